Context: an optimization exercise on an open-source flow, tuned for small area. The choices shown serve that exercise and are no tape-out recipe.
The RTL was checked by simulation tests, not by an equivalence proof against the original design.
The runs stand in the order in which they began. Some may have run side by side, so a run need not build on the results above it, and the first need not be the original design.
The series may have gaps, and a smaller design here may also do less where the tests do not look.
Power figures rest on the tool's default switching activity, not on a simulated workload.

**design/flow/run.sh**
```bash
#!/bin/bash
# synth_recipe.tcl (not shown) runs the flow's synth.tcl, then flattens the netlist and writes it again
# the make line also repeats each setting of config.mk as NAME=value (left out here)
make -C /OpenROAD-flow-scripts/flow DESIGN_CONFIG=/design/flow/config.mk WORK_HOME=/design/flow/orfs CLKGATE_MAP_FILE= SYNTH_SCRIPT=/design/flow/synth_recipe.tcl finish
```
**design/flow/config.mk**
```make
export PLATFORM = sky130hd
export DESIGN_NAME = reg_file_mp
export DESIGN_NICKNAME = reg_file_mp
export VERILOG_FILES = /design/flow/design.v
export SDC_FILE = /design/flow/constraint.sdc
export NUM_CORES = 4
export LEC_CHECK = 0
export CAP_MARGIN = 20
export CORE_MARGIN = 2
export CORE_UTILIZATION = 40
export SLEW_MARGIN = 20
```
**design/flow/constraint.sdc**
```tcl
create_clock -name core_clock -period 7.5 [get_ports {clk}]
set_input_delay 1.5000 -clock core_clock [delete_from_list [all_inputs] [get_ports {clk}]]
set_output_delay 1.5000 -clock core_clock [all_outputs]
set_load 0.01 [all_outputs]
```
**design/flow/design.v**
```verilog
module reg_file_mp #(
    parameter int XLEN     = 32,
    parameter int NREGS    = 32,
    parameter int NREAD    = 2,
    parameter int ZERO_REG = 1,
    parameter int BYPASS   = 1,
    parameter int RD_LAT   = 0
) (
    input  logic                      clk,
    input  logic                      rst_n,
    input  logic [NREAD*$clog2(NREGS)-1:0] rs_addr,
    output logic [NREAD*XLEN-1:0]     rs_data,
    output logic [NREAD-1:0]          rs_busy,
    input  logic                      wr_en,
    input  logic [$clog2(NREGS)-1:0]  wr_addr,
    input  logic [XLEN-1:0]           wr_data,
    input  logic                      issue_en,
    input  logic [$clog2(NREGS)-1:0]  issue_rd,
    output logic [$clog2(NREGS):0]    busy_cnt
);
    localparam int AW = $clog2(NREGS);
    logic [XLEN-1:0]       regs_q [NREGS];
    logic [XLEN-1:0]       regs_d [NREGS];
    logic [NREGS-1:0]      busy_q;
    logic [NREGS-1:0]      busy_d;
    logic [AW:0]           busy_cnt_q;
    logic [AW:0]           busy_cnt_d;
    logic                  wr_ok_s;
    logic                  issue_ok_s;
    logic [AW-1:0]         rd_addr_s [NREAD];
    logic [NREAD*XLEN-1:0] rd_data_d;
    logic [NREAD-1:0]      rs_busy_s;
    function automatic logic [AW:0] popcount(input logic [NREGS-1:0] v);
        logic [AW:0] c;
        c = {(AW+1){1'b0}};
        for (int i = 0; i < NREGS; i++) begin
            c = c + {{AW{1'b0}}, v[i]};
        end
        popcount = c;
    endfunction
    always_comb begin
        wr_ok_s    = wr_en;
        issue_ok_s = issue_en;
        if ((ZERO_REG != 0) && (wr_addr == {AW{1'b0}})) begin
            wr_ok_s = 1'b0;
        end else begin
            wr_ok_s = wr_en;
        end
        if ((ZERO_REG != 0) && (issue_rd == {AW{1'b0}})) begin
            issue_ok_s = 1'b0;
        end else begin
            issue_ok_s = issue_en;
        end
    end
    always_comb begin
        for (int r = 0; r < NREGS; r++) begin
            if (wr_ok_s && (wr_addr == AW'(r))) begin
                regs_d[r] = wr_data;
            end else begin
                regs_d[r] = regs_q[r];
            end
            if (issue_ok_s && (issue_rd == AW'(r))) begin
                busy_d[r] = 1'b1;
            end else if (wr_en && (wr_addr == AW'(r))) begin
                busy_d[r] = 1'b0;
            end else begin
                busy_d[r] = busy_q[r];
            end
        end
        if (ZERO_REG != 0) begin
            busy_d[0] = 1'b0;
        end else begin
            busy_d[0] = busy_d[0];
        end
        busy_cnt_d = popcount(busy_d);
    end
    always_comb begin
        for (int i = 0; i < NREAD; i++) begin
            rd_addr_s[i] = rs_addr[i*AW +: AW];
        end
    end
    always_comb begin
        rd_data_d = {(NREAD*XLEN){1'b0}};
        rs_busy_s = {NREAD{1'b0}};
        for (int i = 0; i < NREAD; i++) begin
            if ((ZERO_REG != 0) && (rd_addr_s[i] == {AW{1'b0}})) begin
                rd_data_d[i*XLEN +: XLEN] = {XLEN{1'b0}};
            end else if ((BYPASS != 0) && wr_ok_s && (wr_addr == rd_addr_s[i])) begin
                rd_data_d[i*XLEN +: XLEN] = wr_data;
            end else begin
                rd_data_d[i*XLEN +: XLEN] = regs_q[rd_addr_s[i]];
            end
            if ((BYPASS != 0) && wr_ok_s && (wr_addr == rd_addr_s[i])) begin
                rs_busy_s[i] = 1'b0;
            end else begin
                rs_busy_s[i] = busy_q[rd_addr_s[i]];
            end
        end
    end
    always_ff @(posedge clk or negedge rst_n) begin
        if (!rst_n) begin
            for (int r = 0; r < NREGS; r++) begin
                regs_q[r] <= {XLEN{1'b0}};
            end
            busy_q     <= {NREGS{1'b0}};
            busy_cnt_q <= {(AW+1){1'b0}};
        end else begin
            for (int r = 0; r < NREGS; r++) begin
                regs_q[r] <= regs_d[r];
            end
            busy_q     <= busy_d;
            busy_cnt_q <= busy_cnt_cap(busy_cnt_d);
        end
    end
    function automatic logic [AW:0] busy_cnt_cap(input logic [AW:0] v);
        busy_cnt_cap = v;
    endfunction
    assign rs_busy  = rs_busy_s;
    assign busy_cnt = busy_cnt_q;
    generate
        if (RD_LAT != 0) begin : g_rd_reg
            logic [NREAD*XLEN-1:0] rd_data_q;
            always_ff @(posedge clk or negedge rst_n) begin
                if (!rst_n) begin
                    rd_data_q <= {(NREAD*XLEN){1'b0}};
                end else begin
                    rd_data_q <= rd_data_d;
                end
            end
            assign rs_data = rd_data_q;
        end else begin : g_rd_comb
            assign rs_data = rd_data_d;
        end
    endgenerate
endmodule
```
==> results of run 1 <==
[placed cells by master, fill, tap and decap left out, drive strengths merged, types with 67 or more instances in the layout]
cell type / instances
a2111oi: 125
a22oi: 602
and3: 387
buf: 336
clkbuf: 168
clkdlybuf4s50: 98
dfrtp: 1029
mux2: 979
nand2: 203
nand3: 121
nand4: 115
nor2: 129
nor4: 67
o21ai: 92
[critical path, stage by stage]
cell and delay, ns:
buf_2 0.20, buf_4 0.31, and3_1 0.57, buf_4 0.42
and3_1 0.23, a2111oi_0 0.47, nand4_1 0.16, nor4_1 0.78
o31ai_1 0.27, clkdlybuf4s50_1 0.59
[layer usage]
metal	part of all wire, %	up-vias	track usage, %
li1	-	18400	-
met1	36	25300	51.8
met2	39	5145	55.2
met3	16	1653	19.6
met4	8.9	34	27.4
met5	0.11	-	0
[path summary, 6_finish.rpt]
path	start	end	slack (ns)	depth (start not counted)
setup reg to reg	busy_q[28]$_DFF_PN0_	busy_cnt_q[4]$_DFF_PN0_	2.15	17
hold / removal	regs_q[4][9]$_DFFE_PN0P_	regs_q[4][9]$_DFFE_PN0P_	0.51	1
setup / recovery	rs_addr[1]	rs_data[26]	0.47	10
min in group asynchronous	rst_n	regs_q[27][29]$_DFFE_PN0P_	0.80	1
hold reg to reg	regs_q[4][9]$_DFFE_PN0P_	regs_q[4][9]$_DFFE_PN0P_	0.51	1
max in group asynchronous	rst_n	regs_q[1][8]$_DFFE_PN0P_	5.05	2
[state kept, by name, indices dropped and copies added, names as in the netlist]
name,flops
busy_cnt_q,6
busy_q,31
regs_q,992
[kinds of logic after synthesis]
logic type | count (synthesis) | share of synthesized area [%]
multiplexers | 1008 | 21.3
AO/OA/AOI/OAI | 1006 | 13.7
buffers and inverters | 535 | 4.29
AND/OR/NAND/NOR | 1160 | 12.0
flip-flops | 1029 | 47.5
XOR/XNOR | 13 | 0.210
adder cells (fa/ha/maj) | 30 | 1.01
[through the flow]
stage | utilization [%] | area, um^2 | power, mW
after global placement | 43.6 | 58900 | 12.1
after detailed placement | 43.7 | 59000 | 12.2
after CTS | 46.5 | 62800 | 18.0
after floorplan | - | 54300 | 10.4
after global routing | 46.5 | 62800 | 18.9
final | 46.6 | 62900 | 18.1
[power by group through the flow]
stage	sequential [mW]	combinational [mW]	clock, mW
2_1_floorplan	7.35	3.05	0
3_3_place_gp	7.73	4.34	0
3_5_place_dp	7.76	4.41	0
4_1_cts	7.67	4.43	5.87
5_1_grt	7.83	4.93	6.10
6_report	7.76	4.45	5.89
[layout make-up]
type                            instances  area [um^2]
Clock inverter                         45          469
Timing Repair Buffer                  434         4010
Multi-Input combinational cell       3217        26800
Antenna cell                           19         47.5
Inverter                               57          214
Tap cell                             1781         2230
Fill cell                           12300        72100
Clock buffer                          168         3370
Sequential cell                      1029        25700
==> flow_summary_export.csv, run 1 <==
group,metric,value,unit
power,p_clk_share,32.5,%
placement,place_congestion,0.994,
critical_path,arrival,5.53,ns
synth,async_flop_share,100,%
clocking,clk_latency,0.81,ns
synth,yosysMostFrequentCell,"dfrtp_1",
clocking,path_clk_slew,0.06,ns
critical_path,end_kind,"primary output",
layout,fin_cells,6750,
synth,synth.cell_area,0.0543,mm^2
clocking,cts_tree,"built",
power,p_per_area,288,mW/mm^2
floorplanning,rows,135,
placement,port_buffers,127,
critical_path,cp-start-kind,"input pin",
timing,final_max_slew_viol_count,0,
clocking,clockBufferDepth,3,
synth,post_synth_num_cell_types,69,
critical_path,path_class,"in2out",
synth,synth_common_cells,"1,029 x dfrtp_1, 979 x mux2_2, 602 x a22oi_1, 387 x and3_1, 303 x clkbuf_1",
floorplanning,ios,128,
power,combPwrFrac,24.6,%
layout,layout-drive-gt1-share,33.8,%
clocking,cts-root-buf,"clkbuf_16",
floorplanning,dieHeight,372,um
critical_path,path_max_fanout,19,
timing,setup_ws,0.472,ns
drt,via_per_inst,7.48,
floorplanning,start_util,40.2,%
timing,relSlewSlack,8.74,%
power,p_switching,5.89,mW
timing,final.setup_skew,0.0301,ns
synth,synth_edf_count,0,
synth,synth.area.top_cells,"dfrtp_1 47%, mux2_2 20%, a22oi_1 8.3%, and3_1 4.5%, clkbuf_1 2.1%",
clocking,postCtsHoldBufs,0,
grt,grt_start_max_net_pins,166,
timing,layout_min_cycle_time,7.03,ns
drt,vias,50500,
clocking,clock-sinks,1029,
drt,routed_wl,290000,um
synth,synth_top_area_share,47.5,%
clocking,post_cts_buffers,0,
synth,synth_largest_area_cell,"dfrtp_1",
placement,dp_slack,-0.0250,ns
timing,whs,0.514,ns
floorplanning,core_area,0.135,mm^2
synth,yosysWarnings,4,
drt,drc_errors,0,
power,vdd_drop_max,441,uV
timing,finalSetupTns,0,ns
placement,post-dp-hpwl,174000,um
synth,yosys_register_bits,1029,
power,switching_share,32.5,%
placement,placed_cells,6515,
critical_path,cp.required,6.00,ns
timing,setup_viol,0,
power,leakage,28.5,nW
power,sequentialPowerShare,42.9,%
run_status,status,"timing/DRC/antenna clean",
drt,wl_per_cell,42.9,um
layout,area_delta_synth_final,15.9,%
grt,grt_pass1_vias,47900,
job,drv.max_cap_violation_count,0,
grt,grt.overflow.total,0,
timing,max_freq,142,MHz
grt,antenna_found_initial,42,
synth,ys_seq_area_share,47.5,%
timing,min_period_over_period,93.7,%
synth,synth-main-ff-cell,"dfrtp_1",
floorplanning,fp.dieW,372,um
drt,dr.first_iter.drc_count,10700,
synth,synth.avg_cell_area,11.3,um^2
hold_path,hold_class,"reg2reg",
synth,synthCells,4781,
clocking,post_cts_resized,0,
clocking,cts_buffers,115,
power,p_int,12.2,mW
grt,grt_use_total,41.1,%
drt,final_antenna_net_count,0,
layout,nets,4940,
timing,hold_viol,0,
floorplanning,die_area,0.139,mm^2
grt,grt_pass1_wl,394000,um
timing,rsz0062_at_grt,"false",
clocking,htreeDepth,3,
timing,worst_pin_slew,1.36,ns
drt,dr.pass1.iters,12,
synth,synth_nets,4867,
==> run 2: changes to the inputs <==
==> design/flow/design.v (replaced) <==
module rf_ao22 (input logic a1, a2, b1, b2, output logic y);
    assign y = (a1 & a2) | (b1 & b2);
endmodule
module rf_aoi222 (input logic a1, a2, b1, b2, c1, c2, output logic y);
    assign y = ~((a1 & a2) | (b1 & b2) | (c1 & c2));
endmodule
module rf_ao221 (input logic a1, a2, b1, b2, c1, output logic y);
    assign y = (a1 & a2) | (b1 & b2) | c1;
endmodule
module rf_nand4 (input logic a, b, c, d, output logic y);
    assign y = ~(a & b & c & d);
endmodule
module rf_nand2 (input logic a, b, output logic y);
    assign y = ~(a & b);
endmodule
module rf_or3 (input logic a, b, c, output logic y);
    assign y = a | b | c;
endmodule
module rf_rd_bit (
    input  logic [31:1] sel,
    input  logic [31:1] x,
    input  logic        byp,
    input  logic        wd,
    output logic        y
);
    logic [9:0] g;
    logic [2:0] h;
    logic       w;
    for (genvar k = 0; k < 10; k++) begin : g_aoi
        rf_aoi222 u (.a1(sel[3*k+1]), .a2(x[3*k+1]), .b1(sel[3*k+2]), .b2(x[3*k+2]),
                     .c1(sel[3*k+3]), .c2(x[3*k+3]), .y(g[k]));
    end
    rf_nand4 u_n0 (.a(g[0]), .b(g[1]), .c(g[2]), .d(g[3]), .y(h[0]));
    rf_nand4 u_n1 (.a(g[4]), .b(g[5]), .c(g[6]), .d(g[7]), .y(h[1]));
    rf_nand2 u_n2 (.a(g[8]), .b(g[9]), .y(h[2]));
    rf_or3   u_or (.a(h[0]), .b(h[1]), .c(h[2]), .y(w));
    rf_ao221 u_out (.a1(sel[31]), .a2(x[31]), .b1(byp), .b2(wd), .c1(w), .y(y));
endmodule
module reg_file_mp #(
    parameter int XLEN     = 32,
    parameter int NREGS    = 32,
    parameter int NREAD    = 2,
    parameter int ZERO_REG = 1,
    parameter int BYPASS   = 1,
    parameter int RD_LAT   = 0
) (
    input  logic                      clk,
    input  logic                      rst_n,
    input  logic [NREAD*$clog2(NREGS)-1:0] rs_addr,
    output logic [NREAD*XLEN-1:0]     rs_data,
    output logic [NREAD-1:0]          rs_busy,
    input  logic                      wr_en,
    input  logic [$clog2(NREGS)-1:0]  wr_addr,
    input  logic [XLEN-1:0]           wr_data,
    input  logic                      issue_en,
    input  logic [$clog2(NREGS)-1:0]  issue_rd,
    output logic [$clog2(NREGS):0]    busy_cnt
);
    localparam int AW = $clog2(NREGS);
    logic [XLEN-1:0]  regs_q [1:NREGS-1];
    logic [XLEN-1:0]  regs_d [1:NREGS-1];
    logic [NREGS-1:1] valid_q;
    logic [NREGS-1:1] busy_q;
    logic [NREGS-1:1] wr_sel;
    logic [NREGS-1:1] wr_seln;
    logic [NREGS-1:1] iss_sel;
    always_comb begin
        for (int r = 1; r < NREGS; r++) begin
            wr_sel[r]  = wr_en && (wr_addr == AW'(r));
            wr_seln[r] = ~wr_sel[r];
            iss_sel[r] = issue_en && (issue_rd == AW'(r));
        end
    end
    for (genvar r = 1; r < NREGS; r++) begin : g_reg
        for (genvar b = 0; b < XLEN; b++) begin : g_bit
            rf_ao22 u_hold (.a1(wr_sel[r]), .a2(wr_data[b]), .b1(wr_seln[r]), .b2(regs_q[r][b]),
                            .y(regs_d[r][b]));
        end
    end
    always_ff @(posedge clk) begin
        for (int r = 1; r < NREGS; r++) begin
            regs_q[r] <= regs_d[r];
        end
    end
    always_ff @(posedge clk or negedge rst_n) begin
        if (!rst_n) begin
            valid_q <= '0;
            busy_q  <= '0;
        end else begin
            valid_q <= valid_q | wr_sel;
            busy_q  <= iss_sel | (busy_q & ~wr_sel);
        end
    end
    for (genvar i = 0; i < NREAD; i++) begin : g_port
        logic [AW-1:0]    a;
        logic             byp;
        logic [NREGS-1:1] sel;
        always_comb begin
            a   = rs_addr[i*AW +: AW];
            byp = wr_en && (wr_addr == a) && (a != '0);
            rs_busy[i] = 1'b0;
            for (int r = 1; r < NREGS; r++) begin
                sel[r] = (a == AW'(r)) & valid_q[r] & ~byp;
                if (a == AW'(r)) rs_busy[i] = busy_q[r] & ~byp;
            end
        end
        for (genvar b = 0; b < XLEN; b++) begin : g_bit
            logic [NREGS-1:1] xb;
            for (genvar r = 1; r < NREGS; r++) begin : g_x
                assign xb[r] = regs_q[r][b];
            end
            rf_rd_bit u_rd (.sel(sel), .x(xb), .byp(byp), .wd(wr_data[b]),
                            .y(rs_data[i*XLEN + b]));
        end
    end
    always_comb begin
        busy_cnt = '0;
        for (int r = 1; r < NREGS; r++) begin
            busy_cnt = busy_cnt + {{AW{1'b0}}, busy_q[r]};
        end
    end
endmodule
--- a/design/flow/config.mk
+++ b/design/flow/config.mk
@@ -5,7 +5,10 @@
 export SDC_FILE = /design/flow/constraint.sdc
 export NUM_CORES = 4
 export LEC_CHECK = 0
+export ABC_AREA = 0
 export CAP_MARGIN = 20
 export CORE_MARGIN = 2
-export CORE_UTILIZATION = 40
+export CORE_UTILIZATION = 55
 export SLEW_MARGIN = 20
+export SYNTH_HIERARCHICAL = 1
+export SYNTH_MINIMUM_KEEP_SIZE = 0
==> flow_summary_export.csv, run 2 <==
group,metric,value,unit
run_status,status,"finished with violations",
run_status,so_faults,"setup timing",
timing,final_max_slew_viol_count,0,
floorplanning,core_area,0.0758,mm^2
synth,synth.avg_cell_area,11.9,um^2
layout,fin_util,66.3,%
floorplanning,rows,101,
timing,setup_viol,2,
layout,num-fill-cells,5722,
timing,relSlewSlack,22.2,%
synth,synth_nets,3634,
drt,m1WireLength,66500,um
floorplanning,ios,128,
drt,routed_wl,199000,um
grt,grt_start_max_net_pins,63,
placement,post-dp-hpwl,120000,um
critical_path,crit_path_max_incr_delay,0.58,ns
clocking,clock-sinks,1054,
timing,max_freq,132,MHz
placement,port_buffers,127,
drt,dr.pass1.iters,14,
synth,synth-main-ff-cell,"dfxtp_1",
drt,drc_errors,0,
critical_path,cp_slowest_cell,"clkdlybuf4s50_1",
drt,met2_length,80200,um
layout,final_cell_mix,"1,003 x a22o_1, 992 x dfxtp_1, 640 x a222oi_1, 194 x buf_4, 131 x nand4_1",
drt,top_layer,"met5",
critical_path,arrival,6.07,ns
layout,nets,4063,
grt,grt.overflow.total,0,
synth,synth_compound_area_share,39.3,%
critical_path,cp.required,6.00,ns
critical_path,end_kind,"primary output",
power,p_per_area,371,mW/mm^2
power,vdd_drop_max,4530,uV
synth,synthCells,3548,
job,drv.max_cap_violation_count,0,
clocking,postCtsHoldBufs,0,
synth,synth_edf_count,0,
synth,synth_xor_area_share,0.250,%
placement,placed_cells,4843,
synth,synth_top_area_share,47.2,%
timing,worst_pin_slew,1.17,ns
layout,reg_top3,"regs_q (992), busy_q (31), valid_q (31)",
synth,yosysMostFrequentCell,"a22o_1",
synth,post_synth_num_cell_types,66,
timing,layout_min_cycle_time,7.57,ns
critical_path,crit_chain,"clkdlybuf4s50_1 > nor2_4 > a311o_1 > a211oi_4 > buf_12 > nor2_1 > and4_1 > buf_4 > a222oi_1 > nand4_1 > or3_1 > a221o_1 > clkdlybuf4s50_1",
critical_path,crit_buf_inv,4,
layout,final_common_cell,"a22o_1",
clocking,path_clk_slew,0.06,ns
timing,hold_viol,0,
clocking,cts_buffers,108,
timing,final.setup_skew,0,ns
timing,rsz0062_at_grt,"false",
synth,synthAdderAreaFrac,1.30,%
grt,grt_use_total,48.7,%
synth,synthMuxAreaShare,0.333,%
synth,ys_seq_area_share,50.9,%
synth,synth_common_cells,"1,003 x a22o_1, 992 x dfxtp_1, 640 x a222oi_1, 132 x nand2_1, 131 x nand4_1",
placement,place_congestion,1.06,
layout,layout-drive-gt1-share,11.1,%
synth,synth.cell_area,0.0421,mm^2
layout,largest_register,"regs_q",
synth,yosys_register_bits,1054,
clocking,cts_tree,"built",
clocking,cts-root-buf,"clkbuf_16",
grt,antenna_found_initial,9,
critical_path,cp_common_cell,"clkdlybuf4s50_1",
critical_path,path_max_fanout,21,
drt,wl_per_cell,39.4,um
synth,synth-simple-area-share,6.94,%
floorplanning,fp.dieW,281,um
critical_path,path_class,"in2out",
layout,multi_input_area,0.0203,mm^2
grt,grt_pass1_wl,286000,um
floorplanning,start_util,55.5,%
drt,via_per_inst,8.68,
floorplanning,dieHeight,281,um
layout,fin_cells,5049,
critical_path,cp_top_family,"buffers and inverters",
grt,grt_pass1_vias,42400,
synth,yosysWarnings,10,
power,leakage,21.2,nW
floorplanning,die_area,0.0787,mm^2
synth,async_flop_share,5.88,%
timing,setup_ws,-0.0706,ns
drt,vias,43800,
critical_path,cp-start-kind,"input pin",
drt,final_antenna_net_count,0,
hold_path,hold_class,"reg2reg",
clocking,clockBufferDepth,3,
drt,dr.first_iter.drc_count,11100,
layout,seqCellArea,0.0214,mm^2
timing,min_period_over_period,101,%
synth,synth_largest_area_cell,"dfxtp_1",
layout,area_delta_synth_final,19.6,%
synth,synth.area.top_cells,"dfxtp_1 47%, a22o_1 21%, a222oi_1 15%, dfrtp_1 3.7%, nand4_1 1.9%",
layout,largest_reg_flops,992,
synth,synth_comb_area_leader,"compound AO/OA/AOI/OAI gates",
clocking,htreeDepth,3,
clocking,clk_latency,0.68,ns
drt,met3_length,32600,um
==> run 2: area by class of cell <==
type | count | share of cell area, %
repair buffers | 351 | 6.60
inverters | 69 | 0.515
diodes | 4 | 0.0199
multi-input cells | 2393 | 40.4
flip-flops and latches | 1054 | 42.6
clock inverters | 39 | 1.08
well taps | 978 | 2.43
clock buffers | 161 | 6.35
==> run 2: per-stage QoR <==
step	TNS, ns	power (mW)	cell area (um^2)	setup WS (ns)	hold slack [ns]
6_report	-0.0917	18.7	50300	-0.0706	0.489
5_1_grt	0	19.4	50300	0.00753	0.502
4_1_cts	0	18.6	50200	0.00998	0.484
3_5_place_dp	0	13.0	46500	0.0388	0.469
3_3_place_gp	0	12.8	46500	0.106	0.462
2_1_floorplan	0	10.5	42100	0.121	0.440
==> run 2: worst paths after layout <==
path | depth (start not counted) | to | slack, ns | from
min in group asynchronous | 2 | busy_q[24]$_DFF_PN0_ | 1.01 | rst_n
worst min-delay path | 1 | valid_q[9]$_DFF_PN0_ | 0.49 | valid_q[9]$_DFF_PN0_
worst max-delay path | 13 | rs_data[43] | -0.07 | rs_addr[8]
worst max register to register | 2 | busy_q[21]$_DFF_PN0_ | 6.48 | busy_q[21]$_DFF_PN0_
max in group asynchronous | 2 | busy_q[14]$_DFF_PN0_ | 5.83 | rst_n
worst min register to register | 1 | valid_q[9]$_DFF_PN0_ | 0.49 | valid_q[9]$_DFF_PN0_
==> run 2: logic make-up after synthesis <==
group           count (synthesis)
buf+inv                       101
flops                        1054
mux                            12
fa+ha+maj                      30
simple gates                  530
xor+xnor                       12
compound gates               1809
==> run 2: what timing repair did <==
action / 4_1_cts / 5_1_grt
endpoints found under the setup margin: 5 / 31
gates resized for setup: 9 / 21
pin swaps: 1 / 12
setup buffers: 1 / 1
==> run 2: routing by layer <==
| metal | global-route usage [%] | vias to the layer above |
|---|---|---|
| met5 | 0.438 | - |
| met4 | 37.7 | 8 |
| met3 | 16.6 | 1158 |
| met2 | 69.5 | 4753 |
| met1 | 60.1 | 20900 |
| li1 | - | 17000 |
==> run 2: where the power goes <==
part | switching [mW] | internal [mW] | leakage (nW)
clock network | 2.37 | 3.30 | 1.83
registers | 0.980 | 6.74 | 8.96
logic | 2.57 | 2.71 | 10.4
total | 5.91 | 12.7 | 21.2
==> run 2: modules after synthesis, one instance, submodules excluded, a selection <==
module       cells  flip-flops and latches  times used  cell area [um^2]
reg_file_mp   1596                    1054           1             24900
rf_ao221         1                       0          64              10.0
rf_aoi222        1                       0         640              10.0
rf_ao22          1                       0         992              8.76
rf_nand4         1                       0         128              6.26
rf_or3           1                       0          64              6.26
rf_nand2         1                       0          64              3.75
==> run 3: changes to the inputs <==
==> design/flow/design.v (replaced) <==
module rf_ao22 (input logic a1, a2, b1, b2, output logic y);
    assign y = (a1 & a2) | (b1 & b2);
endmodule
module rf_aoi222 (input logic a1, a2, b1, b2, c1, c2, output logic y);
    assign y = ~((a1 & a2) | (b1 & b2) | (c1 & c2));
endmodule
module rf_nand3 (input logic a, b, c, output logic y);
    assign y = ~(a & b & c);
endmodule
module rf_nand4 (input logic a, b, c, d, output logic y);
    assign y = ~(a & b & c & d);
endmodule
module rf_nand2 (input logic a, b, output logic y);
    assign y = ~(a & b);
endmodule
module rf_inv (input logic a, output logic y);
    assign y = ~a;
endmodule
module rf_and3 (input logic a, b, c, output logic y);
    assign y = a & b & c;
endmodule
module rf_or2 (input logic a, b, output logic y);
    assign y = a | b;
endmodule
module rf_or3 (input logic a, b, c, output logic y);
    assign y = a | b | c;
endmodule
module rf_predec2 (input logic en, input logic [1:0] a, output logic [3:0] y);
    assign y[0] = en & ~a[1] & ~a[0];
    assign y[1] = en & ~a[1] &  a[0];
    assign y[2] = en &  a[1] & ~a[0];
    assign y[3] = en &  a[1] &  a[0];
endmodule
module rf_predec2n (input logic [1:0] a, output logic [3:0] y);
    for (genvar k = 0; k < 4; k++) begin : g_k
        assign y[k] = (a == 2'(k));
    end
endmodule
module rf_predec3 (input logic [2:0] a, output logic [7:0] y);
    for (genvar k = 0; k < 8; k++) begin : g_k
        assign y[k] = (a == 3'(k));
    end
endmodule
module rf_busy_rd (input logic [31:1] keep, input logic [3:0] lo, input logic [7:0] hi,
                   output logic y);
    always_comb begin
        y = 1'b0;
        for (int r = 1; r < 32; r++) begin
            y = y | (lo[r % 4] & hi[r / 4] & keep[r]);
        end
    end
endmodule
module rf_rd_bit (
    input  logic [31:1] sel,
    input  logic [31:1] x,
    output logic        y
);
    logic [10:0] g;
    logic [2:0]  h;
    for (genvar k = 0; k < 10; k++) begin : g_aoi
        rf_aoi222 u (.a1(sel[3*k+1]), .a2(x[3*k+1]), .b1(sel[3*k+2]), .b2(x[3*k+2]),
                     .c1(sel[3*k+3]), .c2(x[3*k+3]), .y(g[k]));
    end
    rf_nand2 u_t31 (.a(sel[31]), .b(x[31]), .y(g[10]));
    rf_nand4 u_n0 (.a(g[0]), .b(g[1]), .c(g[2]), .d(g[3]), .y(h[0]));
    rf_nand4 u_n1 (.a(g[4]), .b(g[5]), .c(g[6]), .d(g[7]), .y(h[1]));
    rf_nand3 u_n2 (.a(g[8]), .b(g[9]), .c(g[10]), .y(h[2]));
    rf_or3   u_or (.a(h[0]), .b(h[1]), .c(h[2]), .y(y));
endmodule
module reg_file_mp #(
    parameter int XLEN     = 32,
    parameter int NREGS    = 32,
    parameter int NREAD    = 2,
    parameter int ZERO_REG = 1,
    parameter int BYPASS   = 1,
    parameter int RD_LAT   = 0
) (
    input  logic                      clk,
    input  logic                      rst_n,
    input  logic [NREAD*$clog2(NREGS)-1:0] rs_addr,
    output logic [NREAD*XLEN-1:0]     rs_data,
    output logic [NREAD-1:0]          rs_busy,
    input  logic                      wr_en,
    input  logic [$clog2(NREGS)-1:0]  wr_addr,
    input  logic [XLEN-1:0]           wr_data,
    input  logic                      issue_en,
    input  logic [$clog2(NREGS)-1:0]  issue_rd,
    output logic [$clog2(NREGS):0]    busy_cnt
);
    localparam int AW = $clog2(NREGS);
    logic [XLEN-1:0]  regs_q [1:NREGS-1];
    logic [XLEN-1:0]  regs_d [1:NREGS-1];
    logic [NREGS-1:1] valid_q, valid_d;
    logic [NREGS-1:1] busy_q, busy_d;
    logic [3:0]       wlo, ilo;
    logic [7:0]       whi, ihi;
    logic [NREGS-1:1] wr_sel, wr_seln, iss_seln, keepn, keep;
    rf_predec2 u_wlo (.en(wr_en), .a(wr_addr[1:0]), .y(wlo));
    rf_predec3 u_whi (.a(wr_addr[4:2]), .y(whi));
    rf_predec2 u_ilo (.en(issue_en), .a(issue_rd[1:0]), .y(ilo));
    rf_predec3 u_ihi (.a(issue_rd[4:2]), .y(ihi));
    for (genvar r = 1; r < NREGS; r++) begin : g_reg
        rf_nand2 u_wsn (.a(wlo[r % 4]), .b(whi[r / 4]), .y(wr_seln[r]));
        rf_inv   u_ws  (.a(wr_seln[r]), .y(wr_sel[r]));
        rf_nand2 u_isn (.a(ilo[r % 4]), .b(ihi[r / 4]), .y(iss_seln[r]));
        rf_nand2 u_kpn (.a(busy_q[r]), .b(wr_seln[r]), .y(keepn[r]));
        rf_nand2 u_bd  (.a(iss_seln[r]), .b(keepn[r]), .y(busy_d[r]));
        rf_inv   u_kp  (.a(keepn[r]), .y(keep[r]));
        rf_or2   u_vd  (.a(valid_q[r]), .b(wr_sel[r]), .y(valid_d[r]));
        for (genvar b = 0; b < XLEN; b++) begin : g_bit
            rf_ao22 u_hold (.a1(wr_sel[r]), .a2(wr_data[b]), .b1(wr_seln[r]), .b2(regs_q[r][b]),
                            .y(regs_d[r][b]));
        end
    end
    always_ff @(posedge clk) begin
        for (int r = 1; r < NREGS; r++) begin
            regs_q[r] <= regs_d[r];
        end
    end
    always_ff @(posedge clk or negedge rst_n) begin
        if (!rst_n) begin
            valid_q <= '0;
            busy_q  <= '0;
        end else begin
            valid_q <= valid_d;
            busy_q  <= busy_d;
        end
    end
    for (genvar i = 0; i < NREAD; i++) begin : g_port
        logic [AW-1:0]    a;
        logic [3:0]       rlo;
        logic [7:0]       rhi;
        logic [NREGS-1:1] sel;
        assign a = rs_addr[i*AW +: AW];
        rf_predec2n u_rlo (.a(a[1:0]), .y(rlo));
        rf_predec3  u_rhi (.a(a[4:2]), .y(rhi));
        rf_busy_rd  u_bsy (.keep(keep), .lo(rlo), .hi(rhi), .y(rs_busy[i]));
        for (genvar r = 1; r < NREGS; r++) begin : g_sel
            rf_and3 u_sel (.a(rlo[r % 4]), .b(rhi[r / 4]), .c(valid_d[r]), .y(sel[r]));
        end
        for (genvar b = 0; b < XLEN; b++) begin : g_bit
            logic [NREGS-1:1] xb;
            for (genvar r = 1; r < NREGS; r++) begin : g_x
                assign xb[r] = regs_d[r][b];
            end
            rf_rd_bit u_rd (.sel(sel), .x(xb), .y(rs_data[i*XLEN + b]));
        end
    end
    always_comb begin
        busy_cnt = '0;
        for (int r = 1; r < NREGS; r++) begin
            busy_cnt = busy_cnt + {{AW{1'b0}}, busy_q[r]};
        end
    end
endmodule
==> design/flow/flow/run.sh (new file) <==
#!/bin/bash
set -euo pipefail
bash standard.sh \
  "BUFFER_PORTS_ARGS=-buffer_cell sky130_fd_sc_hd__buf_2" \
  "CTS_ARGS=-sink_clustering_enable -repair_clock_nets -buf_list sky130_fd_sc_hd__clkbuf_16 -dont_use_dummy_load -sink_clustering_size 24 -sink_clustering_max_diameter 80" \
  finish > standard_sh.log 2>&1
==> design/flow/standard.sh (new file) <==
#!/bin/bash
# synth_recipe.tcl (not shown) runs the flow's synth.tcl, then flattens the netlist and writes it again
# the make line also repeats each setting of config.mk as NAME=value (left out here)
make -C /OpenROAD-flow-scripts/flow DESIGN_CONFIG=/design/flow/config.mk WORK_HOME=/design/flow/orfs CLKGATE_MAP_FILE= SYNTH_SCRIPT=/design/flow/synth_recipe.tcl "${@:-finish}"
--- a/design/flow/config.mk
+++ b/design/flow/config.mk
@@ -8,7 +8,7 @@
 export ABC_AREA = 0
 export CAP_MARGIN = 20
 export CORE_MARGIN = 2
-export CORE_UTILIZATION = 55
+export CORE_UTILIZATION = 40
 export SLEW_MARGIN = 20
 export SYNTH_HIERARCHICAL = 1
 export SYNTH_MINIMUM_KEEP_SIZE = 0
removed: design/flow/run.sh
==> flow_summary_export.csv, run 3 <==
group,metric,value,unit
synth,synth_largest_area_cell,"dfxtp_1",
timing,whs,0.475,ns
drt,routed_wl,201000,um
critical_path,cp-start-kind,"flop",
critical_path,path_class,"reg2out",
drt,dr.pass1.iters,13,
layout,largest_reg_flops,992,
critical_path,cp.required,6.00,ns
floorplanning,fp.dieW,325,um
floorplanning,core_area,0.102,mm^2
layout,final_cell_mix,"994 x a22o_1, 992 x dfxtp_1, 648 x a222oi_1, 168 x nand2_1, 128 x nand4_1",
clocking,cts_tree,"built",
power,p_per_area,333,mW/mm^2
timing,hold_viol,0,
hold_path,hold_start,"valid_q[13]$_DFF_PN0_",
timing,final_max_slew_viol_count,0,
synth,synth_top_area_share,48.3,%
layout,area_delta_synth_final,10.8,%
power,p_int,10.1,mW
drt,dr.first_iter.drc_count,9969,
timing,worst_pin_slew,1.31,ns
clocking,clk_latency,0.65,ns
layout,fin_cells,5113,
placement,placed_cells,5050,
critical_path,crit_start,"busy_q[18]$_DFF_PN0_",
layout,largest_register,"regs_q",
drt,via_per_inst,7.93,
synth,synth.cell_area,0.0411,mm^2
power,p_clk_share,20.4,%
clocking,clock-sinks,1054,
layout,layout-drive-gt1-share,10.1,%
drt,vias,40500,
drt,wl_per_cell,39.3,um
drt,drc_errors,0,
clocking,post_cts_buffers,0,
critical_path,path_max_fanout,2,
grt,grt_pass1_vias,38000,
timing,rsz0062_at_grt,"false",
synth,synth_common_cells,"994 x a22o_1, 992 x dfxtp_1, 648 x a222oi_1, 199 x nand2_1, 128 x nand4_1",
floorplanning,rows,117,
floorplanning,start_util,40.4,%
layout,nets,3823,
synth,yosysMostFrequentCell,"a22o_1",
clocking,post_cts_resized,0,
critical_path,arrival,5.64,ns
job,drv.max_cap_violation_count,0,
power,combPwrFrac,33.5,%
synth,synth_edf_count,0,
hold_path,hold_class,"reg2reg",
timing,final.setup_skew,0,ns
clocking,path_clk_slew,0.09,ns
synth,synth.area.top_cells,"dfxtp_1 48%, a22o_1 21%, a222oi_1 16%, dfrtp_1 3.8%, nand4_1 1.9%",
synth,synth_nets,3568,
synth,synth-main-ff-cell,"dfxtp_1",
grt,grt_start_max_net_pins,63,
grt,grt_pass1_wl,278000,um
synth,synth.avg_cell_area,11.8,um^2
timing,layout_min_cycle_time,7.14,ns
clocking,cts-root-buf,"clkbuf_16",
floorplanning,dieHeight,325,um
grt,grt_use_total,35.7,%
placement,port_buffers,127,
clocking,postCtsHoldBufs,0,
synth,synthCells,3482,
timing,setup_viol,0,
layout,final_common_cell,"a22o_1",
timing,max_freq,140,MHz
drt,final_antenna_net_count,0,
critical_path,end_kind,"primary output",
placement,post-dp-hpwl,105000,um
power,vdd_drop_max,2550,uV
power,sequentialPowerShare,46.1,%
layout,num-fill-cells,9439,
run_status,status,"timing/DRC/antenna clean",
synth,post_synth_num_cell_types,34,
synth,async_flop_share,5.88,%
power,leakage,19.1,nW
timing,finalSetupTns,0,ns
timing,relSlewSlack,12.7,%
synth,ys_seq_area_share,52.1,%
grt,grt.overflow.total,0,
floorplanning,die_area,0.105,mm^2
grt,antenna_found_initial,18,
clocking,cts_buffers,51,
timing,min_period_over_period,95.2,%
synth,yosys_register_bits,1054,
clocking,htreeDepth,2,
clocking,clockBufferDepth,3,
synth,yosysWarnings,11,
critical_path,r2r_start,"valid_q[16]$_DFF_PN0_",
placement,place_congestion,0.874,
layout,reg_top3,"regs_q (992), busy_q (31), valid_q (31)",
power,p_switching,5.11,mW
floorplanning,ios,128,
power,switching_share,33.7,%
-- run 3: layer usage --
layer	wire length (um)	track usage, %	part of all wire, %
met5	66	0.272	0.033
met4	14300	21.7	7.1
met3	32000	13.5	16
met2	79100	49.1	39
met1	75500	47.1	38
-- run 3: per-stage QoR --
step                      instance area [um^2]  power, mW  utilization [%]  setup WS (ns)
after floorplan                          41100       10.5                -           1.26
after global placement                   44200       12.1             43.4          0.937
after detailed placement                 44200       12.2             43.4          0.927
after CTS                                45500       15.2             44.6          0.333
after global routing                     45500       16.0             44.7          0.164
final                                    45600       15.2             44.7          0.363
-- run 3: modules after synthesis, one instance, submodules excluded, a selection --
| module | area (um^2) | times used | flops+latches |
|---|---|---|---|
| rf_or3 | 6.26 | 64 | 0 |
| rf_predec2 | 37.5 | 2 | 0 |
| rf_nand4 | 6.26 | 128 | 0 |
| reg_file_mp | 22200 | 1 | 1054 |
| rf_predec2n | 26.3 | 2 | 0 |
| rf_nand3 | 5.00 | 64 | 0 |
| rf_inv | 3.75 | 62 | 0 |
| rf_ao22 | 8.76 | 992 | 0 |
| rf_and3 | 6.26 | 62 | 0 |
-- run 3: final timing paths --
kind,slack [ns],to,depth (start not counted)
setup / recovery,0.36,busy_cnt[4],15
hold / removal,0.47,valid_q[13]$_DFF_PN0_,1
setup reg to reg,6.76,valid_q[16]$_DFF_PN0_,1
hold reg to reg,0.47,valid_q[13]$_DFF_PN0_,1
max in group asynchronous,5.83,busy_q[20]$_DFF_PN0_,2
min in group asynchronous,1.04,busy_q[14]$_DFF_PN0_,2
-- run 3: layout make-up --
| type | instances | area, um^2 | area share (%) |
|---|---|---|---|
| clock buffers | 51 | 1280 | 2.80 |
| diodes | 10 | 25.0 | 0.0549 |
| well taps | 1368 | 1710 | 3.76 |
| repair buffers | 206 | 1260 | 2.77 |
| inverters | 117 | 439 | 0.964 |
| multi-input cells | 2307 | 19400 | 42.7 |
| flip-flops and latches | 1054 | 21400 | 47.0 |
-- run 3: kinds of logic (layout without fill, tap and decap cells) --
kind of cell | after synthesis | count (layout) | synth area share [%]
xor gates and xnor gates | 3 | 3 | 0.0639
buffers and inverters | 121 | 374 | 1.10
adders and majority gates | 30 | 30 | 1.33
other | 0 | 10 | 0
AOI/OAI and AO/OA | 1672 | 1672 | 37.5
DFF | 1054 | 1054 | 52.1
and+or+nand+nor | 602 | 602 | 7.95
-- run 3: power by group through the flow --
stage,sequential (mW),combinational [mW],clock (mW)
6_report,7.00,5.08,3.09
5_1_grt,7.09,5.64,3.27
4_1_cts,6.99,5.10,3.08
3_5_place_dp,7.11,5.04,0
3_3_place_gp,7.10,4.99,0
2_1_floorplan,7.04,3.42,0
-- run 3: critical path, stage by stage (launching register included) --
cell and delay [ns]:
dfrtp_1 0.40, fa_1 0.54, inv_1 0.05, fa_1 0.50, inv_1 0.05, fa_1 0.51
inv_1 0.06, fa_1 0.46, fa_1 0.55, fa_1 0.43, fa_1 0.43, fa_1 0.42
nand2b_1 0.16, a21oi_1 0.16, xor2_1 0.16, buf_2 0.14
==> run 4: changes to the inputs <==
--- a/design/flow/config.mk
+++ b/design/flow/config.mk
@@ -9,6 +9,7 @@
 export CAP_MARGIN = 20
 export CORE_MARGIN = 2
 export CORE_UTILIZATION = 40
+export SETUP_SLACK_MARGIN = 0.3
 export SLEW_MARGIN = 20
 export SYNTH_HIERARCHICAL = 1
 export SYNTH_MINIMUM_KEEP_SIZE = 0
==> flow_summary_export.csv, run 4 <==
group,metric,value,unit
critical_path,path_class,"reg2out",
layout,fin_cells,5115,
timing,final_max_slew_viol_count,0,
timing,relSlewSlack,11.2,%
synth,synth_largest_area_cell,"dfxtp_1",
clocking,clk_latency,0.65,ns
critical_path,cp-start-kind,"flop",
floorplanning,dieHeight,325,um
clocking,clock-sinks,1054,
timing,setup_ws,0.496,ns
synth,post_synth_num_cell_types,34,
synth,synth_edf_count,0,
placement,placed_cells,5050,
synth,ys_seq_area_share,52.1,%
power,leakage,19.1,nW
clocking,cts_buffers,51,
grt,grt_start_max_net_pins,63,
power,sequentialPowerShare,45.9,%
critical_path,path_max_fanout,2,
drt,dr.pass1.iters,14,
floorplanning,core_area,0.102,mm^2
layout,largest_reg_flops,992,
synth,synth_nets,3568,
floorplanning,die_area,0.105,mm^2
power,switching_share,33.8,%
power,p_per_area,335,mW/mm^2
timing,setup_viol,0,
job,drv.max_cap_violation_count,0,
layout,final_common_cell,"a22o_1",
synth,yosys_register_bits,1054,
drt,dr.first_iter.drc_count,9850,
synth,synth.cell_area,0.0411,mm^2
timing,final.setup_skew,0,ns
clocking,path_clk_slew,0.10,ns
drt,via_per_inst,7.96,
layout,largest_register,"regs_q",
clocking,post_cts_buffers,0,
floorplanning,fp.dieW,325,um
power,p_int,10.1,mW
layout,layout-drive-gt1-share,10.1,%
synth,yosysWarnings,11,
hold_path,hold_class,"reg2reg",
timing,rsz0062_at_grt,"false",
drt,wl_per_cell,39.3,um
critical_path,cp_slowest_cell,"fa_1",
placement,place_congestion,0.874,
layout,nets,3823,
grt,grt_pass1_vias,38000,
critical_path,cp_top_family,"adder cells",
timing,max_freq,143,MHz
floorplanning,start_util,40.4,%
timing,worst_pin_slew,1.33,ns
run_status,status,"timing/DRC/antenna clean",
critical_path,end_kind,"primary output",
synth,async_flop_share,5.88,%
layout,fin_util,44.7,%
critical_path,crit_path_max_incr_delay,0.55,ns
layout,final_cell_mix,"994 x a22o_1, 992 x dfxtp_1, 648 x a222oi_1, 168 x nand2_1, 128 x nand4_1",
critical_path,arrival,5.50,ns
grt,antenna_found_initial,18,
power,vdd_drop_max,2630,uV
drt,final_antenna_net_count,0,
timing,finalSetupTns,0,ns
timing,min_period_over_period,93.4,%
critical_path,cp_common_cell,"fa_1",
synth,synth.avg_cell_area,11.8,um^2
synth,synth-main-ff-cell,"dfxtp_1",
synth,synthCells,3482,
timing,layout_min_cycle_time,7.00,ns
drt,drc_errors,0,
layout,area_delta_synth_final,10.8,%
clocking,htreeDepth,2,
power,p_clk_share,20.3,%
synth,yosysMostFrequentCell,"a22o_1",
floorplanning,ios,128,
grt,grt_use_total,35.7,%
layout,reg_top3,"regs_q (992), busy_q (31), valid_q (31)",
grt,grt_pass1_wl,278000,um
clocking,cts-root-buf,"clkbuf_16",
synth,synth_common_cells,"994 x a22o_1, 992 x dfxtp_1, 648 x a222oi_1, 199 x nand2_1, 128 x nand4_1",
power,p_switching,5.15,mW
grt,grt.overflow.total,0,
critical_path,crit_buf_inv,4,
placement,post-dp-hpwl,105000,um
timing,hold_viol,0,
synth,synth.area.top_cells,"dfxtp_1 48%, a22o_1 21%, a222oi_1 16%, dfrtp_1 3.8%, nand4_1 1.9%",
power,combPwrFrac,33.9,%
placement,dp_slack,0.927,ns
placement,port_buffers,127,
drt,vias,40700,
floorplanning,rows,117,
critical_path,cp.required,6.00,ns
clocking,clockBufferDepth,3,
synth,synth_top_area_share,48.3,%
critical_path,crit_chain,"fa_1 > inv_1 > fa_1 > inv_1 > fa_1 > inv_1 > fa_1 > fa_1 > fa_1 > fa_2 > fa_2 > nand2b_1 > a21oi_2 > xor2_1 > buf_2",
clocking,cts_tree,"built",
drt,routed_wl,201000,um
run 4: changes by cell type in the layout (fill, tap and decap cells not counted), sizes merged:
cell / delta
diode: +2
run 4: final timing paths:
check                                            from  depth (start not counted)               endpoint  slack (ns)
worst max-delay path             busy_q[18]$_DFF_PN0_                         15            busy_cnt[4]        0.50
worst min-delay path            valid_q[13]$_DFF_PN0_                          1  valid_q[13]$_DFF_PN0_        0.48
worst max register to register  valid_q[16]$_DFF_PN0_                          1  valid_q[16]$_DFF_PN0_        6.76
worst min register to register  valid_q[13]$_DFF_PN0_                          1  valid_q[13]$_DFF_PN0_        0.48
max in group asynchronous                       rst_n                          2   busy_q[20]$_DFF_PN0_        5.83
min in group asynchronous                       rst_n                          2   busy_q[14]$_DFF_PN0_        1.03
run 4: per-module statistics from Yosys, one instance, submodules excluded, excerpt:
module       cells  flip-flops and latches  copies in the design  cell area, um^2
rf_ao22          1                       0                   992             8.76
rf_predec2       4                       0                     2             37.5
rf_busy_rd      29                       0                     2              189
rf_predec3       8                       0                     4             65.1
rf_inv           1                       0                    62             3.75
rf_predec2n      4                       0                     2             26.3
rf_or3           1                       0                    64             6.26
rf_aoi222        1                       0                   640             10.0
rf_nand4         1                       0                   128             6.26
run 4: logic make-up after synthesis:
group / share of synthesized area, %
buffers and inverters: 1.10
AO/OA/AOI/OAI: 37.5
adder cells (fa/ha/maj): 1.33
XOR/XNOR: 0.0639
flip-flops: 52.1
AND/OR/NAND/NOR: 7.95
run 4: per-layer routing:
metal / track usage [%] / routed length [um] / part of all wire, % / vias to the layer above
met4: 21.7 / 14200 / 7.1 / 10
met3: 13.5 / 31700 / 16 / 853
met5: 0.272 / 65 / 0.032 / -
met2: 49.1 / 79300 / 39 / 3906
li1: - / - / - / 16100
met1: 47.1 / 75900 / 38 / 19800
run 4: cell type report:
cell class                      instances  area [um^2]
Timing Repair Buffer                  206         1260
Tap cell                             1368         1710
Sequential cell                      1054        21400
Inverter                              117          439
Fill cell                            9440        56300
Antenna cell                           12         30.0
Multi-Input combinational cell       2307        19400
Clock buffer                           51         1280
run 4: repair_timing:
| action | CTS | global route |
|---|---|---|
| gates resized for setup | 0 | 3 |
| hold buffers | 0 | 0 |
| endpoints found under the setup margin | 0 | 1 |
run 4: per-stage QoR:
step | instance area, um^2 | power (mW) | hold WS [ns]
global placement | 44200 | 12.1 | 0.448
global route | 45600 | 16.1 | 0.489
detailed placement | 44200 | 12.2 | 0.454
floorplan | 41100 | 10.5 | 0.433
finish | 45600 | 15.3 | 0.476
CTS | 45500 | 15.2 | 0.471
run 4: power groups by stage:
stage	clock (mW)	combinational, mW	sequential (mW)
finish	3.09	5.17	7.00
CTS	3.08	5.10	6.99
global route	3.27	5.72	7.09
detailed placement	0	5.04	7.11
floorplan	0	3.42	7.04
global placement	0	4.99	7.10
==> run 5: changes to the inputs <==
==> design/flow/flow/run.sh (replaced) <==
#!/bin/bash
set -euo pipefail
bash standard.sh \
  "BUFFER_PORTS_ARGS=-buffer_cell sky130_fd_sc_hd__buf_1" \
  "CTS_ARGS=-sink_clustering_enable -repair_clock_nets -buf_list sky130_fd_sc_hd__clkbuf_16 -dont_use_dummy_load -sink_clustering_size 24 -sink_clustering_max_diameter 80" \
  finish > standard_sh.log 2>&1
--- a/design/flow/config.mk
+++ b/design/flow/config.mk
@@ -9,7 +9,6 @@
 export CAP_MARGIN = 20
 export CORE_MARGIN = 2
 export CORE_UTILIZATION = 40
-export SETUP_SLACK_MARGIN = 0.3
 export SLEW_MARGIN = 20
 export SYNTH_HIERARCHICAL = 1
 export SYNTH_MINIMUM_KEEP_SIZE = 0
==> flow_summary_export.csv, run 5 <==
group,metric,value,unit
run_status,status,"timing/DRC/antenna clean",
clocking,cts_buffers,51,
synth,post_synth_num_cell_types,34,
layout,final_cell_mix,"994 x a22o_1, 992 x dfxtp_1, 648 x a222oi_1, 168 x nand2_1, 128 x nand4_1",
synth,synth_top_area_share,48.3,%
timing,min_period_over_period,95.6,%
power,p_per_area,331,mW/mm^2
synth,yosys_register_bits,1054,
clocking,clk_latency,0.65,ns
timing,final_max_slew_viol_count,0,
synth,synth.avg_cell_area,11.8,um^2
drt,dr.pass1.iters,14,
placement,place_congestion,0.885,
clocking,cts-root-buf,"clkbuf_16",
synth,synth.cell_area,0.0411,mm^2
power,leakage,18.7,nW
grt,grt_use_total,35.2,%
synth,async_flop_share,5.88,%
critical_path,cp.required,6.00,ns
floorplanning,dieHeight,325,um
job,drv.max_cap_violation_count,0,
timing,relSlewSlack,11.5,%
timing,max_freq,140,MHz
synth,synth-simple-area-share,7.95,%
clocking,cts_tree,"built",
clocking,postCtsHoldBufs,0,
clocking,clockBufferDepth,3,
grt,grt_pass1_wl,276000,um
floorplanning,ios,128,
grt,grt_start_max_net_pins,63,
synth,synth.area.top_cells,"dfxtp_1 48%, a22o_1 21%, a222oi_1 16%, dfrtp_1 3.8%, nand4_1 1.9%",
drt,dr.first_iter.drc_count,9738,
synth,ys_seq_area_share,52.1,%
synth,synth_comb_area_leader,"compound AO/OA/AOI/OAI gates",
grt,grtUsageMet2,48.2,%
synth,synth_compound_area_share,37.5,%
placement,port_buffers,127,
timing,finalSetupTns,0,ns
layout,nets,3829,
clocking,post_cts_buffers,0,
synth,synth_xor_area_share,0.0639,%
grt,use_met3,14.0,%
critical_path,cp-start-kind,"flop",
clocking,clock-sinks,1054,
placement,post-dp-hpwl,105000,um
grt,antenna_found_initial,16,
timing,layout_min_cycle_time,7.17,ns
layout,reg_top3,"regs_q (992), busy_q (31), valid_q (31)",
drt,vias,40100,
drt,via_per_inst,7.84,
drt,drc_errors,0,
timing,setup_viol,0,
synth,synth-main-ff-cell,"dfxtp_1",
layout,largest_register,"regs_q",
synth,synth_common_cells,"994 x a22o_1, 992 x dfxtp_1, 648 x a222oi_1, 199 x nand2_1, 128 x nand4_1",
timing,worst_pin_slew,1.33,ns
layout,area_delta_synth_final,10.4,%
clocking,htreeDepth,2,
grt,grtUsageMet1,46.5,%
layout,final_common_cell,"a22o_1",
layout,fin_util,44.6,%
synth,synth_edf_count,0,
timing,final.setup_skew,0,ns
floorplanning,core_area,0.102,mm^2
floorplanning,fp.dieW,325,um
critical_path,path_class,"reg2out",
synth,synthMuxAreaShare,0,%
critical_path,end_kind,"primary output",
synth,yosysMostFrequentCell,"a22o_1",
drt,routed_wl,198000,um
drt,final_antenna_net_count,0,
grt,grt_pass1_vias,37700,
synth,synthCells,3482,
synth,synth_nets,3568,
layout,largest_reg_flops,992,
clocking,path_clk_slew,0.08,ns
timing,rsz0062_at_grt,"false",
floorplanning,die_area,0.105,mm^2
grt,grt.overflow.total,0,
synth,yosysWarnings,11,
layout,layout-drive-gt1-share,7.32,%
timing,hold_viol,0,
floorplanning,start_util,40.4,%
critical_path,arrival,5.67,ns
synth,synthAdderAreaFrac,1.33,%
hold_path,hold_class,"reg2reg",
clocking,post_cts_resized,0,
drt,wl_per_cell,38.7,um
power,vdd_drop_max,2000,uV
synth,synth_largest_area_cell,"dfxtp_1",
floorplanning,rows,117,
grt,busiest_layer,"met2",
critical_path,path_max_fanout,2,
-- run 5: modules after synthesis, one instance, submodules excluded, excerpt --
module | copies in the design | flip-flops and latches | cells
reg_file_mp | 1 | 1054 | 1145
rf_busy_rd | 2 | 0 | 29
rf_predec3 | 4 | 0 | 8
rf_predec2 | 2 | 0 | 4
rf_predec2n | 2 | 0 | 4
rf_aoi222 | 640 | 0 | 1
rf_ao22 | 992 | 0 | 1
rf_and3 | 62 | 0 | 1
rf_nand4 | 128 | 0 | 1
rf_or2 | 31 | 0 | 1
rf_or3 | 64 | 0 | 1
rf_nand3 | 64 | 0 | 1
rf_inv | 62 | 0 | 1
rf_nand2 | 188 | 0 | 1
-- run 5: stage by stage --
stage | cells | hold WS [ns] | power (mW) | area, um^2 | setup slack, ns
floorplan | 3482 | 0.433 | 10.5 | 41100 | 1.26
global placement | 5058 | 0.449 | 12.0 | 44100 | 0.986
detailed placement | 5058 | 0.453 | 12.1 | 44100 | 0.887
CTS | 5109 | 0.474 | 15.1 | 45400 | 0.283
global route | 5110 | 0.494 | 15.9 | 45400 | 0.127
finish | 5115 | 0.476 | 15.0 | 45400 | 0.333
-- run 5: cells by family (layout without fill, tap and decap cells) --
family | Yosys count | count (layout)
XOR/XNOR | 3 | 3
flip-flops | 1054 | 1054
adder cells (fa/ha/maj) | 30 | 30
other | 0 | 6
AND/OR/NAND/NOR | 602 | 602
buffers and inverters | 121 | 380
AO/OA/AOI/OAI | 1672 | 1672
-- run 5: final cells by class --
cell class | instances | area (um^2)
Sequential cell | 1054 | 21400
Clock buffer | 51 | 1280
Tap cell | 1368 | 1710
Multi-Input combinational cell | 2307 | 19400
Fill cell | 9461 | 56500
Inverter | 117 | 439
Timing Repair Buffer | 212 | 1140
Antenna cell | 6 | 15.0
-- run 5: metal layers --
| layer | wire length [um] | part of all wire [%] |
|---|---|---|
| met4 | 13500 | 6.8 |
| met2 | 77900 | 39 |
| met1 | 75000 | 38 |
| met3 | 31400 | 16 |
| met5 | 101 | 0.051 |
-- run 5: worst paths after layout --
check                                         to                  start  slack (ns)  cells after the start
max                                  busy_cnt[4]   busy_q[18]$_DFF_PN0_        0.33                     15
min                        valid_q[13]$_DFF_PN0_  valid_q[13]$_DFF_PN0_        0.48                      1
max reg2reg                valid_q[29]$_DFF_PN0_  valid_q[29]$_DFF_PN0_        6.76                      1
min reg2reg                valid_q[13]$_DFF_PN0_  valid_q[13]$_DFF_PN0_        0.48                      1
max in group asynchronous   busy_q[26]$_DFF_PN0_                  rst_n        5.85                      2
min in group asynchronous    busy_q[5]$_DFF_PN0_                  rst_n        1.02                      2
-- run 5: power breakdown --
group	internal (mW)	switching, mW	leakage (nW)
registers	6.70	0.298	8.99
clock network	1.22	1.87	0.628
logic	2.00	2.96	9.13
total	9.92	5.12	18.7
-- run 5: critical path: stages (launching register included) --
cell and delay, ns:
dfrtp_1 0.41, fa_1 0.53, inv_1 0.05, fa_1 0.50, inv_1 0.05, fa_1 0.50
inv_1 0.06, fa_1 0.46, fa_1 0.54, fa_1 0.43, fa_1 0.43, fa_1 0.42
nand2b_1 0.16, a21oi_1 0.15, xor2_1 0.16, buf_1 0.16
==> run 6: changes to the inputs <==
--- a/design/flow/design.v
+++ b/design/flow/design.v
@@ -24,6 +24,10 @@
 endmodule
 module rf_or3 (input logic a, b, c, output logic y);
     assign y = a | b | c;
+endmodule
+module rf_fa (input logic a, b, c, output logic s, co);
+    assign s  = a ^ b ^ c;
+    assign co = (a & b) | (a & c) | (b & c);
 endmodule
 module rf_predec2 (input logic en, input logic [1:0] a, output logic [3:0] y);
     assign y[0] = en & ~a[1] & ~a[0];
@@ -146,10 +150,37 @@
             rf_rd_bit u_rd (.sel(sel), .x(xb), .y(rs_data[i*XLEN + b]));
         end
     end
-    always_comb begin
-        busy_cnt = '0;
-        for (int r = 1; r < NREGS; r++) begin
-            busy_cnt = busy_cnt + {{AW{1'b0}}, busy_q[r]};
-        end
+    logic [9:0] s1, c1;
+    for (genvar k = 0; k < 10; k++) begin : g_l1
+        rf_fa u (.a(busy_q[3*k+1]), .b(busy_q[3*k+2]), .c(busy_q[3*k+3]), .s(s1[k]), .co(c1[k]));
     end
+    logic [2:0] s1b, c1b;
+    for (genvar k = 0; k < 3; k++) begin : g_l1b
+        rf_fa u (.a(s1[3*k]), .b(s1[3*k+1]), .c(s1[3*k+2]), .s(s1b[k]), .co(c1b[k]));
+    end
+    logic s1c, c1c, s1d, c1d;
+    rf_fa u_1c (.a(s1b[0]), .b(s1b[1]), .c(s1b[2]), .s(s1c), .co(c1c));
+    rf_fa u_1d (.a(s1c), .b(s1[9]), .c(busy_q[31]), .s(s1d), .co(c1d));
+    assign busy_cnt[0] = s1d;
+    logic [14:0] w2;
+    assign w2 = {c1d, c1c, c1b, c1};
+    logic [4:0] s2, c2;
+    for (genvar k = 0; k < 5; k++) begin : g_l2
+        rf_fa u (.a(w2[3*k]), .b(w2[3*k+1]), .c(w2[3*k+2]), .s(s2[k]), .co(c2[k]));
+    end
+    logic s2b, c2b, s2c, c2c;
+    rf_fa u_2b (.a(s2[0]), .b(s2[1]), .c(s2[2]), .s(s2b), .co(c2b));
+    rf_fa u_2c (.a(s2b), .b(s2[3]), .c(s2[4]), .s(s2c), .co(c2c));
+    assign busy_cnt[1] = s2c;
+    logic [6:0] w4;
+    assign w4 = {c2c, c2b, c2};
+    logic [1:0] s4, c4;
+    for (genvar k = 0; k < 2; k++) begin : g_l4
+        rf_fa u (.a(w4[3*k]), .b(w4[3*k+1]), .c(w4[3*k+2]), .s(s4[k]), .co(c4[k]));
+    end
+    logic s4b, c4b;
+    rf_fa u_4b (.a(s4[0]), .b(s4[1]), .c(w4[6]), .s(s4b), .co(c4b));
+    assign busy_cnt[2] = s4b;
+    rf_fa u_8 (.a(c4[0]), .b(c4[1]), .c(c4b), .s(busy_cnt[3]), .co(busy_cnt[4]));
+    assign busy_cnt[5] = 1'b0;
 endmodule
==> design/flow/flow/run.sh (replaced) <==
#!/bin/bash
set -euo pipefail
bash standard.sh \
  "BUFFER_PORTS_ARGS=-buffer_cell sky130_fd_sc_hd__buf_1" \
  "CTS_ARGS=-sink_clustering_enable -repair_clock_nets -buf_list sky130_fd_sc_hd__clkbuf_16 -dont_use_dummy_load -sink_clustering_size 24 -sink_clustering_max_diameter 80" \
  RECOVER_POWER=100 \
  finish > standard_sh.log 2>&1
==> flow_summary_export.csv, run 6 <==
group,metric,value,unit
floorplanning,ios,128,
clocking,postCtsHoldBufs,0,
placement,place_congestion,0.887,
synth,synth-main-ff-cell,"dfxtp_1",
critical_path,cp_slowest_cell,"clkbuf_1",
critical_path,end_kind,"primary output",
floorplanning,core_area,0.102,mm^2
synth,synth_common_cells,"994 x a22o_1, 992 x dfxtp_1, 648 x a222oi_1, 198 x nand2_1, 128 x nand4_1",
grt,grt.overflow.total,0,
floorplanning,fp.dieW,324,um
timing,setup_ws,0.293,ns
critical_path,cp.required,6.00,ns
timing,setup_viol,0,
timing,min_period_over_period,96.1,%
grt,grt_start_max_net_pins,63,
synth,synth.avg_cell_area,11.9,um^2
grt,grt_use_total,35.8,%
timing,finalSetupTns,0,ns
synth,synth.area.top_cells,"dfxtp_1 49%, a22o_1 21%, a222oi_1 16%, dfrtp_1 3.8%, nand4_1 2.0%",
layout,final_common_cell,"a22o_1",
hold_path,hold_class,"reg2reg",
floorplanning,dieHeight,324,um
critical_path,cp_common_cell,"buf_1",
floorplanning,start_util,40.2,%
power,p_per_area,299,mW/mm^2
critical_path,arrival,5.71,ns
synth,synth_largest_area_cell,"dfxtp_1",
clocking,htreeDepth,2,
clocking,clock-sinks,1054,
placement,port_buffers,126,
power,vdd_drop_max,1450,uV
floorplanning,die_area,0.105,mm^2
drt,met2_length,77700,um
layout,largest_register,"regs_q",
placement,post-dp-hpwl,110000,um
run_status,status,"finished with violations",
critical_path,cp_top_family,"buffers and inverters",
floorplanning,rows,117,
timing,hold_viol,0,
critical_path,crit_path_max_incr_delay,2.23,ns
critical_path,ff2ff_setup_slack,6.74,ns
layout,reg_top3,"regs_q (992), busy_q (31), valid_q (31)",
clocking,cts_tree,"built",
synth,synth_nets,3504,
clocking,post_cts_buffers,0,
layout,area_delta_synth_final,11.1,%
timing,worst_pin_slew,3.64,ns
clocking,cts-root-buf,"clkbuf_16",
layout,final_cell_mix,"994 x a22o_1, 992 x dfxtp_1, 648 x a222oi_1, 174 x nand2_1, 128 x nand4_1",
clocking,path_clk_slew,0.07,ns
timing,rsz0062_at_grt,"false",
layout,nets,3807,
timing,relSlewSlack,-142,%
drt,via_per_inst,7.88,
layout,layout-drive-gt1-share,7.92,%
critical_path,path_max_fanout,33,
drt,m1WireLength,75000,um
grt,antenna_found_initial,6,
placement,dp_slack,0.888,ns
layout,largest_reg_flops,992,
grt,grt_pass1_vias,37400,
synth,post_synth_num_cell_types,28,
synth,synth_top_area_share,48.6,%
critical_path,crit_chain,"buf_1 > and3b_1 > nand2_2 > clkbuf_1 > a22o_1 > a222oi_1 > nand4_1 > or3_1 > buf_1",
drt,vias,40200,
layout,num-fill-cells,9506,
clocking,clk_latency,0.65,ns
synth,yosys_register_bits,1054,
drt,drc_errors,0,
timing,final.setup_skew,0,ns
timing,layout_min_cycle_time,7.21,ns
clocking,post_cts_resized,0,
synth,yosysMostFrequentCell,"a22o_1",
timing,max_freq,139,MHz
grt,grt_pass1_wl,274000,um
critical_path,path_class,"in2out",
clocking,clockBufferDepth,3,
drt,wl_per_cell,38.5,um
drt,routed_wl,196000,um
drt,top_layer,"met5",
synth,synthCells,3422,
synth,yosysWarnings,11,
clocking,cts_buffers,52,
drt,dr.first_iter.drc_count,9360,
critical_path,crit_buf_inv,3,
drt,met3_length,30500,um
synth,async_flop_share,5.88,%
critical_path,cp-start-kind,"input pin",
run_status,so_faults,"capacitance limit, slew limit",
drt,dr.pass1.iters,13,
synth,ys_seq_area_share,52.4,%
synth,synth.cell_area,0.0409,mm^2
synth,synth_edf_count,0,
power,leakage,18.6,nW
job,drv.max_cap_violation_count,15,
drt,final_antenna_net_count,0,
timing,final_max_slew_viol_count,511,
-- run 6: layout make-up --
type	instances	area, um^2	share of cell area (%)
Multi-Input combinational cell	2292	19300	42.5
Sequential cell	1054	21400	47.1
Inverter	68	255	0.562
Clock buffer	52	1300	2.87
Antenna cell	8	20.0	0.0441
Tap cell	1368	1710	3.77
Timing Repair Buffer	257	1430	3.14
-- run 6: where the power goes --
| group | switching (mW) | internal [mW] |
|---|---|---|
| clock network | 1.89 | 1.24 |
| logic | 2.06 | 1.39 |
| registers | 0.299 | 6.70 |
-- run 6: cell families after synthesis --
logic type / synth area share (%)
AO/OA/AOI/OAI: 37.7
flip-flops: 52.4
AND/OR/NAND/NOR: 7.94
buffers and inverters: 0.735
adder cells (fa/ha/maj): 1.27
other: 0.00918
-- run 6: per-stage QoR --
step,power (mW),util [%],hold WS [ns],cell area [um^2],cells
final,13.6,44.7,0.472,45400,5099
after global placement,10.4,43.5,0.449,44200,5039
after global routing,14.2,44.7,0.491,45400,5092
after detailed placement,10.5,43.5,0.453,44200,5039
after CTS,13.5,44.8,0.472,45500,5091
after floorplan,9.61,-,0.433,40900,3422
-- run 6: per-module statistics from Yosys, one instance, submodules excluded, excerpt --
module       flip-flops and latches  cells inside
reg_file_mp                    1054          1059
rf_busy_rd                        0            29
rf_fa                             0             1
rf_ao22                           0             1
rf_nand3                          0             1
rf_inv                            0             1
rf_nand2                          0             1
-- run 6: final timing paths --
path | from | to | depth (start not counted)
max | wr_addr[1] | rs_data[32] | 9
min | valid_q[14]$_DFF_PN0_ | valid_q[14]$_DFF_PN0_ | 1
max reg2reg | valid_q[6]$_DFF_PN0_ | valid_q[6]$_DFF_PN0_ | 1
min reg2reg | valid_q[14]$_DFF_PN0_ | valid_q[14]$_DFF_PN0_ | 1
max in group asynchronous | rst_n | busy_q[27]$_DFF_PN0_ | 2
min in group asynchronous | rst_n | valid_q[18]$_DFF_PN0_ | 2
-- run 6: layer usage --
layer  vias up  global-route usage (%)
met5         -                    1.30
met4         9                    19.9
met3       714                    12.9
met2      3677                    49.1
met1     19700                    48.3
li1      16100                       -
==> run 7: changes to the inputs <==
--- a/design/flow/design.v
+++ b/design/flow/design.v
@@ -45,14 +45,16 @@
         assign y[k] = (a == 3'(k));
     end
 endmodule
-module rf_busy_rd (input logic [31:1] keep, input logic [3:0] lo, input logic [7:0] hi,
+module rf_busy_rd (input logic [31:1] keepn, input logic [3:0] lon, input logic [7:0] hi,
                    output logic y);
-    always_comb begin
-        y = 1'b0;
-        for (int r = 1; r < 32; r++) begin
-            y = y | (lo[r % 4] & hi[r / 4] & keep[r]);
-        end
+    logic [31:0] kz;
+    logic [7:0]  p;
+    assign kz = {keepn, 1'b1};
+    for (genvar g = 0; g < 8; g++) begin : g_grp
+        assign p[g] = ~((lon[0] | kz[4*g]) & (lon[1] | kz[4*g+1]) &
+                        (lon[2] | kz[4*g+2]) & (lon[3] | kz[4*g+3]));
     end
+    assign y = |(p & hi);
 endmodule
 module rf_rd_bit (
     input  logic [31:1] sel,
@@ -98,7 +100,7 @@
     logic [NREGS-1:1] busy_q, busy_d;
     logic [3:0]       wlo, ilo;
     logic [7:0]       whi, ihi;
-    logic [NREGS-1:1] wr_sel, wr_seln, iss_seln, keepn, keep;
+    logic [NREGS-1:1] wr_sel, wr_seln, iss_seln, keepn;
     rf_predec2 u_wlo (.en(wr_en), .a(wr_addr[1:0]), .y(wlo));
     rf_predec3 u_whi (.a(wr_addr[4:2]), .y(whi));
     rf_predec2 u_ilo (.en(issue_en), .a(issue_rd[1:0]), .y(ilo));
@@ -109,7 +111,6 @@
         rf_nand2 u_isn (.a(ilo[r % 4]), .b(ihi[r / 4]), .y(iss_seln[r]));
         rf_nand2 u_kpn (.a(busy_q[r]), .b(wr_seln[r]), .y(keepn[r]));
         rf_nand2 u_bd  (.a(iss_seln[r]), .b(keepn[r]), .y(busy_d[r]));
-        rf_inv   u_kp  (.a(keepn[r]), .y(keep[r]));
         rf_or2   u_vd  (.a(valid_q[r]), .b(wr_sel[r]), .y(valid_d[r]));
         for (genvar b = 0; b < XLEN; b++) begin : g_bit
             rf_ao22 u_hold (.a1(wr_sel[r]), .a2(wr_data[b]), .b1(wr_seln[r]), .b2(regs_q[r][b]),
@@ -132,13 +133,16 @@
     end
     for (genvar i = 0; i < NREAD; i++) begin : g_port
         logic [AW-1:0]    a;
-        logic [3:0]       rlo;
+        logic [3:0]       rlo, rlon;
         logic [7:0]       rhi;
         logic [NREGS-1:1] sel;
         assign a = rs_addr[i*AW +: AW];
         rf_predec2n u_rlo (.a(a[1:0]), .y(rlo));
         rf_predec3  u_rhi (.a(a[4:2]), .y(rhi));
-        rf_busy_rd  u_bsy (.keep(keep), .lo(rlo), .hi(rhi), .y(rs_busy[i]));
+        for (genvar j = 0; j < 4; j++) begin : g_lon
+            rf_inv u_lon (.a(rlo[j]), .y(rlon[j]));
+        end
+        rf_busy_rd  u_bsy (.keepn(keepn), .lon(rlon), .hi(rhi), .y(rs_busy[i]));
         for (genvar r = 1; r < NREGS; r++) begin : g_sel
             rf_and3 u_sel (.a(rlo[r % 4]), .b(rhi[r / 4]), .c(valid_d[r]), .y(sel[r]));
         end
==> design/flow/flow/run.sh (replaced) <==
#!/bin/bash
set -euo pipefail
bash standard.sh \
  "BUFFER_PORTS_ARGS=-buffer_cell sky130_fd_sc_hd__buf_1" \
  "CTS_ARGS=-sink_clustering_enable -repair_clock_nets -buf_list sky130_fd_sc_hd__clkbuf_16 -dont_use_dummy_load -sink_clustering_size 24 -sink_clustering_max_diameter 80" \
  finish > standard_sh.log 2>&1
==> flow_summary_export.csv, run 7 <==
group,metric,value,unit
synth,synth_edf_count,0,
critical_path,crit_chain,"buf_1 > nor3b_1 > nand2_2 > inv_1 > buf_4 > or2_1 > and3_2 > a222oi_1 > nand4_1 > or3_1 > buf_1",
timing,max_freq,143,MHz
synth,synth_nets,3483,
drt,wl_per_cell,40.8,um
critical_path,cp.required,6.00,ns
grt,grt.overflow.total,0,
layout,num-fill-cells,9436,
layout,final_cell_mix,"992 x a22o_1, 992 x dfxtp_1, 640 x a222oi_1, 157 x nand2_1, 132 x nand4_1",
critical_path,crit_buf_inv,4,
grt,antenna_found_initial,4,
synth,synth_common_cells,"992 x a22o_1, 992 x dfxtp_1, 640 x a222oi_1, 188 x nand2_1, 132 x nand4_1",
synth,synth_top_area_share,48.7,%
timing,worst_pin_slew,1.31,ns
layout,area_delta_synth_final,10.9,%
clocking,path_clk_slew,0.09,ns
grt,grt_pass1_wl,282000,um
synth,yosys_register_bits,1054,
synth,synth.avg_cell_area,12.0,um^2
layout,layout-drive-gt1-share,8.18,%
timing,finalSetupTns,0,ns
drt,final_antenna_net_count,0,
clocking,post_cts_resized,0,
critical_path,ff2ff_setup_slack,6.62,ns
placement,port_buffers,126,
clocking,clock-sinks,1054,
critical_path,cp_common_cell,"buf_1",
synth,yosysWarnings,10,
timing,whs,0.473,ns
grt,grt_start_max_net_pins,63,
floorplanning,rows,117,
critical_path,arrival,5.48,ns
critical_path,rr_endpoint,"regs_q[3][4]$_DFF_P_",
layout,antenna_cells,0,
timing,setup_ws,0.519,ns
drt,routed_wl,206000,um
synth,post_synth_num_cell_types,28,
timing,final.setup_skew,0,ns
timing,relSlewSlack,12.9,%
critical_path,crit_path_max_incr_delay,0.94,ns
layout,nets,3765,
placement,post-dp-hpwl,110000,um
layout,largest_reg_flops,992,
grt,grt_pass1_vias,37900,
synth,synth_largest_area_cell,"dfxtp_1",
placement,place_congestion,0.923,
layout,largest_register,"regs_q",
clocking,postCtsHoldBufs,0,
synth,synth.cell_area,0.0408,mm^2
timing,final_max_slew_viol_count,0,
floorplanning,fp.dieW,323,um
critical_path,cp_top_family,"simple AND/OR/NAND/NOR gates",
power,p_per_area,302,mW/mm^2
floorplanning,die_area,0.104,mm^2
timing,layout_min_cycle_time,6.98,ns
clocking,post_cts_buffers,0,
synth,synth.area.top_cells,"dfxtp_1 49%, a22o_1 21%, a222oi_1 16%, dfrtp_1 3.8%, nand4_1 2.0%",
clocking,htreeDepth,2,
timing,setup_viol,0,
hold_path,hold_start,"valid_q[23]$_DFF_PN0_",
critical_path,path_class,"in2out",
floorplanning,dieHeight,323,um
job,drv.max_cap_violation_count,0,
floorplanning,start_util,40.2,%
floorplanning,ios,128,
layout,reg_top3,"regs_q (992), busy_q (31), valid_q (31)",
hold_path,min_path_cells,1,
run_status,status,"timing/DRC/antenna clean",
clocking,cts_buffers,51,
floorplanning,core_area,0.101,mm^2
clocking,clockBufferDepth,3,
drt,dr.first_iter.drc_count,10200,
drt,drc_errors,0,
critical_path,r2r_start,"regs_q[3][4]$_DFF_P_",
synth,synth-main-ff-cell,"dfxtp_1",
clocking,cts-root-buf,"clkbuf_16",
hold_path,hold_class,"reg2reg",
power,vdd_drop_max,1020,uV
critical_path,end_kind,"primary output",
timing,hold_viol,0,
clocking,clk_latency,0.64,ns
clocking,cts_tree,"built",
timing,min_period_over_period,93.1,%
critical_path,reg2reg_depth,1,
grt,grt_use_total,37.5,%
synth,synthCells,3401,
critical_path,cp-start-kind,"input pin",
drt,via_per_inst,8.02,
drt,dr.pass1.iters,15,
critical_path,cp_slowest_cell,"and3_2",
drt,vias,40500,
placement,dp_slack,0.853,ns
timing,rsz0062_at_grt,"false",
synth,ys_seq_area_share,52.5,%
hold_path,min_to,"valid_q[23]$_DFF_PN0_",
synth,async_flop_share,5.88,%
critical_path,crit_start,"wr_addr[3]",
power,leakage,18.4,nW
critical_path,path_max_fanout,33,
[run 7: kinds of logic after synthesis]
logic type	after synthesis	synth area share [%]
DFF	1054	52.5
AOI/OAI and AO/OA	1678	37.7
buffers and inverters	49	0.519
adders and majority gates	26	1.28
and+or+nand+nor	593	7.96
other	1	0.00920
[run 7: layout make-up]
type	count	area (um^2)	share of cell area [%]
multi-input cells	2298	19300	42.7
clock buffers	51	1280	2.82
repair buffers	239	1350	2.98
flip-flops and latches	1054	21400	47.4
well taps	1368	1710	3.79
inverters	39	146	0.324
[run 7: how the worst max path moves through the flow]
| stage | to | cells after the start |
|---|---|---|
| finish | rs_data[35] | 11 |
| global route | rs_data[35] | 11 |
| CTS | rs_data[35] | 11 |
| detailed placement | rs_data[35] | 11 |
| global placement | rs_data[3] | 11 |
| floorplan | rs_data[0] | 8 |
[run 7: routing by layer]
metal	global-route usage [%]	up-vias	wire length, um
li1	-	16000	-
met1	48.9	19600	75500
met2	50.4	4024	80000
met3	15.8	888	34900
met4	23.5	8	15200
met5	1.16	-	193
[run 7: through the flow]
step                      area (um^2)  total power, mW  instances  util, %
after detailed placement        43900             10.5       4998     43.3
after floorplan                 40800             9.59       3401        -
after CTS                       45200             13.5       5049     44.5
after global placement          43900             10.5       4998     43.3
after global routing            45200             14.1       5049     44.5
final                           45200             13.6       5049     44.5
[run 7: modules after synthesis, one instance, submodules excluded, a selection]
module / flops+latches / times used / cells inside / area, um^2
rf_nand2: 0 / 188 / 1 / 3.75
rf_predec2: 0 / 2 / 4 / 37.5
rf_inv: 0 / 39 / 1 / 3.75
rf_nand3: 0 / 64 / 1 / 5.00
rf_predec2n: 0 / 2 / 4 / 26.3
rf_nand4: 0 / 128 / 1 / 6.26
[run 7: where the power goes]
group,switching [mW],internal (mW)
Clock,1.89,1.22
Combinational,2.12,1.40
Sequential,0.303,6.70
==> run 8: changes to the inputs <==
==> design/flow/flow/run.sh (replaced) <==
#!/bin/bash
set -euo pipefail
bash standard.sh \
  "BUFFER_PORTS_ARGS=-buffer_cell sky130_fd_sc_hd__buf_1" \
  "CTS_ARGS=-sink_clustering_enable -repair_clock_nets -buf_list sky130_fd_sc_hd__clkbuf_16 -dont_use_dummy_load -sink_clustering_size 30 -sink_clustering_max_diameter 80" \
  finish > standard_sh.log 2>&1
==> flow_summary_export.csv, run 8 <==
group,metric,value,unit
floorplanning,ios,128,
grt,grt_use_total,37.4,%
critical_path,arrival,5.46,ns
layout,nets,3760,
timing,hold_viol,0,
drt,via_per_inst,8.02,
timing,rsz0062_at_grt,"false",
layout,largest_register,"regs_q",
clocking,postCtsHoldBufs,0,
clocking,clk_latency,0.65,ns
synth,synth_top_area_share,48.7,%
layout,multi_input_area,0.0193,mm^2
clocking,path_clk_slew,0.07,ns
timing,setup_viol,0,
power,vdd_drop_max,1020,uV
job,drv.max_cap_violation_count,0,
critical_path,path_max_fanout,33,
synth,ys_seq_area_share,52.5,%
floorplanning,dieHeight,323,um
hold_path,hold_start,"valid_q[25]$_DFF_PN0_",
hold_path,min_path_cells,1,
critical_path,path_class,"in2out",
timing,max_freq,144,MHz
floorplanning,core_area,0.101,mm^2
clocking,post_cts_buffers,0,
layout,largest_reg_flops,992,
hold_path,hold_class,"reg2reg",
critical_path,cp-start-kind,"input pin",
grt,antenna_found_initial,3,
grt,grt_start_max_net_pins,63,
drt,final_antenna_net_count,0,
critical_path,cp.required,6.00,ns
power,leakage,18.3,nW
drt,dr.pass1.iters,14,
synth,synth.avg_cell_area,12.0,um^2
power,p_per_area,299,mW/mm^2
placement,port_buffers,126,
layout,final_cell_mix,"992 x a22o_1, 992 x dfxtp_1, 640 x a222oi_1, 157 x nand2_1, 132 x nand4_1",
timing,layout_min_cycle_time,6.96,ns
critical_path,end_kind,"primary output",
synth,async_flop_share,5.88,%
grt,grt_pass1_wl,282000,um
synth,synth_edf_count,0,
synth,synth-main-ff-cell,"dfxtp_1",
layout,layout-drive-gt1-share,8.05,%
floorplanning,die_area,0.104,mm^2
timing,min_period_over_period,92.8,%
clocking,cts_tree,"built",
timing,finalSetupTns,0,ns
clocking,cts_buffers,46,
drt,vias,40500,
placement,post-dp-hpwl,110000,um
timing,worst_pin_slew,1.29,ns
synth,synth_largest_area_cell,"dfxtp_1",
synth,yosys_register_bits,1054,
run_status,status,"timing/DRC/antenna clean",
drt,routed_wl,205000,um
clocking,htreeDepth,2,
synth,synth_common_cells,"992 x a22o_1, 992 x dfxtp_1, 640 x a222oi_1, 188 x nand2_1, 132 x nand4_1",
floorplanning,fp.dieW,323,um
synth,synth_nets,3483,
drt,wl_per_cell,40.6,um
layout,num-fill-cells,9440,
timing,relSlewSlack,13.8,%
critical_path,reg2reg_depth,1,
timing,final.setup_skew,0,ns
clocking,clock-sinks,1054,
synth,post_synth_num_cell_types,28,
synth,synth.cell_area,0.0408,mm^2
drt,dr.first_iter.drc_count,10100,
grt,grt_pass1_vias,37900,
drt,drc_errors,0,
critical_path,r2r_start,"regs_q[2][17]$_DFF_P_",
floorplanning,rows,117,
synth,yosysWarnings,10,
synth,synth.area.top_cells,"dfxtp_1 49%, a22o_1 21%, a222oi_1 16%, dfrtp_1 3.8%, nand4_1 2.0%",
layout,seqCellArea,0.0214,mm^2
critical_path,ff2ff_setup_slack,6.66,ns
clocking,clockBufferDepth,3,
grt,grt.overflow.total,0,
placement,place_congestion,0.923,
layout,area_delta_synth_final,10.6,%
hold_path,min_to,"valid_q[25]$_DFF_PN0_",
clocking,cts-root-buf,"clkbuf_16",
layout,reg_top3,"regs_q (992), busy_q (31), valid_q (31)",
synth,synthCells,3401,
critical_path,rr_endpoint,"regs_q[2][17]$_DFF_P_",
floorplanning,start_util,40.2,%
power,power,13.5,mW
timing,final_max_slew_viol_count,0,
clocking,post_cts_resized,0,
==> run 8: cell counts after synthesis <==
Identical to the previous run, type by type.
==> run 8: per-module statistics from Yosys (local to each module, per instance), a selection <==
module       area, um^2  flops+latches
rf_nand4           6.26              0
rf_inv             3.75              0
reg_file_mp       21400           1054
rf_nand2           3.75              0
rf_predec2         37.5              0
rf_predec3         65.1              0
rf_and3            6.26              0
rf_fa              20.0              0
rf_ao22            8.76              0
==> run 8: cell type report <==
class	instances	share of cell area, %
tap	1368	3.80
timing repair buffer	239	2.99
clock buffer	46	2.55
inverter	39	0.325
antenna	5	0.0278
sequential	1054	47.5
multi-input combinational	2298	42.8
==> run 8: worst max-delay path, cell delays in order <==
cell and delay [ns]:
buf_1 0.23, nor3b_1 0.66, nand2_2 0.10, inv_1 0.10, buf_4 0.49, or2_1 0.21
and3_2 0.94, a222oi_1 0.27, nand4_1 0.33, or3_1 0.38, buf_1 0.21
==> run 8: through the flow <==
stage	cell area [um^2]	std cells	util [%]	hold WS, ns	setup WS [ns]
final	45100	5049	44.4	0.468	0.540
after detailed placement	43900	4998	43.3	0.455	0.853
after CTS	45000	5044	44.4	0.471	0.848
after floorplan	40800	3401	-	0.433	1.43
after global routing	45000	5044	44.4	0.489	0.545
after global placement	43900	4998	43.3	0.446	0.902
==> run 8: layer usage <==
metal  part of all wire (%)  GRT usage [%]  wire length, um
met1                     37           48.6            75000
met2                     39           50.0            79600
met3                     17           16.2            34900
met4                    7.5           24.1            15400
met5                  0.066          0.833              136
==> run 8: worst max-delay path by stage <==
stage | from | end | slack (ns)
CTS | busy_q[1]$_DFF_PN0_ | busy_cnt[3] | 0.85
global route | wr_addr[3] | rs_data[35] | 0.54
global placement | wr_addr[3] | rs_data[3] | 0.90
finish | wr_addr[3] | rs_data[3] | 0.54
floorplan | wr_en | rs_data[0] | 1.43
detailed placement | wr_addr[3] | rs_data[35] | 0.85
==> run 8: cells by family (layout without fill, tap and decap cells) <==
kind of cell | after synthesis | after routing | share of synthesized area [%]
buf+inv | 49 | 324 | 0.519
compound gates | 1678 | 1678 | 37.7
other cells | 1 | 6 | 0.00920
simple gates | 593 | 593 | 7.96
flops | 1054 | 1054 | 52.5
fa+ha+maj | 26 | 26 | 1.28
==> run 8: report_power, final <==
part	total [mW]	internal [mW]	switching (mW)	leakage (nW)
combinational	3.51	1.40	2.11	8.77
sequential	7.01	6.70	0.301	8.99
clock	2.95	1.10	1.84	0.567
==> run 9: changes to the inputs <==
--- a/design/flow/config.mk
+++ b/design/flow/config.mk
@@ -8,7 +8,7 @@
 export ABC_AREA = 0
 export CAP_MARGIN = 20
 export CORE_MARGIN = 2
-export CORE_UTILIZATION = 40
+export CORE_UTILIZATION = 45
 export SLEW_MARGIN = 20
 export SYNTH_HIERARCHICAL = 1
 export SYNTH_MINIMUM_KEEP_SIZE = 0
==> flow_summary_export.csv, run 9 <==
group,metric,value,unit
timing,setup_viol,0,
hold_path,hold_class,"reg2reg",
timing,finalSetupTns,0,ns
synth,synth_nets,3483,
grt,antenna_found_initial,7,
synth,synth_common_cells,"992 x a22o_1, 992 x dfxtp_1, 640 x a222oi_1, 188 x nand2_1, 132 x nand4_1",
synth,synth.cell_area,0.0408,mm^2
timing,layout_min_cycle_time,6.84,ns
clocking,clk_latency,0.63,ns
drt,drc_errors,0,
floorplanning,start_util,45.3,%
timing,final_max_slew_viol_count,0,
synth,ys_seq_area_share,52.5,%
drt,final_antenna_net_count,0,
grt,grt.overflow.total,0,
placement,place_area,0.0437,mm^2
clocking,cts_tree,"built",
placement,place_congestion,0.907,
timing,relSlewSlack,13.0,%
power,p_per_area,302,mW/mm^2
layout,num-fill-cells,7941,
power,vdd_drop_max,1080,uV
synth,synth.avg_cell_area,12.0,um^2
clocking,clock-sinks,1054,
drt,dr.pass1.iters,12,
drt,dr.first_iter.drc_count,9652,
critical_path,cp_slowest_cell,"and3_2",
timing,min_period_over_period,91.2,%
synth,synth_edf_count,0,
clocking,postCtsHoldBufs,0,
timing,worst_pin_slew,1.30,ns
drt,routed_wl,205000,um
layout,largest_register,"regs_q",
synth,synth-main-ff-cell,"dfxtp_1",
floorplanning,die_area,0.0930,mm^2
layout,final_cell_mix,"992 x a22o_1, 992 x dfxtp_1, 640 x a222oi_1, 157 x nand2_1, 132 x nand4_1",
synth,synth_largest_area_cell,"dfxtp_1",
power,leakage,18.5,nW
placement,port_buffers,126,
synth,synth.area.top_cells,"dfxtp_1 49%, a22o_1 21%, a222oi_1 16%, dfrtp_1 3.8%, nand4_1 2.0%",
layout,area_delta_synth_final,10.3,%
critical_path,cp-start-kind,"input pin",
grt,grt_pass1_vias,40400,
timing,hold_viol,0,
layout,layout-drive-gt1-share,7.61,%
layout,final_area,0.0450,mm^2
layout,nets,3777,
clocking,cts-root-buf,"clkbuf_16",
grt,grt_start_max_net_pins,63,
clocking,cts_buffers,48,
critical_path,crit_path_max_incr_delay,1.06,ns
timing,final.setup_skew,0,ns
synth,synthCells,3401,
drt,vias,41300,
critical_path,cp.required,6.00,ns
critical_path,end_kind,"primary output",
critical_path,arrival,5.34,ns
timing,max_freq,146,MHz
floorplanning,fp.dieW,305,um
drt,wl_per_cell,42.0,um
placement,post-dp-hpwl,111000,um
synth,synth_top_area_share,48.7,%
critical_path,cp_top_family,"simple AND/OR/NAND/NOR gates",
synth,yosys_register_bits,1054,
layout,largest_reg_flops,992,
synth,post_synth_num_cell_types,28,
floorplanning,core_area,0.0899,mm^2
clocking,post_cts_resized,0,
synth,async_flop_share,5.88,%
clocking,htreeDepth,2,
drt,via_per_inst,8.48,
floorplanning,dieHeight,305,um
critical_path,crit_buf_inv,4,
clocking,clockBufferDepth,3,
timing,rsz0062_at_grt,"false",
grt,grt_pass1_wl,285000,um
layout,reg_top3,"regs_q (992), busy_q (31), valid_q (31)",
critical_path,path_max_fanout,33,
clocking,post_cts_buffers,0,
job,drv.max_cap_violation_count,0,
clocking,path_clk_slew,0.08,ns
run_status,status,"timing/DRC/antenna clean",
floorplanning,ios,128,
critical_path,path_class,"in2out",
grt,grt_use_total,41.6,%
critical_path,cp_common_cell,"buf_1",
critical_path,crit_chain,"buf_1 > and3b_1 > nand2_2 > inv_1 > buf_4 > or2_1 > and3_2 > a222oi_1 > nand4_1 > or3_1 > buf_1",
floorplanning,rows,110,
synth,yosysWarnings,10,
==> run 9: cell types whose count changed in the layout (fill, tap and decap cells not counted) <==
cell and delta:
clkbuf_16 +2, inv_1 +10, buf_4 +14, and3_2 -21, and3_1 +21, buf_1 +11
clkbuf_2 -11, buf_12 +1, diode_2 -2, clkinv_1 -10
==> run 9: area by class of cell <==
class | count | area (um^2) | share of cell area [%]
Sequential cell | 1054 | 21400 | 47.6
Multi-Input combinational cell | 2298 | 19300 | 42.8
Antenna cell | 3 | 7.51 | 0.0167
Clock buffer | 48 | 1200 | 2.67
Timing Repair Buffer | 254 | 1460 | 3.24
Inverter | 39 | 146 | 0.326
Tap cell | 1176 | 1470 | 3.27
==> run 9: kinds of logic after synthesis <==
kind of cell / Yosys count / synth area share [%]
AOI/OAI and AO/OA: 1678 / 37.7
other: 1 / 0.00920
buffers and inverters: 49 / 0.519
adders and majority gates: 26 / 1.28
DFF: 1054 / 52.5
and+or+nand+nor: 593 / 7.96
==> run 9: per-module statistics from Yosys, one instance, submodules excluded, a selection <==
module | flip-flops and latches | area, um^2
rf_or3 | 0 | 6.26
rf_or2 | 0 | 6.26
reg_file_mp | 1054 | 21400
rf_and3 | 0 | 6.26
rf_fa | 0 | 20.0
rf_predec3 | 0 | 65.1
rf_predec2 | 0 | 37.5
rf_busy_rd | 0 | 174
rf_predec2n | 0 | 26.3
rf_aoi222 | 0 | 10.0
rf_nand2 | 0 | 3.75
rf_inv | 0 | 3.75
==> run 9: per-layer routing <==
layer	vias to the layer above	GRT usage, %	routed length (um)
li1	16000	-	-
met2	4106	56.9	80900
met5	-	0.362	33
met1	20400	53.7	73900
met4	6	28.1	15900
met3	863	16.1	33900
==> run 9: per-stage QoR <==
step	std cells	util, %	hold slack, ns	power, mW	setup WS [ns]
after floorplan	3401	-	0.433	9.59	1.43
after global placement	4820	48.6	0.448	10.4	0.990
after detailed placement	4820	48.6	0.453	10.6	0.947
after CTS	4868	50.0	0.472	13.5	0.769
after global routing	4870	50.0	0.491	14.1	0.658
final	4872	50.0	0.476	13.6	0.659
==> run 9: path summary, 6_finish.rpt <==
path                                        from  cells after the start  slack (ns)               endpoint
hold / removal             valid_q[21]$_DFF_PN0_                      1        0.48  valid_q[21]$_DFF_PN0_
hold reg to reg            valid_q[21]$_DFF_PN0_                      1        0.48  valid_q[21]$_DFF_PN0_
min in group asynchronous                  rst_n                      2        1.05   valid_q[8]$_DFF_PN0_
setup / recovery                      wr_addr[1]                     11        0.66            rs_data[30]
max in group asynchronous                  rst_n                      2        5.88    busy_q[4]$_DFF_PN0_
setup reg to reg            busy_q[10]$_DFF_PN0_                      2        6.74   busy_q[10]$_DFF_PN0_
==> run 9: worst reg2reg max path, stage by stage (launching register included) <==
cell and delay [ns]:
dfrtp_1 0.41, nand2_1 0.15, nand2_1 0.08
==> run 9: power breakdown <==
group          switching, mW  leakage, nW  total [mW]  internal (mW)
combinational           2.17         8.90        3.59           1.41
clock                   1.83        0.592        2.98           1.15
sequential             0.325         8.99        7.03           6.71
total                   4.33         18.5        13.6           9.27

==> port drivers added, routing unchanged <==
The results above use ideal ports. As a check the final layouts listed here were re-extracted and re-timed, cells and wires unchanged. Step 1 (the two cells are an assumption about what drives the block):
set clk [get_ports {clk}]
set_driving_cell -lib_cell sky130_fd_sc_hd__clkbuf_16 $clk
set_driving_cell -lib_cell sky130_fd_sc_hd__buf_2 [delete_from_list [all_inputs] $clk]
Step 2, shift: input delay + t, output delay - t, t = (earliest + latest rising clock arrival at the registers) / 2. This alone moves slack from input paths to output paths. Three values: ideal, step 1, step 2; two values: the first two.
run	t, ns	slack for setup (ns)	hold slack, ns	clock arrival spread, ns	slew at the worst register clock pin (ns)
run 1	0.875	0.472 / 0.328 / -0.100	0.514 / 0.514 / 0.514	0.046 / 0.047	0.07 / 0.07
run 2	0.758	-0.071 / -0.097 / -0.097	0.489 / 0.489 / 0.489	0.031 / 0.031	0.07 / 0.07
run 3	0.723	0.363 / 0.295 / 0.565	0.475 / 0.475 / 0.475	0.057 / 0.058	0.11 / 0.11
run 4	0.724	0.496 / 0.428 / 0.580	0.476 / 0.476 / 0.476	0.059 / 0.059	0.11 / 0.11
run 5	0.722	0.333 / 0.265 / 0.621	0.476 / 0.476 / 0.476	0.035 / 0.035	0.10 / 0.10
run 6	0.727	0.293 / 0.268 / 0.268	0.472 / 0.472 / 0.472	0.073 / 0.074	0.11 / 0.11
run 7	0.739	0.519 / 0.494 / 0.494	0.473 / 0.473 / 0.473	0.094 / 0.094	0.11 / 0.11
run 8	0.736	0.540 / 0.515 / 0.515	0.468 / 0.468 / 0.468	0.087 / 0.087	0.12 / 0.12
run 9	0.711	0.659 / 0.632 / 0.632	0.476 / 0.476 / 0.476	0.049 / 0.049	0.12 / 0.12
Met with ideal ports but missed after step 2: setup timing in run 1. For run 1, which loses most, drivers alone change the setup slack by -0.144 ns; drivers and shift together by -0.572 ns.
